Background: an optimization exercise with open tools, aiming at a short achievable clock period and few clock cycles. Do not read the settings as production practice.
Function was checked by simulation only, so behaviour that the tests miss may differ from the original.
The runs stand in the order in which they began. Some may have run side by side, so a run need not build on the results above it, and the first need not be the original design.
The series may have gaps, and a smaller design here may also do less where the tests do not look.

==> flow/design.v <==
package cgra_pkg;
    localparam int DATA_W = 32;
    localparam int ADDR_W = 10;
    localparam int IMM_W  = 16;
    localparam int MAX_PE = 8;
    localparam int PE_IDX_W = $clog2(MAX_PE);
    typedef enum logic [2:0] {
        CMD_CFG_PE  = 3'd0,
        CMD_CFG_LSU = 3'd1,
        CMD_MEM_WR  = 3'd2,
        CMD_MEM_RD  = 3'd3,
        CMD_RUN     = 3'd4
    } host_op_e;
    typedef enum logic [2:0] {
        OP_PASS = 3'd0,
        OP_ADD  = 3'd1,
        OP_SUB  = 3'd2,
        OP_MUL  = 3'd3,
        OP_AND  = 3'd4,
        OP_XOR  = 3'd5,
        OP_SHL  = 3'd6
    } pe_op_e;
    typedef struct packed {
        host_op_e            op;
        logic [ADDR_W-1:0]   addr;
        logic [DATA_W-1:0]   data;
    } host_cmd_t;
    typedef struct packed {
        pe_op_e              op;
        logic [IMM_W-1:0]    imm;    
    } pe_cfg_t;
    localparam int PE_CFG_W = 3 + IMM_W;    
    typedef struct packed {
        logic [ADDR_W-1:0]   src_base;
        logic [ADDR_W-1:0]   dst_base;
        logic [ADDR_W-1:0]   count;
    } lsu_cfg_t;
    typedef struct packed {
        logic [DATA_W-1:0]   data;
    } host_rsp_t;
    typedef struct packed {
        logic                valid;
        logic [DATA_W-1:0]   data;
    } stream_t;
endpackage
`timescale 1ns/1ps
import cgra_pkg::*;
module cgra_spm #(
    parameter int SPM_DEPTH = 256
) (
    input  logic                clk,
    input  logic                re,
    input  logic [cgra_pkg::ADDR_W-1:0]   raddr,
    output logic [cgra_pkg::DATA_W-1:0]   rdata,
    input  logic                we,
    input  logic [cgra_pkg::ADDR_W-1:0]   waddr,
    input  logic [cgra_pkg::DATA_W-1:0]   wdata
);
    localparam int IDX_W = $clog2(SPM_DEPTH);
    logic [DATA_W-1:0] mem [SPM_DEPTH];
    always_ff @(posedge clk) begin
        if (we) begin
            mem[waddr[IDX_W-1:0]] <= wdata;
        end
    end
    always_ff @(posedge clk) begin
        if (re) begin
            rdata <= mem[raddr[IDX_W-1:0]];
        end
    end
endmodule
`timescale 1ns/1ps
import cgra_pkg::*;
module cgra_host_if #(
    parameter int NUM_PE = 4
) (
    input  logic                clk,
    input  logic                arst_n,
    input  cgra_pkg::host_cmd_t           cmd,
    input  logic                cmd_valid,
    output logic                cmd_ready,
    output cgra_pkg::host_rsp_t           rsp,
    output logic                rsp_valid,
    input  logic                rsp_ready,
    output logic [NUM_PE-1:0][cgra_pkg::PE_CFG_W-1:0] pe_cfg,    
    output cgra_pkg::lsu_cfg_t            lsu_cfg,
    output logic                start,
    input  logic                done,
    output logic                host_we,
    output logic [cgra_pkg::ADDR_W-1:0]   host_waddr,
    output logic [cgra_pkg::DATA_W-1:0]   host_wdata,
    output logic                host_re,
    output logic [cgra_pkg::ADDR_W-1:0]   host_raddr,
    input  logic [cgra_pkg::DATA_W-1:0]   spm_rdata
);
    typedef enum logic [1:0] {
        IDLE,
        READ_WAIT,
        RSP_HOLD,
        RUNNING
    } state_e;
    state_e                state, state_nxt;
    logic                  accept;
    logic [PE_IDX_W-1:0]   pe_idx;
    logic                  pe_hit;
    logic [DATA_W-1:0]     rsp_data;
    logic                  start_q;
    assign cmd_ready = (state == IDLE);
    assign accept    = cmd_valid && cmd_ready;
    assign pe_idx    = cmd.addr[PE_IDX_W-1:0];
    assign pe_hit    = (cmd.addr < ADDR_W'(NUM_PE));    
    assign host_we    = accept && (cmd.op == CMD_MEM_WR);
    assign host_waddr = cmd.addr;
    assign host_wdata = cmd.data;
    assign host_re    = accept && (cmd.op == CMD_MEM_RD);
    assign host_raddr = cmd.addr;
    assign rsp.data  = rsp_data;
    assign rsp_valid = (state == RSP_HOLD);
    assign start     = start_q;
    always_comb begin
        state_nxt = state;
        case (state)
            IDLE: begin
                if (accept && cmd.op == CMD_MEM_RD) state_nxt = READ_WAIT;
                if (accept && cmd.op == CMD_RUN)    state_nxt = RUNNING;
            end
            READ_WAIT: state_nxt = RSP_HOLD;
            RSP_HOLD:  if (rsp_ready) state_nxt = IDLE;
            RUNNING:   if (done) state_nxt = IDLE;
            default:   state_nxt = IDLE;
        endcase
    end
    always_ff @(posedge clk or negedge arst_n) begin
        if (!arst_n) begin
            state   <= IDLE;
            start_q <= 1'b0;
            lsu_cfg <= '0;
            for (int k = 0; k < NUM_PE; k++) begin
                pe_cfg[k] <= '0;    
            end
        end else begin
            state   <= state_nxt;
            start_q <= accept && (cmd.op == CMD_RUN);
            for (int k = 0; k < NUM_PE; k++) begin
                if (accept && cmd.op == CMD_CFG_PE && pe_hit && pe_idx == PE_IDX_W'(k)) begin
                    pe_cfg[k] <= cmd.data[PE_CFG_W-1:0];
                end
            end
            if (accept && cmd.op == CMD_CFG_LSU) begin
                case (cmd.addr)
                    ADDR_W'(0): lsu_cfg.src_base <= cmd.data[ADDR_W-1:0];
                    ADDR_W'(1): lsu_cfg.dst_base <= cmd.data[ADDR_W-1:0];
                    ADDR_W'(2): lsu_cfg.count    <= cmd.data[ADDR_W-1:0];
                    default: ;
                endcase
            end
        end
    end
    always_ff @(posedge clk) begin
        if (state == READ_WAIT) rsp_data <= spm_rdata;
    end
endmodule
`timescale 1ns/1ps
import cgra_pkg::*;
module cgra_load_lsu (
    input  logic                clk,
    input  logic                arst_n,
    input  logic                start,
    input  cgra_pkg::lsu_cfg_t            lsu_cfg,
    output logic                re,
    output logic [cgra_pkg::ADDR_W-1:0]   raddr,
    input  logic [cgra_pkg::DATA_W-1:0]   spm_rdata,
    output cgra_pkg::stream_t             out
);
    logic                active;
    logic [ADDR_W-1:0]   addr_q;
    logic [ADDR_W-1:0]   remain_q;
    logic                valid_q;    
    assign re    = active;
    assign raddr = addr_q;
    assign out.valid = valid_q;
    assign out.data  = spm_rdata;
    always_ff @(posedge clk or negedge arst_n) begin
        if (!arst_n) begin
            active   <= 1'b0;
            addr_q   <= '0;
            remain_q <= '0;
            valid_q  <= 1'b0;
        end else begin
            valid_q <= active;
            if (start) begin
                active   <= (lsu_cfg.count != '0);
                addr_q   <= lsu_cfg.src_base;
                remain_q <= lsu_cfg.count;
            end else if (active) begin
                addr_q   <= addr_q + 1'b1;
                remain_q <= remain_q - 1'b1;
                if (remain_q == ADDR_W'(1)) begin
                    active <= 1'b0;    
                end
            end
        end
    end
endmodule
`timescale 1ns/1ps
import cgra_pkg::*;
module cgra_pe (
    input  logic      clk,
    input  logic      arst_n,
    input  cgra_pkg::pe_cfg_t   cfg,
    input  cgra_pkg::stream_t   in,
    output cgra_pkg::stream_t   out
);
    logic [DATA_W-1:0]   imm_ext;
    logic [DATA_W-1:0]   result;
    logic                valid_q;
    logic [DATA_W-1:0]   data_q;
    assign imm_ext = {{(DATA_W-IMM_W){cfg.imm[IMM_W-1]}}, cfg.imm};
    always_comb begin
        case (cfg.op)
            OP_PASS: result = in.data;
            OP_ADD:  result = in.data + imm_ext;
            OP_SUB:  result = in.data - imm_ext;
            OP_MUL:  result = in.data * imm_ext;    
            OP_AND:  result = in.data & imm_ext;
            OP_XOR:  result = in.data ^ imm_ext;
            OP_SHL:  result = in.data << cfg.imm[4:0];
            default: result = in.data;
        endcase
    end
    always_ff @(posedge clk or negedge arst_n) begin
        if (!arst_n) begin
            valid_q <= 1'b0;
        end else begin
            valid_q <= in.valid;
        end
    end
    always_ff @(posedge clk) begin
        if (in.valid) begin
            data_q <= result;
        end
    end
    assign out.valid = valid_q;
    assign out.data  = data_q;
endmodule
`timescale 1ns/1ps
import cgra_pkg::*;
module cgra_store_lsu (
    input  logic                clk,
    input  logic                arst_n,
    input  logic                start,
    input  cgra_pkg::lsu_cfg_t            lsu_cfg,
    input  cgra_pkg::stream_t             in,
    output logic                we,
    output logic [cgra_pkg::ADDR_W-1:0]   waddr,
    output logic [cgra_pkg::DATA_W-1:0]   wdata,
    output logic                done
);
    logic [ADDR_W-1:0]   idx_q;
    logic                last_wr;
    logic                zero_q;    
    logic                done_q;
    assign we      = in.valid;
    assign waddr   = lsu_cfg.dst_base + idx_q;
    assign wdata   = in.data;
    assign last_wr = in.valid && (idx_q == lsu_cfg.count - 1'b1);
    assign done    = done_q;
    always_ff @(posedge clk or negedge arst_n) begin
        if (!arst_n) begin
            idx_q  <= '0;
            zero_q <= 1'b0;
            done_q <= 1'b0;
        end else begin
            if (start) begin
                idx_q <= '0;
            end else if (in.valid) begin
                idx_q <= idx_q + 1'b1;
            end
            zero_q <= start && (lsu_cfg.count == '0);
            done_q <= last_wr || zero_q;
        end
    end
endmodule
`timescale 1ns/1ps
import cgra_pkg::*;
module cgra_top #(
    parameter int NUM_PE    = 4,
    parameter int SPM_DEPTH = 256
) (
    input  logic        clk,
    input  logic        arst_n,
    input  logic [44:0] cmd,         
    input  logic        cmd_valid,
    output logic        cmd_ready,
    output logic [31:0] rsp,         
    output logic        rsp_valid,
    input  logic        rsp_ready,
    output logic        done
);
    logic [NUM_PE-1:0][PE_CFG_W-1:0] pe_cfg;    
    cgra_pkg::lsu_cfg_t            lsu_cfg;
    logic                start;
    logic                host_we, host_re;
    logic [ADDR_W-1:0]   host_waddr, host_raddr;
    logic [DATA_W-1:0]   host_wdata;
    logic                lsu_we, lsu_re;
    logic [ADDR_W-1:0]   lsu_waddr, lsu_raddr;
    logic [DATA_W-1:0]   lsu_wdata;
    logic                spm_we, spm_re;
    logic [ADDR_W-1:0]   spm_waddr, spm_raddr;
    logic [DATA_W-1:0]   spm_wdata, spm_rdata;
    logic [NUM_PE:0][DATA_W:0]       pe_stream;    
    cgra_pkg::host_rsp_t           rsp_s;
    assign rsp = rsp_s;
    assign spm_re    = cmd_ready ? host_re    : lsu_re;
    assign spm_raddr = cmd_ready ? host_raddr : lsu_raddr;
    assign spm_we    = cmd_ready ? host_we    : lsu_we;
    assign spm_waddr = cmd_ready ? host_waddr : lsu_waddr;
    assign spm_wdata = cmd_ready ? host_wdata : lsu_wdata;
    cgra_host_if #(.NUM_PE(NUM_PE)) u_host_if (
        .clk        (clk),
        .arst_n     (arst_n),
        .cmd        (cmd),
        .cmd_valid  (cmd_valid),
        .cmd_ready  (cmd_ready),
        .rsp        (rsp_s),
        .rsp_valid  (rsp_valid),
        .rsp_ready  (rsp_ready),
        .pe_cfg     (pe_cfg),
        .lsu_cfg    (lsu_cfg),
        .start      (start),
        .done       (done),
        .host_we    (host_we),
        .host_waddr (host_waddr),
        .host_wdata (host_wdata),
        .host_re    (host_re),
        .host_raddr (host_raddr),
        .spm_rdata  (spm_rdata)
    );
    cgra_spm #(.SPM_DEPTH(SPM_DEPTH)) u_spm (
        .clk   (clk),
        .re    (spm_re),
        .raddr (spm_raddr),
        .rdata (spm_rdata),
        .we    (spm_we),
        .waddr (spm_waddr),
        .wdata (spm_wdata)
    );
    cgra_load_lsu u_load_lsu (
        .clk       (clk),
        .arst_n    (arst_n),
        .start     (start),
        .lsu_cfg   (lsu_cfg),
        .re        (lsu_re),
        .raddr     (lsu_raddr),
        .spm_rdata (spm_rdata),
        .out       (pe_stream[0])
    );
    for (genvar k = 0; k < NUM_PE; k++) begin : g_pe
        cgra_pe u_pe (
            .clk    (clk),
            .arst_n (arst_n),
            .cfg    (pe_cfg[k]),
            .in     (pe_stream[k]),
            .out    (pe_stream[k+1])
        );
    end
    cgra_store_lsu u_store_lsu (
        .clk     (clk),
        .arst_n  (arst_n),
        .start   (start),
        .lsu_cfg (lsu_cfg),
        .in      (pe_stream[NUM_PE]),
        .we      (lsu_we),
        .waddr   (lsu_waddr),
        .wdata   (lsu_wdata),
        .done    (done)
    );
endmodule
==> flow/run.sh <==
#!/bin/bash
# synth_recipe.tcl (not shown) runs the flow's synth.tcl, then flattens the netlist and writes it again
# the make line also repeats each setting of config.mk as NAME=value (left out here)
make -C /OpenROAD-flow-scripts/flow DESIGN_CONFIG=/design/flow/config.mk WORK_HOME=/design/flow/orfs CLKGATE_MAP_FILE= SYNTH_SCRIPT=/design/flow/synth_recipe.tcl finish
==> flow/config.mk <==
export PLATFORM = sky130hd
export DESIGN_NAME = cgra_top
export DESIGN_NICKNAME = cgra_top
export VERILOG_FILES = /design/flow/design.v
export SDC_FILE = /design/flow/constraint.sdc
export NUM_CORES = 8
export LEC_CHECK = 0
export CAP_MARGIN = 20
export CORE_MARGIN = 2
export CORE_UTILIZATION = 40
export SLEW_MARGIN = 20
export SYNTH_MEMORY_MAX_BITS = 16384
==> flow/constraint.sdc <==
create_clock -name core_clock -period 10.0 [get_ports {clk}]
set_input_delay 2.0000 -clock core_clock [delete_from_list [all_inputs] [get_ports {clk}]]
set_output_delay 2.0000 -clock core_clock [all_outputs]
set_load 0.01 [all_outputs]
==> impl_metrics.json, run 1 <==
{
  "status": "no timing/DRC/antenna violations",
  "syn_inst": 24600,
  "track_usage": 0.239,
  "hpwl_mm": 754,
  "timing.fmax_mhz": 122,
  "gp_congestion": 0.916,
  "max_slew_margin": 0.143,
  "post-cts-setup-buffers": 0,
  "synth_edf_count": 8384,
  "grt_pass1_wl_mm": 1720,
  "period_needed_ps": 8160,
  "drc_errors": 0,
  "hold_buffers": 0,
  "cp_max_fo": 21,
  "post_cts_resized": 0,
  "grt_busiest_layer": "met2",
  "setup_viol": 0,
  "fin_worst_hold_slack_ps": 492,
  "netlist_top_cells_area": "edfxtp_1, mux4_2, fa_1",
  "fin_tns_setup_ps": 0,
  "async_flop_share": 0.0165,
  "slew_violations": 0,
  "synth_area_per_cell_um2": 16.1,
  "cp-start-kind": "flop",
  "die_w_um": 999,
  "cts.sinks": 8525,
  "routed_wl_mm": 1220,
  "grt_max_degree": 155,
  "cts_tree": "done",
  "drtAntennaViolNets": 0,
  "first_global_vias": 229000,
  "start_util": 0.401,
  "finalHoldViolCount": 0,
  "r2r_setup_slack_ps": 1840,
  "boundaryPins": 84,
  "dr.pass1.iters": 14,
  "dp_cells": 37400,
  "cts_max_level": 6,
  "ys_top_cells_by_count": "edfxtp_1, nand2_1, mux4_2",
  "fp.dieH_um": 999,
  "num_rows": 365,
  "portBuffers": 83,
  "critical_path_class": "reg -> reg",
  "worstPathRequired_ps": 10840,
  "drtIter0Drc": 29700,
  "clockRootBuffer": "clkbuf_16",
  "clkTransAtPathRegs_ps": 60,
  "final_nets": 27000,
  "hold_path.class": "reg -> reg",
  "grt_overflow": 0,
  "ys_types": 89,
  "arrival_ps": 9010,
  "grtUsageMet2": 0.373,
  "grt_use_met1": 0.336,
  "min_path_cells": 2,
  "synth_top_area_share": 0.636,
  "drive_gt1_frac": 0.188,
  "syn_area_um2": 396000,
  "cap_violations": 0,
  "drt-wirelength-per-cell_um": 31.2,
  "ys_warn_count": 5,
  "r2r_cells": 19,
  "area_growth_pct": 12.5,
  "ys_seq_elements": 8525,
  "drt-vias-per-instance": 5.89,
  "synth.most_common_cell": "edfxtp_1",
  "rsz0062_at_grt": "no",
  "coreArea_um2": 987000,
  "instances_no_fill": 39000,
  "clk_path_buf_depth": 4,
  "clock_skew_ps": 128,
  "worstMarginPinSlew_ps": 1290,
  "antenna_found_initial": 87,
  "synth_flop_cell": "edfxtp_1",
  "num_vias": 230000,
  "dieArea_um2": 998000,
  "synth_top_area_cell": "edfxtp_1",
  "endpoint_kind": "flop",
  "yosysSeqAreaShare": 0.644,
  "cts_buffers": 842,
  "use_met3": 0.0455,
  "clk_latency_ps": 1210,
  "fin_crit_sh": 0.816
}
-- worst max-delay path, cell delays in order (launching register included) --
cell	delay, ps
edfxtp_1	940
nand2_1	180
fa_1	540
fa_1	590
fa_1	450
fa_1	550
inv_1	50
fa_1	510
fa_1	420
ha_1	340
a21o_1	200
a2111oi_1	1020
a211o_1	270
nand3_1	180
a2111oi_0	650
o21ai_0	220
a21oi_1	270
o21ba_1	180
xor2_1	160
o221ai_1	120
-- path summary, 6_finish.rpt --
check | end | startpoint
setup / recovery | g_pe[3].u_pe.data_q[30] | g_pe[2].u_pe.data_q[10]
hold / removal | u_load_lsu.addr_q[0] | u_host_if.lsu_cfg[20]
setup reg to reg | g_pe[3].u_pe.data_q[30] | g_pe[2].u_pe.data_q[10]
hold reg to reg | u_load_lsu.addr_q[0] | u_host_if.lsu_cfg[20]
max in group asynchronous | u_host_if.pe_cfg[56] | arst_n
min in group asynchronous | u_host_if.pe_cfg[42] | arst_n
-- cells in the final DEF, fill, tap and decap left out, types with 81 or more instances in the layout --
cell type  instances
ha_1             652
edfxtp_1        8384
buf_12           120
nand3_1          567
buf_4            836
o21ai_0          342
mux2i_1          176
clkbuf_1         181
dfrtp_1          121
mux4_2          2108
and3_1           284
clkbuf_16        846
clkinv_1         204
xnor2_1          263
nand2_1         3354
o211ai_1          84
mux2_2           117
o21a_1            81
and2_1           599
a21oi_1          562
a31oi_1          175
nor2_4           256
xor2_1           127
inv_1           1690
a311oi_1         312
clkinv_2         156
fa_1            1221
nor2_1           596
-- cell families (layout without fill, tap and decap cells) --
kind of cell             count (synthesis)  after routing  share of synthesized area
multiplexers                          2404           2404                      0.128
flip-flops                            8525           8525                      0.644
AO/OA/AOI/OAI                         2194           2194                     0.0373
adder cells (fa/ha/maj)               1877           1877                     0.0824
AND/OR/NAND/NOR                       6047           6047                     0.0666
buffers and inverters                 3194           4290                     0.0329
XOR/XNOR                               390            390                    0.00862
other                                    0             44                          0
-- final cells by class --
class                      count  area (um^2)
multi-input combinational  12900       131000
inverter                    1704         6400
clock buffer                1029        21900
clock inverter               508         5010
tap                        13200        16500
antenna                       44          110
sequential                  8525       255000
timing repair buffer        1049         9740
fill                       85600       542000
-- layer usage --
| metal | routed length [um] | part of all wire | vias up |
|---|---|---|---|
| met5 | 210 | 0.00017 | - |
| met4 | 50200 | 0.041 | 30 |
| met3 | 121000 | 0.099 | 1899 |
| met2 | 559000 | 0.46 | 11700 |
| met1 | 485000 | 0.40 | 122000 |
| li1 | - | - | 93600 |
-- registers in the layout, indices dropped and copies added (netlist names) --
register / count
u_store_lsu.done_q: 1
u_host_if.pe_cfg: 76
u_spm.mem: 8192
u_load_lsu.addr_q: 8
u_store_lsu.zero_q: 1
u_spm.rdata: 32
u_host_if.start_q: 1
u_load_lsu.valid_q: 1
u_host_if.rsp_data: 32
u_host_if.lsu_cfg: 26
u_load_lsu.active: 1
g_pe.u_pe.valid_q: 4
u_load_lsu.remain_q: 10
g_pe.u_pe.data_q: 128
u_store_lsu.idx_q: 10
u_host_if.state: 2
-- stage by stage --
step / setup slack, ps / utilization / area (um^2)
floorplan: 2520 / - / 396000
global placement: 945 / 0.424 / 418000
CTS: 1940 / 0.451 / 445000
detailed placement: 1980 / 0.424 / 419000
global route: 1490 / 0.451 / 446000
finish: 1840 / 0.452 / 446000
Testbench counts, summed over its fixed seeds: cycles 13,850.
Power of run 1 is not shown: the default activity estimate is doubtful for this run.
==> run 2: changes to the inputs <==
==> flow/design.v (replaced) <==
package cgra_pkg;
    localparam int DATA_W = 32;
    localparam int ADDR_W = 10;
    localparam int IMM_W  = 16;
    localparam int LANES  = 4;
    localparam int LANE_W = 2;                   
    localparam int ROWS   = 256 / LANES;         
    localparam int ROW_W  = 6;                   
    localparam int SLOTS  = 4;                   
    localparam logic [2:0] CMD_CFG_PE  = 3'd0;
    localparam logic [2:0] CMD_CFG_LSU = 3'd1;
    localparam logic [2:0] CMD_MEM_WR  = 3'd2;
    localparam logic [2:0] CMD_MEM_RD  = 3'd3;
    localparam logic [2:0] CMD_RUN     = 3'd4;
    localparam logic [2:0] OP_PASS = 3'd0;
    localparam logic [2:0] OP_ADD  = 3'd1;
    localparam logic [2:0] OP_SUB  = 3'd2;
    localparam logic [2:0] OP_MUL  = 3'd3;
    localparam logic [2:0] OP_AND  = 3'd4;
    localparam logic [2:0] OP_XOR  = 3'd5;
    localparam logic [2:0] OP_SHL  = 3'd6;
    localparam int PE_CFG_W = 3 + IMM_W;         
    localparam int SLOT_G_W = 6 * 32;
    localparam int SLOT_L_W = 3 * 8 + 5;
endpackage
`timescale 1ns/1ps
import cgra_pkg::*;
module cgra_spm (
    input  logic                          clk,
    input  logic [LANES-1:0][ROWS-1:0]    rrow,
    output logic [LANES-1:0][DATA_W-1:0]  rdata,
    input  logic [LANES-1:0][ROWS-1:0]    wen,       
    input  logic [LANES-1:0][DATA_W-1:0]  wdata
);
    logic [LANES-1:0][ROWS-1:0][DATA_W-1:0] mem;
    always_ff @(posedge clk) begin
        for (int b = 0; b < LANES; b++) begin
            for (int r = 0; r < ROWS; r++) begin
                if (wen[b][r]) mem[b][r] <= wdata[b];
            end
        end
    end
    always_comb begin
        for (int b = 0; b < LANES; b++) begin
            rdata[b] = '0;
            for (int r = 0; r < ROWS; r++) begin
                rdata[b] = rdata[b] | (mem[b][r] & {DATA_W{rrow[b][r]}});
            end
        end
    end
endmodule
`timescale 1ns/1ps
import cgra_pkg::*;
module cgra_host_if (
    input  logic                          clk,
    input  logic                          arst_n,
    input  logic [44:0]                   cmd,
    input  logic                          cmd_valid,
    output logic                          cmd_ready,
    output logic [DATA_W-1:0]             rsp,
    output logic                          rsp_valid,
    input  logic                          rsp_ready,
    output logic [3:0][PE_CFG_W-1:0]      pe_cfg,
    output logic [3:0][DATA_W-1:0]        pe_cadd,      
    output logic [ADDR_W-1:0]             src_base,
    output logic [ADDR_W-1:0]             dst_base,
    output logic [ADDR_W-1:0]             count,
    output logic                          cfg_stale,    
    output logic                          run_go,       
    input  logic                          done_set,     
    input  logic [LANES-1:0]              e_we,         
    input  logic [LANES-1:0][ROW_W-1:0]   e_wrow,
    output logic [LANES-1:0]              h_we,
    output logic [ROW_W-1:0]              h_wrow,
    output logic [DATA_W-1:0]             h_wdata,
    output logic                          acc_rd,       
    output logic                          acc_wr,       
    output logic                          acc_other,    
    output logic                          run_acc,      
    output logic [7:0]                    hr_d,         
    output logic [ADDR_W-1:0]             src_next,     
    output logic                          src_wr,       
    input  logic                          host_mode,    
    input  logic [LANES-1:0][DATA_W-1:0]  rowd          
);
    logic        v_q;
    logic [44:0] cmd_q;
    logic [2:0]  op_q;
    logic [9:0]  addr_q;
    logic [31:0] data_q;
    logic [2:0]  op_in;
    logic        acc;
    logic [LANES-1:0] hsel_q;
    logic [3:0]  pe_we_q;               
    logic [2:0]  lsu_we_q;              
    logic [1:0]  stale_q;
    logic [7:0]  hr_q, hp_q;
    logic [LANES-1:0] hp_oh_q;          
    logic        busy_q;                
    logic        busy_o_q;              
    logic        rsp_valid_o_q;         
    logic [DATA_W-1:0] rd_b;
    logic        ok_q;
    logic        hit, miss, miss_q1, miss_q2;
    logic        rsp_valid_q;
    logic [DATA_W-1:0] rsp_q;
    assign op_in  = cmd[44:42];
    assign acc    = cmd_valid && !busy_q;
    assign op_q   = cmd_q[44:42];
    assign addr_q = cmd_q[41:32];
    assign data_q = cmd_q[31:0];
    assign cmd_ready = !busy_o_q;
    assign rsp       = rsp_q;
    assign rsp_valid = rsp_valid_o_q;
    assign run_go    = v_q && (op_q == CMD_RUN);
    assign h_we      = hsel_q;
    assign h_wrow    = addr_q[7:LANE_W];
    assign h_wdata   = data_q;
    assign acc_rd    = acc && (op_in == CMD_MEM_RD);
    assign run_acc   = acc && (op_in == CMD_RUN);
    assign acc_wr    = acc && (op_in == CMD_MEM_WR);
    assign acc_other = acc && (op_in != CMD_MEM_RD) && (op_in != CMD_RUN);
    assign src_wr    = lsu_we_q[0];
    assign src_next  = src_wr ? data_q[ADDR_W-1:0] : src_base;
    assign cfg_stale = (stale_q != 2'd0);
    function automatic logic wr_hits(input logic [7:0] w,
                                     input logic [LANES-1:0] hs,
                                     input logic [7:0] ha,
                                     input logic [LANES-1:0] ewe,
                                     input logic [LANES-1:0][ROW_W-1:0] ewr);
        wr_hits = (|hs && ha == w) ||
                  (ewe[w[LANE_W-1:0]] && ewr[w[LANE_W-1:0]] == w[7:LANE_W]);
    endfunction
    logic hit_ok;
    assign hit_ok = ok_q && !wr_hits(hp_q, hsel_q, addr_q[7:0], e_we, e_wrow);
    assign hit    = acc && (op_in == CMD_MEM_RD) && (cmd[39:32] == hp_q) && hit_ok;
    assign miss   = acc && (op_in == CMD_MEM_RD) && !hit;
    always_comb begin
        rd_b = '0;
        for (int b = 0; b < LANES; b++) rd_b = rd_b | (rowd[b] & {DATA_W{hp_oh_q[b]}});
    end
    always_comb begin
        if (acc)          hr_d = hit ? (hp_q + 8'd1) : cmd[39:32];
        else if (miss_q1) hr_d = hr_q + 8'd1;
        else if (run_go)  hr_d = dst_base[7:0];
        else              hr_d = hr_q;
    end
    always_ff @(posedge clk) begin
        cmd_q  <= cmd;
    end
    always_ff @(posedge clk or negedge arst_n) begin
        if (!arst_n) begin
            v_q         <= 1'b0;
            hsel_q      <= '0;
            pe_we_q     <= '0;
            lsu_we_q    <= '0;
            rsp_q       <= '0;
            for (int k = 0; k < 4; k++) pe_cadd[k] <= '0;
            hr_q        <= '0;
            hp_q        <= '0;
            hp_oh_q     <= LANES'(1);
            busy_q      <= 1'b0;
            busy_o_q    <= 1'b0;
            rsp_valid_o_q <= 1'b0;
            ok_q        <= 1'b0;
            miss_q1     <= 1'b0;
            miss_q2     <= 1'b0;
            rsp_valid_q <= 1'b0;
            stale_q     <= '0;
            src_base    <= '0;
            dst_base    <= '0;
            count       <= '0;
            for (int k = 0; k < 4; k++) pe_cfg[k] <= '0;
        end else begin
            v_q         <= acc;
            busy_q      <= !done_set && (busy_q || (cmd_valid && op_in == CMD_RUN));
            busy_o_q    <= !done_set && (busy_o_q || (cmd_valid && op_in == CMD_RUN));
            for (int c = 0; c < LANES; c++) begin
                hsel_q[c] <= acc && (op_in == CMD_MEM_WR) && (cmd[32+LANE_W-1:32] == LANE_W'(c));
            end
            for (int k = 0; k < 4; k++) begin
                pe_we_q[k] <= acc && (op_in == CMD_CFG_PE) && (cmd[41:32] == 10'(k));
            end
            for (int k = 0; k < 3; k++) begin
                lsu_we_q[k] <= acc && (op_in == CMD_CFG_LSU) && (cmd[41:32] == 10'(k));
            end
            if (!rsp_valid_q) rsp_q <= rd_b;
            hp_q    <= hr_q;
            hp_oh_q <= LANES'(1) << hr_q[LANE_W-1:0];
            ok_q    <= host_mode && !wr_hits(hr_q, hsel_q, addr_q[7:0], e_we, e_wrow);
            hr_q    <= hr_d;
            miss_q1 <= miss;
            miss_q2 <= miss_q1;
            if (hit || miss_q2) begin
                rsp_valid_q <= 1'b1;
            end else if (rsp_ready) begin
                rsp_valid_q <= 1'b0;
            end
            if (hit || miss_q2) begin
                rsp_valid_o_q <= 1'b1;
            end else if (rsp_ready) begin
                rsp_valid_o_q <= 1'b0;
            end
            if (stale_q != 2'd0) stale_q <= stale_q - 2'd1;
            for (int k = 0; k < 4; k++) begin
                if (pe_we_q[k]) begin
                    pe_cfg[k]  <= data_q[PE_CFG_W-1:0];
                    pe_cadd[k] <= (data_q[PE_CFG_W-1 -: 3] == OP_SUB) ?
                                  (32'd0 - {{16{data_q[15]}}, data_q[15:0]}) :
                                  {{16{data_q[15]}}, data_q[15:0]};
                end
            end
            if (|pe_we_q) stale_q <= 2'd3;
            if (lsu_we_q[0]) src_base <= data_q[ADDR_W-1:0];
            if (lsu_we_q[1]) dst_base <= data_q[ADDR_W-1:0];
            if (lsu_we_q[2]) count    <= data_q[ADDR_W-1:0];
        end
    end
endmodule
`timescale 1ns/1ps
import cgra_pkg::*;
module cgra_load_lsu (
    input  logic                         clk,
    input  logic                         arst_n,
    input  logic                         acc_rd,
    input  logic                         acc_other,   
    input  logic                         run_acc,
    input  logic [7:0]                   hr_d,        
    input  logic [ADDR_W-1:0]            src_next,    
    input  logic                         src_wr,      
    input  logic                         eng_wr,      
    input  logic                         cfg_stale,
    input  logic [ADDR_W-1:0]            count,
    output logic [LANES-1:0][ROWS-1:0]   row,         
    output logic                         host_mode,   
    output logic                         start,       
    output logic [LANES-1:0]             lane_valid,  
    output logic                         grp_last     
);
    localparam logic [1:0] S_IDLE = 2'd0, S_PREP = 2'd1, S_STREAM = 2'd2;
    logic [1:0]           st_q;
    logic                 first_q;
    logic                 host_q;
    logic [ADDR_W:0]      rem_q;
    logic                 spec_ok, reading, abort;
    logic [ADDR_W:0]      rem;
    logic [LANES-1:0][ROWS-1:0] base_oh, next_oh;
    logic [ROWS-1:0]      host_oh;
    assign host_mode = host_q;
    logic sel_rot, sel_host, to_host, zero_cnt;
    assign zero_cnt = (count == '0);
    assign to_host  = !run_acc && (((st_q == S_PREP) && zero_cnt) ||
                                   ((st_q == S_STREAM) && first_q && zero_cnt) ||
                                   (reading && grp_last));
    assign sel_rot  = run_acc ? spec_ok :
                      (((st_q == S_PREP) && !zero_cnt && !cfg_stale) ||
                       (reading && !grp_last));
    assign sel_host = !run_acc && (to_host ||
                      ((st_q == S_IDLE) && (acc_rd || (host_q && !acc_other))));
    always_comb begin
        for (int b = 0; b < LANES; b++) begin
            base_oh[b] = ROWS'(1) << (src_next[7:LANE_W] +
                                      ((LANE_W'(b) < src_next[LANE_W-1:0]) ? 1'b1 : 1'b0));
            next_oh[b] = {row[b][ROWS-2:0], row[b][ROWS-1]};
        end
        host_oh = ROWS'(1) << hr_d[7:LANE_W];
    end
    assign spec_ok = !host_q && !src_wr && !eng_wr && (st_q == S_IDLE);
    assign abort   = first_q && ((count == '0) || cfg_stale);
    assign reading = (st_q == S_STREAM) && !abort;
    assign start   = reading && first_q;
    assign rem     = first_q ? {1'b0, count} : rem_q;
    always_comb begin
        for (int b = 0; b < LANES; b++) begin
            logic [LANE_W-1:0] off;
            off = LANE_W'(b) - src_next[LANE_W-1:0];    
            lane_valid[b] = reading && ((rem >= (ADDR_W+1)'(LANES)) ||
                                        ({{(ADDR_W+1-LANE_W){1'b0}}, off} < rem));
        end
    end
    assign grp_last = reading && (rem <= (ADDR_W+1)'(LANES));
    always_ff @(posedge clk or negedge arst_n) begin
        if (!arst_n) begin
            st_q    <= S_IDLE;
            first_q <= 1'b0;
            host_q  <= 1'b0;
            rem_q   <= '0;
            for (int b = 0; b < LANES; b++) row[b] <= ROWS'(1);
        end else begin
            if (reading) begin
                first_q <= 1'b0;
                rem_q   <= rem - (ADDR_W+1)'(LANES);
            end
            if (run_acc) host_q <= 1'b0;
            else if (to_host) host_q <= 1'b1;
            else if ((st_q == S_IDLE) && acc_rd) host_q <= 1'b1;
            else if ((st_q == S_IDLE) && acc_other) host_q <= 1'b0;
            for (int b = 0; b < LANES; b++) begin
                row[b] <= sel_rot ? next_oh[b] : (sel_host ? host_oh : base_oh[b]);
            end
            if (run_acc) begin
                first_q <= 1'b1;
                st_q    <= spec_ok ? S_STREAM : S_PREP;
            end else if (to_host) begin
                st_q    <= S_IDLE;
            end else if (st_q == S_PREP && !cfg_stale) begin
                st_q    <= S_STREAM;
            end else if (st_q == S_STREAM && abort) begin
                st_q    <= S_PREP;
            end
        end
    end
endmodule
`timescale 1ns/1ps
import cgra_pkg::*;
module cgra_pe_compile (
    input  logic                           clk,
    input  logic [3:0][PE_CFG_W-1:0]       pe_cfg,
    input  logic [3:0][DATA_W-1:0]         pe_cadd,
    output logic [2:0]                     first,      
    output logic [DATA_W-1:0]              b0_m,
    output logic [DATA_W-1:0]              b0_v,
    output logic [SLOTS-1:0][SLOT_G_W-1:0] slot_g,     
    output logic [SLOTS-1:0][SLOT_L_W-1:0] slot_l      
);
    logic [3:0]              ar;
    logic [3:0][2:0]         seg;
    logic [2:0]              n;
    logic [SLOTS:1][3:0]     a_pe_d, b_pe_d;    
    logic [3:0]              b0_pe_d;           
    logic [SLOTS:1][3:0]     a_pe, b_pe;
    logic [3:0]              b0_pe;
    always_comb begin
        for (int k = 0; k < 4; k++) begin
            logic [2:0] op;
            op = pe_cfg[k][PE_CFG_W-1 -: 3];
            ar[k] = (op == OP_ADD) || (op == OP_SUB) || (op == OP_MUL) || (op == OP_SHL);
        end
        seg[0] = {2'b0, ar[0]};
        for (int k = 1; k < 4; k++) seg[k] = seg[k-1] + {2'b0, ar[k]};
        n = seg[3];
        for (int k = 0; k < 4; k++) begin
            b0_pe_d[k] = !ar[k] && (seg[k] == 3'd0);
            for (int s = 1; s <= SLOTS; s++) begin
                a_pe_d[s][k] = ar[k]  && (3'd4 - n + seg[k]) == 3'(s);
                b_pe_d[s][k] = !ar[k] && (seg[k] != 3'd0) && (3'd4 - n + seg[k]) == 3'(s);
            end
        end
    end
    always_ff @(posedge clk) begin
        a_pe  <= a_pe_d;
        b_pe  <= b_pe_d;
        b0_pe <= b0_pe_d;
        first <= 3'd5 - n;
    end
    logic [3:0]              k_mul, k_add, k_shl;
    logic [3:0][DATA_W-1:0]  bm, bv, cadd, kconst;
    logic [3:0][SLOT_L_W-1:0] lcfg;
    always_comb begin
        for (int k = 0; k < 4; k++) begin
            logic [2:0]  op;
            logic [15:0] imm;
            logic [DATA_W-1:0] s_ext;
            logic [7:0]  sel1, sel2, neg;
            logic        b2, b1, b0;
            op    = pe_cfg[k][PE_CFG_W-1 -: 3];
            imm   = pe_cfg[k][IMM_W-1:0];
            s_ext = {{16{imm[15]}}, imm};
            k_mul[k] = (op == OP_MUL);
            k_add[k] = (op == OP_ADD) || (op == OP_SUB);
            k_shl[k] = (op == OP_SHL);
            bm[k] = (op == OP_AND) ? s_ext : '1;
            bv[k] = (op == OP_XOR) ? s_ext : '0;
            cadd[k] = pe_cadd[k];
            kconst[k] = '0;
            for (int j = 0; j < 8; j++) begin
                b2 = imm[2*j+1];
                b1 = imm[2*j];
                b0 = (j == 0) ? 1'b0 : imm[2*j-1];
                sel1[j] = b1 ^ b0;
                sel2[j] = (b2 & ~b1 & ~b0) | (~b2 & b1 & b0);
                neg[j]  = b2 & ~(b1 & b0);
                kconst[k][2*j] = neg[j];
            end
            lcfg[k] = {sel1, sel2, neg, imm[4:0]};
        end
    end
    logic [DATA_W-1:0]              b0_m_d, b0_v_d;
    logic [SLOTS-1:0][SLOT_G_W-1:0] slot_g_d;
    logic [SLOTS-1:0][SLOT_L_W-1:0] slot_l_d;
    always_comb begin
        b0_m_d = '1;
        b0_v_d = '0;
        for (int k = 0; k < 4; k++) begin
            if (b0_pe[k]) begin
                b0_v_d = (b0_v_d & bm[k]) ^ bv[k];
                b0_m_d = b0_m_d & bm[k];
            end
        end
        for (int s = 1; s <= SLOTS; s++) begin
            logic [DATA_W-1:0] m, v, ca, kc;
            logic [SLOT_L_W-1:0] l;
            logic km, ka, ks;
            km = 1'b0; ka = 1'b0; ks = 1'b0;
            ca = '0; kc = '0; l = '0;
            m = '1;
            v = '0;
            for (int k = 0; k < 4; k++) begin
                if (a_pe[s][k]) begin
                    km = km | k_mul[k];
                    ka = ka | k_add[k];
                    ks = ks | k_shl[k];
                    ca = ca | cadd[k];
                    kc = kc | kconst[k];
                    l  = l  | lcfg[k];
                end
                if (b_pe[s][k]) begin
                    v = (v & bm[k]) ^ bv[k];
                    m = m & bm[k];
                end
            end
            if (!(km || ka || ks)) v = '0;
            slot_g_d[s-1] = {m & {DATA_W{km}}, m & {DATA_W{ka}}, m & {DATA_W{ks}}, v, ca, kc};
            slot_l_d[s-1] = l;
        end
    end
    always_ff @(posedge clk) begin
        b0_m   <= b0_m_d;
        b0_v   <= b0_v_d;
        slot_g <= slot_g_d;
        slot_l <= slot_l_d;
    end
endmodule
module cgra_pe (
    input  logic                  clk,
    input  logic                  arst_n,
    input  logic                  en,       
    input  logic [SLOT_L_W-1:0]   cfg_l,
    input  logic [SLOT_G_W-1:0]   cfg_g,
    input  logic [DATA_W-1:0]     x,        
    output logic [DATA_W-1:0]     y         
);
    logic [SLOT_L_W-1:0] cl_q;
    always_ff @(posedge clk or negedge arst_n) begin
        if (!arst_n)  cl_q <= '0;
        else if (en)  cl_q <= cfg_l;
    end
    logic [DATA_W-1:0] s_mul, s_add, s_shl, bv, cadd, kconst;
    logic [4:0]        sh;
    logic [7:0]        sel1, sel2, neg;
    assign {s_mul, s_add, s_shl, bv, cadd, kconst} = cfg_g;
    assign {sel1, sel2, neg, sh} = cl_q;
    logic [8:0][DATA_W-1:0] pp;
    always_comb begin
        for (int j = 0; j < 8; j++) begin
            logic [DATA_W-1:0] z;
            z = ({DATA_W{sel1[j]}} & x) | ({DATA_W{sel2[j]}} & {x[DATA_W-2:0], 1'b0});
            z = z ^ {DATA_W{neg[j]}};
            pp[j] = z << (2 * j);
        end
        pp[8] = kconst;
    end
    function automatic logic [2*DATA_W-1:0] csa(input logic [DATA_W-1:0] a,
                                                 input logic [DATA_W-1:0] b,
                                                 input logic [DATA_W-1:0] c);
        logic [DATA_W-1:0] s, cy;
        s  = a ^ b ^ c;
        cy = (a & b) | (a & c) | (b & c);
        csa = {s, cy[DATA_W-2:0], 1'b0};
    endfunction
    logic [DATA_W-1:0] l1s0, l1c0, l1s1, l1c1, l1s2, l1c2;
    logic [DATA_W-1:0] l2s0, l2c0, l2s1, l2c1;
    logic [DATA_W-1:0] l3s, l3c;
    logic [DATA_W-1:0] l4s, l4c;
    assign {l1s0, l1c0} = csa(pp[0], pp[1], pp[2]);
    assign {l1s1, l1c1} = csa(pp[3], pp[4], pp[5]);
    assign {l1s2, l1c2} = csa(pp[6], pp[7], pp[8]);
    assign {l2s0, l2c0} = csa(l1s0, l1c0, l1s1);
    assign {l2s1, l2c1} = csa(l1c1, l1s2, l1c2);
    assign {l3s, l3c}   = csa(l2s0, l2c0, l2s1);
    assign {l4s, l4c}   = csa(l3s, l3c, l2c1);
    logic [DATA_W-1:0] ms_q, mc_q;
    always_ff @(posedge clk) begin
        ms_q <= l4s;
        mc_q <= l4c;
    end
    logic [DATA_W-1:0] y_mul, y_add, y_shl;
    assign y_mul = ms_q + mc_q;
    assign y_add = x + cadd;
    assign y_shl = x << sh;
    assign y     = ((s_mul & y_mul) | (s_add & y_add) | (s_shl & y_shl)) ^ bv;
endmodule
`timescale 1ns/1ps
import cgra_pkg::*;
module cgra_store_lsu (
    input  logic                             clk,
    input  logic                             arst_n,
    input  logic                             start,
    input  logic                             run_go,
    input  logic [ADDR_W-1:0]                src_base,
    input  logic [ADDR_W-1:0]                dst_base,
    input  logic [ADDR_W-1:0]                count,
    input  logic [LANES-1:0]                 f_valid,    
    input  logic [LANES-1:0][DATA_W-1:0]     f_data,
    input  logic                             f_last_d,   
    input  logic [LANES-1:0]                 f_valid_d,  
    output logic [LANES-1:0]                 we,         
    output logic [LANES-1:0][ROW_W-1:0]      wrow,
    output logic [LANES-1:0]                 we_d,       
    output logic [LANES-1:0][ROW_W-1:0]      wrow_d,
    output logic [LANES-1:0][DATA_W-1:0]     wdata,
    output logic                             done_set,
    output logic                             done
);
    logic [LANES-1:0][LANES-1:0] esel_q;    
    logic [LANE_W-1:0] rot, d_lo;
    logic [ROW_W-1:0]  d_hi;
    logic              done_q;
    assign d_lo = dst_base[LANE_W-1:0];
    assign d_hi = dst_base[7:LANE_W];
    assign rot  = src_base[LANE_W-1:0] - d_lo;
    always_comb begin
        for (int c = 0; c < LANES; c++) begin
            we[c]    = 1'b0;
            wdata[c] = '0;
            for (int l = 0; l < LANES; l++) begin
                we[c]    = we[c] | (esel_q[c][l] & f_valid[l]);
                wdata[c] = wdata[c] | (f_data[l] & {DATA_W{esel_q[c][l]}});
            end
        end
    end
    assign done_set = f_last_d || (run_go && count == '0);
    assign done     = done_q;
    logic [LANES-1:0][LANES-1:0] esel_d;
    always_comb begin
        for (int c = 0; c < LANES; c++) begin
            for (int l = 0; l < LANES; l++) begin
                esel_d[c][l] = start ? (LANE_W'(l) == LANE_W'(c) + rot) : esel_q[c][l];
            end
            wrow_d[c] = start ? (d_hi + ((LANE_W'(c) < d_lo) ? 1'b1 : 1'b0)) :
                        ((|f_valid) ? wrow[c] + 1'b1 : wrow[c]);
            we_d[c] = |(esel_d[c] & f_valid_d);
        end
    end
    always_ff @(posedge clk or negedge arst_n) begin
        if (!arst_n) begin
            esel_q <= '0;
            wrow   <= '0;
            done_q <= 1'b0;
        end else begin
            done_q <= done_set;
            esel_q <= esel_d;
            wrow   <= wrow_d;
        end
    end
endmodule
`timescale 1ns/1ps
import cgra_pkg::*;
module cgra_top #(
    parameter int NUM_PE    = 4,
    parameter int SPM_DEPTH = 256
) (
    input  logic        clk,
    input  logic        arst_n,
    input  logic [44:0] cmd,         
    input  logic        cmd_valid,
    output logic        cmd_ready,
    output logic [31:0] rsp,
    output logic        rsp_valid,
    input  logic        rsp_ready,
    output logic        done
);
    logic [3:0][PE_CFG_W-1:0]  pe_cfg;
    logic [3:0][DATA_W-1:0]    pe_cadd;
    logic [ADDR_W-1:0]         src_base, dst_base, count;
    logic                      cfg_stale, run_go, done_set;
    logic [LANES-1:0]          h_we;
    logic [ROW_W-1:0]          h_wrow;
    logic [DATA_W-1:0]         h_wdata;
    logic                      acc_rd, acc_wr, acc_other, run_acc, src_wr, host_mode;
    logic [7:0]                hr_d;
    logic [ADDR_W-1:0]         src_next;
    logic                      start, grp_last;
    logic [LANES-1:0][ROWS-1:0]   rd_row;
    logic [LANES-1:0]          lane_valid;
    logic [LANES-1:0][DATA_W-1:0] spm_rdata;
    logic [LANES-1:0][DATA_W-1:0] rowd;       
    logic [2:0]                first;
    logic [DATA_W-1:0]         b0_m, b0_v;
    logic [SLOTS-1:0][SLOT_G_W-1:0] slot_g;
    logic [SLOTS-1:0][SLOT_L_W-1:0] slot_l;
    logic [LANES-1:0]             e_we, e_we_d;
    logic [LANES-1:0][ROW_W-1:0]  e_wrow, e_wrow_d;
    logic [LANES-1:0][ROWS-1:0]   wen_q;       
    logic [LANES-1:0]             f_v_d;
    logic [LANES-1:0][DATA_W-1:0] e_wdata, spm_wdata;
    cgra_host_if u_host_if (
        .clk       (clk),
        .arst_n    (arst_n),
        .cmd       (cmd),
        .cmd_valid (cmd_valid),
        .cmd_ready (cmd_ready),
        .rsp       (rsp),
        .rsp_valid (rsp_valid),
        .rsp_ready (rsp_ready),
        .pe_cfg    (pe_cfg),
        .pe_cadd   (pe_cadd),
        .src_base  (src_base),
        .dst_base  (dst_base),
        .count     (count),
        .cfg_stale (cfg_stale),
        .run_go    (run_go),
        .done_set  (done_set),
        .e_we      (e_we),
        .e_wrow    (e_wrow),
        .h_we      (h_we),
        .h_wrow    (h_wrow),
        .h_wdata   (h_wdata),
        .acc_rd    (acc_rd),
        .acc_wr    (acc_wr),
        .acc_other (acc_other),
        .run_acc   (run_acc),
        .hr_d      (hr_d),
        .src_next  (src_next),
        .src_wr    (src_wr),
        .host_mode (host_mode),
        .rowd      (rowd)
    );
    cgra_pe_compile u_compile (
        .clk     (clk),
        .pe_cfg  (pe_cfg),
        .pe_cadd (pe_cadd),
        .first  (first),
        .b0_m   (b0_m),
        .b0_v   (b0_v),
        .slot_g (slot_g),
        .slot_l (slot_l)
    );
    cgra_load_lsu u_load_lsu (
        .clk        (clk),
        .arst_n     (arst_n),
        .acc_rd     (acc_rd),
        .acc_other  (acc_other),
        .run_acc    (run_acc),
        .hr_d       (hr_d),
        .src_next   (src_next),
        .src_wr     (src_wr),
        .eng_wr     (|f_v),
        .cfg_stale  (cfg_stale),
        .count      (count),
        .host_mode  (host_mode),
        .start      (start),
        .row        (rd_row),
        .lane_valid (lane_valid),
        .grp_last   (grp_last)
    );
    logic [SLOTS:1][LANES-1:0][DATA_W-1:0] in_q;      
    logic [SLOTS:1][LANES-1:0][DATA_W-1:0] y;         
    logic [SLOTS:1][LANES-1:0]             in_v, m_v, out_v;
    logic [SLOTS:1]                        in_l, m_l, out_l;
    logic [SLOTS:1]                        k_mul;
    logic [LANES-1:0][DATA_W-1:0]          entry;
    logic [LANES-1:0][DATA_W-1:0]          f_q;
    logic [LANES-1:0]                      f_v;
    logic                                  f_l_d;
    logic [LANES-1:0]                      idle;
    logic [LANES-1:0][SLOTS+1:1]           ent_q;     
    always_comb begin
        for (int b = 0; b < LANES; b++) begin
            idle[b] = !f_v[b];
            for (int s = 1; s <= SLOTS; s++) idle[b] = idle[b] && !in_v[s][b] && !m_v[s][b];
        end
    end
    for (genvar b = 0; b < LANES; b++) begin : g_entry
        assign entry[b] = (rowd[b] & b0_m) ^ b0_v;
        always_ff @(posedge clk or negedge arst_n) begin
            if (!arst_n) begin
                ent_q[b] <= '0;
            end else if (idle[b]) begin
                for (int s = 1; s <= SLOTS + 1; s++) ent_q[b][s] <= (first == 3'(s));
            end
        end
    end
    for (genvar s = 1; s <= SLOTS; s++) begin : g_slot
        assign k_mul[s] = |slot_g[s-1][SLOT_G_W-1 -: DATA_W];
        assign out_v[s] = k_mul[s] ? m_v[s] : in_v[s];
        assign out_l[s] = k_mul[s] ? m_l[s] : in_l[s];
        for (genvar b = 0; b < LANES; b++) begin : g_lane
            cgra_pe u_pe (
                .clk   (clk),
                .arst_n(arst_n),
                .en    (idle[b]),
                .cfg_l (slot_l[s-1]),
                .cfg_g (slot_g[s-1]),
                .x     (in_q[s][b]),
                .y     (y[s][b])
            );
            if (s == 1) begin : g_in1
                always_ff @(posedge clk) in_q[s][b] <= entry[b];
            end else begin : g_inn
                always_ff @(posedge clk) begin
                    in_q[s][b] <= y[s-1][b] | (entry[b] & {DATA_W{ent_q[b][s]}});
                end
            end
        end
        always_ff @(posedge clk or negedge arst_n) begin
            if (!arst_n) begin
                in_v[s] <= '0;
                in_l[s] <= 1'b0;
                m_v[s]  <= '0;
                m_l[s]  <= 1'b0;
            end else begin
                if (s == 1) begin
                    in_v[s] <= (first == 3'd1) ? lane_valid : '0;
                    in_l[s] <= (first == 3'd1) && grp_last;
                end else begin
                    in_v[s] <= (first == 3'(s)) ? lane_valid : out_v[s-1];
                    in_l[s] <= (first == 3'(s)) ? grp_last : out_l[s-1];
                end
                m_v[s] <= in_v[s];
                m_l[s] <= in_l[s];
            end
        end
    end
    assign f_l_d = (first == 3'd5) ? grp_last : out_l[SLOTS];
    for (genvar b = 0; b < LANES; b++) begin : g_f
        always_ff @(posedge clk) begin
            f_q[b] <= y[SLOTS][b] | (entry[b] & {DATA_W{ent_q[b][SLOTS+1]}});
        end
    end
    assign f_v_d = (first == 3'd5) ? lane_valid : out_v[SLOTS];
    always_ff @(posedge clk or negedge arst_n) begin
        if (!arst_n) f_v <= '0;
        else         f_v <= f_v_d;
    end
    cgra_store_lsu u_store_lsu (
        .clk      (clk),
        .arst_n   (arst_n),
        .start    (start),
        .run_go   (run_go),
        .src_base (src_base),
        .dst_base (dst_base),
        .count    (count),
        .f_valid  (f_v),
        .f_data   (f_q),
        .f_last_d (f_l_d),
        .f_valid_d(f_v_d),
        .we       (e_we),
        .wrow     (e_wrow),
        .we_d     (e_we_d),
        .wrow_d   (e_wrow_d),
        .wdata    (e_wdata),
        .done_set (done_set),
        .done     (done)
    );
    always_ff @(posedge clk or negedge arst_n) begin
        if (!arst_n) begin
            wen_q <= '0;
        end else begin
            for (int c = 0; c < LANES; c++) begin
                for (int r = 0; r < ROWS; r++) begin
                    wen_q[c][r] <= (e_we_d[c] && e_wrow_d[c] == ROW_W'(r)) ||
                                   (acc_wr && cmd[32+LANE_W-1:32] == LANE_W'(c) &&
                                    cmd[39:32+LANE_W] == ROW_W'(r));
                end
            end
        end
    end
    for (genvar c = 0; c < LANES; c++) begin : g_wport
        assign spm_wdata[c] = h_we[c] ? h_wdata : e_wdata[c];
    end
    cgra_spm u_spm (
        .clk   (clk),
        .rrow  (rd_row),
        .rdata (spm_rdata),
        .wen   (wen_q),
        .wdata (spm_wdata)
    );
    for (genvar b = 0; b < LANES; b++) begin : g_rowd
        logic fwd;
        assign fwd = h_we[b] && |(rd_row[b] & wen_q[b]);
        always_ff @(posedge clk) begin
            rowd[b] <= fwd ? h_wdata : spm_rdata[b];
        end
    end
endmodule
==> flow/flow/run.sh (new file) <==
#!/bin/bash
# Standard ORFS layout (standard.sh, unchanged synthesis), with the
# timing repair asked to leave extra setup slack so that it optimises towards
# the period the design can reach instead of stopping at the 10 ns clock,
# wider clock-tree sink clusters (fewer tree levels), and global routing
# steered to the upper metal layers (flow/fastroute.tcl).
set -euo pipefail
bash standard.sh SETUP_SLACK_MARGIN=6.3 TNS_END_PERCENT=100 ABC_CLOCK_PERIOD_IN_PS=3800 \
    CORE_UTILIZATION=40 PLACE_DENSITY=0.52 CTS_CLUSTER_SIZE=20 CTS_CLUSTER_DIAMETER=120 \
    FASTROUTE_TCL="$PWD/flow/fastroute.tcl" \
    finish > flow_make.log 2>&1
==> flow/flow/fastroute.tcl (new file) <==
# Global routing capacity: keep most signal wiring off met1/met2, where the
# dense datapath and scratchpad cells need the tracks for pin access.
set_global_routing_layer_adjustment met1 0.55
set_global_routing_layer_adjustment met2 0.35
set_global_routing_layer_adjustment met3 0.15
set_global_routing_layer_adjustment met4 0.15
set_global_routing_layer_adjustment met5 0.15

set_routing_layers -clock $::env(MIN_CLK_ROUTING_LAYER)-$::env(MAX_ROUTING_LAYER)
set_routing_layers -signal $::env(MIN_ROUTING_LAYER)-$::env(MAX_ROUTING_LAYER)
==> flow/standard.sh (new file) <==
#!/bin/bash
# synth_recipe.tcl (not shown) runs the flow's synth.tcl, then flattens the netlist and writes it again
# the make line also repeats each setting of config.mk as NAME=value (left out here)
make -C /OpenROAD-flow-scripts/flow DESIGN_CONFIG=/design/flow/config.mk WORK_HOME=/design/flow/orfs CLKGATE_MAP_FILE= SYNTH_SCRIPT=/design/flow/synth_recipe.tcl "${@:-finish}"
removed: flow/run.sh
==> impl_metrics.json, run 2 <==
{
  "max_slew_margin": -0.0110,
  "setup_slack_ps": 5830,
  "arrival_ps": 2170,
  "clk_path_buf_depth": 5,
  "drt-wirelength-per-cell_um": 49.2,
  "clockRootBuffer": "clkbuf_16",
  "ys_warn_count": 7,
  "fin_worst_hold_slack_ps": 383,
  "fin_crit_sh": 0.417,
  "grt_pass1_wl_mm": 4630,
  "fp.dieH_mm": 1.24,
  "hold_path.class": "reg -> reg",
  "final_common_cell": "edfxtp_1",
  "boundaryPins": 84,
  "portBuffers": 83,
  "drc_errors": 0,
  "cp_cell_sequence": "buf_6",
  "r2r_cells": 8,
  "ys_seq_elements": 11800,
  "hold_buffers": 0,
  "dieArea_um2": 1540000,
  "synth_top_area_share": 0.401,
  "syn_inst": 50200,
  "slew_violations": 22,
  "cts_tree": "done",
  "num_vias": 479000,
  "crit_buf_inv": 1,
  "so_faults": "capacitance limit, slew limit",
  "gp_congestion": 1.06,
  "netlist_top_cells_area": "edfxtp_1, a22oi_1, dfxtp_1",
  "drtIter0Drc": 40600,
  "largest_register_ffs": 8192,
  "dp_worst_setup_slack_ps": 3030,
  "cts_max_level": 6,
  "syn_area_um2": 613000,
  "fin_tns_setup_ps": 0,
  "grt_max_degree": 140,
  "crit_family": "flip-flops",
  "drt-vias-per-instance": 6.60,
  "clkTransAtPathRegs_ps": 90,
  "ys_types": 115,
  "dpl_cell_area_um2": 645000,
  "grt_overflow": 0,
  "setup_viol": 0,
  "r2r_setup_slack_ps": 6060,
  "clock_skew_ps": 147,
  "drtAntennaViolNets": 0,
  "min_path_cells": 0,
  "synth_flop_cell": "edfxtp_1",
  "stdcell_area_um2": 690000,
  "hpwl_mm": 2350,
  "track_usage": 0.559,
  "mostFrequentLayoutCells": "edfxtp_1, a22oi_1, nand2_1",
  "antenna_found_initial": 719,
  "endpoint_kind": "output pin",
  "coreArea_um2": 1530000,
  "period_needed_ps": 4170,
  "status": "complete, but fails checks",
  "die_w_mm": 1.24,
  "final_nets": 53600,
  "area_growth_pct": 12.5,
  "synth.most_common_cell": "edfxtp_1",
  "critical_path_class": "reg -> out",
  "cp-start-kind": "flop",
  "max_stage_delay_ps": 650,
  "worstPathRequired_ps": 8000,
  "synth_edf_count": 8192,
  "worstMarginPinSlew_ps": 1510,
  "yosysSeqAreaShare": 0.528,
  "start_util": 0.401,
  "timing.fmax_mhz": 240,
  "clk_latency_ps": 1350,
  "async_flop_share": 0.110,
  "rsz0062_at_grt": "yes",
  "drive_gt1_frac": 0.147,
  "routed_wl_mm": 3570,
  "cts.sinks": 11800,
  "finalHoldViolCount": 0,
  "dr.pass1.iters": 8,
  "ys_top_cells_by_count": "edfxtp_1, a22oi_1, nand2_1",
  "first_global_vias": 493000,
  "synth_top_area_cell": "edfxtp_1",
  "cpMaxStageDelayCell": "dfrtp_4",
  "num_rows": 454,
  "worstSetupPathDepth": 1,
  "cts_buffers": 717,
  "synth_area_per_cell_um2": 12.2,
  "cap_violations": 1,
  "cp_max_fo": 2
}
-- run 2: cell count changes in the layout (fill, tap and decap cells not counted), moves of 900 or more --
cell,delta
xnor2_1,+2755
mux4_2,-1751
diode_2,+1979
a221oi_1,+1010
a22oi_1,+6019
ha_1,+900
dfxtp_1,+1939
fa_1,+946
buf_4,+1382
a22o_1,+1028
xor2_1,+1502
nor2_1,+961
-- run 2: final timing paths --
path / from / end
worst max-delay path: u_host_if.rsp_q[16] / rsp[16]
worst min-delay path: in_l[4] / m_l[4]
min in group asynchronous: arst_n / g_slot[2].g_lane[1].u_pe.cl_q[12]
max in group asynchronous: arst_n / wen_q[101]
worst max register to register: g_slot[2].g_lane[3].u_pe.cl_q[21] / in_q[357]
worst min register to register: in_l[4] / m_l[4]
-- run 2: logic make-up after synthesis --
logic type,after synthesis,synth area share
AOI/OAI and AO/OA,13400,0.159
xor gates and xnor gates,4844,0.0692
adders and majority gates,3836,0.105
buffers and inverters,6563,0.0404
DFF,11800,0.528
muxes,1772,0.0378
other,1,0.00000611
and+or+nand+nor,8130,0.0606
-- run 2: per-layer routing --
metal	GRT usage	share of wire	vias up
li1	-	-	189000
met1	0.668	0.29	235000
met2	0.704	0.39	39700
met3	0.411	0.18	14500
met4	0.513	0.13	545
met5	0.101	0.0045	-
-- run 2: metrics by stage --
step	instances	util
2_1_floorplan	50300	-
3_3_place_gp	68700	0.422
3_5_place_dp	68800	0.422
4_1_cts	70200	0.441
5_1_grt	71900	0.450
6_report	72600	0.451
-- run 2: worst register-to-register path, delay by kind of cell (launching register included) --
| kind | cells | cell delay, ps |
|---|---|---|
| buffers and inverters | 1 | 380 |
| DFF | 1 | 390 |
| muxes | 1 | 430 |
| and+or+nand+nor | 2 | 650 |
| xor gates and xnor gates | 1 | 560 |
| AOI/OAI and AO/OA | 3 | 1270 |
-- run 2: layout make-up --
type	instances	area, um^2
flip-flops and latches	11800	326000
multi-input cells	32000	276000
repair inverters	1	5.00
clock inverters	166	2380
fillers	139000	839000
inverters	2465	9290
repair buffers	2873	27000
well taps	20300	25400
clock buffers	1084	19600
diodes	2023	5060
-- run 2: repair_timing --
item | 4_1_cts | 5_1_grt
setup endpoints to repair | 1682 | 989
setup buffers | 218 | 300
pin swaps | 171 | 330
cloned | 22 | 29
gates resized for setup | 1514 | 1349
Testbench counts for the RTL of run 2, summed over its fixed seeds: cycles 9,107.
Power of run 2 is not shown: the default activity estimate is doubtful for this run.
==> run 3: changes to the inputs <==
--- a/flow/design.v
+++ b/flow/design.v
@@ -98,7 +98,6 @@
     logic [LANES-1:0] hp_oh_q;          
     logic        busy_q;                
     logic        busy_o_q;              
-    logic        rsp_valid_o_q;         
     logic [DATA_W-1:0] rd_b;
     logic        ok_q;
     logic        hit, miss, miss_q1, miss_q2;
@@ -111,7 +110,7 @@
     assign data_q = cmd_q[31:0];
     assign cmd_ready = !busy_o_q;
     assign rsp       = rsp_q;
-    assign rsp_valid = rsp_valid_o_q;
+    assign rsp_valid = rsp_valid_q;
     assign run_go    = v_q && (op_q == CMD_RUN);
     assign h_we      = hsel_q;
     assign h_wrow    = addr_q[7:LANE_W];
@@ -161,12 +160,11 @@
             hp_oh_q     <= LANES'(1);
             busy_q      <= 1'b0;
             busy_o_q    <= 1'b0;
-            rsp_valid_o_q <= 1'b0;
             ok_q        <= 1'b0;
             miss_q1     <= 1'b0;
             miss_q2     <= 1'b0;
             rsp_valid_q <= 1'b0;
-            stale_q     <= '0;
+            stale_q     <= 2'd3;         
             src_base    <= '0;
             dst_base    <= '0;
             count       <= '0;
@@ -184,7 +182,7 @@
             for (int k = 0; k < 3; k++) begin
                 lsu_we_q[k] <= acc && (op_in == CMD_CFG_LSU) && (cmd[41:32] == 10'(k));
             end
-            if (!rsp_valid_q) rsp_q <= rd_b;
+            if (hit || miss_q2) rsp_q <= rd_b;
             hp_q    <= hr_q;
             hp_oh_q <= LANES'(1) << hr_q[LANE_W-1:0];
             ok_q    <= host_mode && !wr_hits(hr_q, hsel_q, addr_q[7:0], e_we, e_wrow);
@@ -196,11 +194,6 @@
             end else if (rsp_ready) begin
                 rsp_valid_q <= 1'b0;
             end
-            if (hit || miss_q2) begin
-                rsp_valid_o_q <= 1'b1;
-            end else if (rsp_ready) begin
-                rsp_valid_o_q <= 1'b0;
-            end
             if (stale_q != 2'd0) stale_q <= stale_q - 2'd1;
             for (int k = 0; k < 4; k++) begin
                 if (pe_we_q[k]) begin
@@ -435,28 +428,37 @@
     input  logic                  clk,
     input  logic                  arst_n,
     input  logic                  en,       
+    input  logic                  en2,      
     input  logic [SLOT_L_W-1:0]   cfg_l,
     input  logic [SLOT_G_W-1:0]   cfg_g,
     input  logic [DATA_W-1:0]     x,        
     output logic [DATA_W-1:0]     y         
 );
-    logic [SLOT_L_W-1:0] cl_q;
+    logic [SLOT_L_W-1:0] cl_q, ch_q;
     always_ff @(posedge clk or negedge arst_n) begin
         if (!arst_n)  cl_q <= '0;
         else if (en)  cl_q <= cfg_l;
     end
+    always_ff @(posedge clk or negedge arst_n) begin
+        if (!arst_n)  ch_q <= '0;
+        else if (en2) ch_q <= cfg_l;
+    end
     logic [DATA_W-1:0] s_mul, s_add, s_shl, bv, cadd, kconst;
     logic [4:0]        sh;
-    logic [7:0]        sel1, sel2, neg;
+    logic [7:0]        sel1, sel2, neg, sel1h, sel2h, negh;
+    logic [4:0]        shh;
     assign {s_mul, s_add, s_shl, bv, cadd, kconst} = cfg_g;
     assign {sel1, sel2, neg, sh} = cl_q;
+    assign {sel1h, sel2h, negh, shh} = ch_q;
     logic [8:0][DATA_W-1:0] pp;
     always_comb begin
         for (int j = 0; j < 8; j++) begin
-            logic [DATA_W-1:0] z;
-            z = ({DATA_W{sel1[j]}} & x) | ({DATA_W{sel2[j]}} & {x[DATA_W-2:0], 1'b0});
-            z = z ^ {DATA_W{neg[j]}};
-            pp[j] = z << (2 * j);
+            logic [DATA_W-1:0] z, zh;
+            z  = ({DATA_W{sel1[j]}} & x) | ({DATA_W{sel2[j]}} & {x[DATA_W-2:0], 1'b0});
+            z  = z ^ {DATA_W{neg[j]}};
+            zh = ({DATA_W{sel1h[j]}} & x) | ({DATA_W{sel2h[j]}} & {x[DATA_W-2:0], 1'b0});
+            zh = zh ^ {DATA_W{negh[j]}};
+            pp[j] = ((z << (2 * j)) & 32'h0000_FFFF) | ((zh << (2 * j)) & 32'hFFFF_0000);
         end
         pp[8] = kconst;
     end
@@ -690,6 +692,7 @@
                 .clk   (clk),
                 .arst_n(arst_n),
                 .en    (idle[b]),
+                .en2   (!in_v[s][b] && !m_v[s][b]),
                 .cfg_l (slot_l[s-1]),
                 .cfg_g (slot_g[s-1]),
                 .x     (in_q[s][b]),
==> flow/flow/run.sh (replaced) <==
#!/bin/bash
# Standard ORFS layout (standard.sh, unchanged synthesis) in two parts:
#  1. synthesis, floorplan and placement;
#  2. the flip-flops that drive output ports are moved next to their port
#     buffers and the placement is legalised again (flow/move_run.tcl);
#  3. clock tree, routing and finishing.
# Settings: the timing repair leaves extra setup slack so that it optimises
# towards the period the design can reach instead of stopping at the 10 ns
# clock, wider clock-tree sink clusters (fewer tree levels), and global
# routing steered to the upper metal layers (flow/fastroute.tcl).
set -euo pipefail
VARS=(SETUP_SLACK_MARGIN=6.3 TNS_END_PERCENT=100 ABC_CLOCK_PERIOD_IN_PS=3800
      CORE_UTILIZATION=44 PLACE_DENSITY=0.55 CTS_CLUSTER_SIZE=20 CTS_CLUSTER_DIAMETER=120
      FASTROUTE_TCL="$PWD/flow/fastroute.tcl")
bash standard.sh "${VARS[@]}" place > flow_make_place.log 2>&1
ODB="$PWD/orfs/results/${FLOW_PLATFORM}/cgra_top/base/3_place.odb"
MOVE_ODB="$ODB" openroad -no_init -exit flow/move_run.tcl > flow_move.log 2>&1
bash standard.sh "${VARS[@]}" finish > flow_make.log 2>&1
==> flow/flow/move_out.tcl (new file) <==
# Move the flip-flops that drive output ports next to the port buffers, so
# the output paths are short; the paths into those flip-flops are internal
# and have time to spare. Then legalise.
set block [ord::get_db_block]
set core [$block getCoreArea]
set cx [expr {([$core xMin] + [$core xMax]) / 2}]
set cy [expr {([$core yMin] + [$core yMax]) / 2}]
set moved 0
proc driver_inst {net} {
  foreach it [$net getITerms] {
    if {[$it isOutputSignal]} { return [$it getInst] }
  }
  return ""
}
proc input_net {inst} {
  foreach it [$inst getITerms] {
    if {[$it isInputSignal]} { return [$it getNet] }
  }
  return ""
}
foreach bt [$block getBTerms] {
  if {[$bt getIoType] != "OUTPUT"} { continue }
  set net [$bt getNet]
  if {$net == "NULL" || $net == ""} { continue }
  set buf [driver_inst $net]
  if {$buf == ""} { continue }
  # walk back through buffers/inverters (single-input cells) to the flip-flop
  set cur $buf
  set chain {}
  for {set k 0} {$k < 4} {incr k} {
    set in [input_net $cur]
    if {$in == ""} { break }
    set d [driver_inst $in]
    if {$d == ""} { break }
    lappend chain $d
    set m [[$d getMaster] getName]
    if {[string match "*df*" $m]} { break }
    set cur $d
  }
  set loc [$buf getLocation]
  set bx [lindex $loc 0]; set by [lindex $loc 1]
  # step from the buffer towards the core centre
  set dx [expr {$cx > $bx ? 8000 : -8000}]
  set dy [expr {$cy > $by ? 8000 : -8000}]
  set i 1
  foreach d $chain {
    if {[$d isFixed]} { continue }
    $d setLocation [expr {$bx + $i * $dx / 2}] [expr {$by + $i * $dy / 2}]
    incr i
    incr moved
  }
}
puts "moved $moved cells"
==> flow/flow/move_run.tcl (new file) <==
# Reads the placed design, moves the output-driving flip-flops next to their
# port buffers (move_out.tcl), legalises and writes the placement back.
set odb $::env(MOVE_ODB)
read_db $odb
source [file join [file dirname [info script]] move_out.tcl]
detailed_placement
check_placement -verbose
write_db $odb
==> impl_metrics.json, run 3 <==
{
  "clock_skew_ps": 172,
  "cpMaxStageDelayCell": "a31oi_4",
  "reg2reg_to": "u_host_if.rsp_q[12]",
  "synth_flop_cell": "edfxtp_1",
  "clkTransAtPathRegs_ps": 90,
  "worstPathRequired_ps": 11020,
  "fin_tns_setup_ps": 0,
  "hp-start": "in_l[1]",
  "netlist_top_cells_area": "edfxtp_1, a22oi_1, dfxtp_1",
  "num_rows": 438,
  "largest_register_ffs": 8192,
  "r2r_cells": 10,
  "synth_top_area_cell": "edfxtp_1",
  "status": "complete, but fails checks",
  "crit_buf_inv": 4,
  "area_growth_pct": 12.0,
  "ys_top_cells_by_count": "edfxtp_1, a22oi_1, nand2_1",
  "fin_crit_sh": 0.432,
  "cap_violations": 3,
  "dp_worst_setup_slack_ps": 3250,
  "r2r_start": "u_host_if.hp_q[1]",
  "synth_edf_count": 8192,
  "ys_seq_elements": 12100,
  "rsz0062_at_grt": "yes",
  "drt-wirelength-per-cell_um": 49.5,
  "slew_violations": 54,
  "so_faults": "capacitance limit, slew limit",
  "setup_slack_ps": 5680,
  "drive_gt1_frac": 0.151,
  "dr.pass1.iters": 10,
  "finalHoldViolCount": 0,
  "first_global_vias": 500000,
  "fp.dieH_mm": 1.20,
  "crit_top_cell": "buf_12",
  "drc_errors": 0,
  "clk_latency_ps": 1400,
  "synth_top_area_share": 0.393,
  "endpoint_kind": "flop",
  "cts_tree": "done",
  "fin_worst_hold_slack_ps": 374,
  "cts_max_level": 6,
  "syn_inst": 51100,
  "drtAntennaViolNets": 0,
  "grt_overflow": 0,
  "clockRootBuffer": "clkbuf_16",
  "cts.sinks": 12100,
  "hold_path.class": "reg -> reg",
  "coreArea_um2": 1420000,
  "setup_viol": 0,
  "max_slew_margin": -0.161,
  "syn_area_um2": 626000,
  "r2r_setup_slack_ps": 5680,
  "gp_congestion": 1.06,
  "synth_area_per_cell_um2": 12.2,
  "final_common_cell": "edfxtp_1",
  "yosysSeqAreaShare": 0.533,
  "routed_wl_mm": 3580,
  "hpwl_mm": 2370,
  "mostFrequentLayoutCells": "edfxtp_1, a22oi_1, nand2_1",
  "cp_max_fo": 25,
  "clk_path_buf_depth": 5,
  "cp_cell_sequence": "mux4_2, xor2_2, a2111o_2, o21ai_4, buf_8, nand2b_4, buf_12, buf_12, clkbuf_16, a31oi_4",
  "whs_endpoint": "m_l[1]",
  "start_util": 0.441,
  "track_usage": 0.608,
  "cts_buffers": 738,
  "min_path_cells": 0,
  "timing.fmax_mhz": 231,
  "crit_family": "compound AO/OA/AOI/OAI gates",
  "async_flop_share": 0.139,
  "max_stage_delay_ps": 1160,
  "ys_warn_count": 7,
  "grt_max_degree": 144,
  "dieArea_um2": 1430000,
  "worstMarginPinSlew_ps": 1740,
  "grt_pass1_wl_mm": 4650,
  "num_vias": 489000,
  "fin_util": 0.493,
  "die_w_mm": 1.20,
  "synth.most_common_cell": "edfxtp_1",
  "arrival_ps": 5340,
  "antenna_found_initial": 770,
  "period_needed_ps": 4320,
  "final_nets": 54300,
  "ys_types": 118,
  "cp-start-kind": "flop",
  "portBuffers": 83,
  "hold_buffers": 0,
  "drtIter0Drc": 43600,
  "boundaryPins": 84,
  "critical_path_class": "reg -> reg",
  "drt-vias-per-instance": 6.77
}
==> run 3: cell types whose count changed in the layout (fill, tap and decap cells not counted), sizes merged, moves of 122 or more <==
cell and delta:
a21oi +173, a31oi -243, buf -124, dfrtp +382, diode +288, mux2 +378, mux4 -122, nor2 +135
==> run 3: timing repair <==
action	CTS	global route
pin swaps	182	387
resized for setup	1425	1379
gates cloned	16	20
hold endpoints to repair	0	0
setup buffers	226	234
endpoints found under the setup margin	1405	1143
==> run 3: cell type report <==
type / count / area (um^2)
diodes: 2311 / 5780
multi-input cells: 32400 / 278000
inverters: 2480 / 9370
well taps: 18900 / 23700
flip-flops and latches: 12100 / 335000
fillers: 125000 / 720000
clock buffers: 1160 / 20300
repair buffers: 2732 / 25300
repair inverters: 5 / 38.8
clock inverters: 167 / 2680
==> run 3: per-layer routing <==
metal,routed length [um],up-vias,GRT usage,part of all wire
met1,1010000,238000,0.706,0.28
li1,-,191000,-,-
met5,25400,-,0.161,0.0071
met2,1360000,43300,0.734,0.38
met4,491000,600,0.571,0.14
met3,692000,15700,0.482,0.19
==> run 3: metrics by stage <==
stage,area (um^2),cells
finish,701000,72300
CTS,686000,69700
floorplan,626000,51100
global placement,655000,68100
global route,699000,71600
detailed placement,656000,68100
==> run 3: kinds of logic (layout without fill, tap and decap cells) <==
kind of cell             Yosys count  count (layout)  share of synthesized area
buffers and inverters           6631            6544                     0.0400
multiplexers                    2042            2042                     0.0397
AND/OR/NAND/NOR                 8085            8086                     0.0586
XOR/XNOR                        4908            4908                     0.0687
AO/OA/AOI/OAI                  13500           13500                      0.157
other                              1            2317                 0.00000599
flip-flops                     12100           12100                      0.533
adder cells (fa/ha/maj)         3836            3836                      0.103
==> run 3: worst max path at each step <==
stage,slack [ps],startpoint,cells after the start,endpoint
5_1_grt,5710,u_host_if.hp_q[1],10,u_host_if.rsp_q[12]
4_1_cts,6020,in_q[352],15,in_q[508]
3_3_place_gp,2160,cmd[42],11,u_load_lsu.row[152]
6_report,5680,u_host_if.hp_q[1],10,u_host_if.rsp_q[12]
3_5_place_dp,3250,cmd[43],12,u_load_lsu.row[23]
2_1_floorplan,5820,cmd[32],12,u_load_lsu.row[214]
==> run 3: worst register-to-register path: stages, from the launching register on <==
cell and delay, ps:
dfrtp_4 530, mux4_2 560, xor2_2 160, a2111o_2 630, o21ai_4 210, buf_8 140, nand2b_4 60, buf_12 160
buf_12 220, clkbuf_16 180, a31oi_4 1170
Testbench counts for the RTL of run 3, summed over its fixed seeds: cycles 9,107.
Power of run 3 is not shown: the default activity estimate is doubtful for this run.
==> run 4: changes to the inputs <==
--- a/flow/flow/run.sh
+++ b/flow/flow/run.sh
@@ -9,7 +9,7 @@
 # clock, wider clock-tree sink clusters (fewer tree levels), and global
 # routing steered to the upper metal layers (flow/fastroute.tcl).
 set -euo pipefail
-VARS=(SETUP_SLACK_MARGIN=6.3 TNS_END_PERCENT=100 ABC_CLOCK_PERIOD_IN_PS=3800
+VARS=(SETUP_SLACK_MARGIN=6.3 TNS_END_PERCENT=100 ABC_CLOCK_PERIOD_IN_PS=3800 CAP_MARGIN=40 SLEW_MARGIN=40
       CORE_UTILIZATION=44 PLACE_DENSITY=0.55 CTS_CLUSTER_SIZE=20 CTS_CLUSTER_DIAMETER=120
       FASTROUTE_TCL="$PWD/flow/fastroute.tcl")
 bash standard.sh "${VARS[@]}" place > flow_make_place.log 2>&1
==> impl_metrics.json, run 4 <==
{
  "status": "no timing/DRC/antenna violations",
  "dr.pass1.iters": 8,
  "die_w_mm": 1.20,
  "arrival_ps": 5260,
  "boundaryPins": 84,
  "yosysSeqAreaShare": 0.533,
  "worstPathRequired_ps": 11070,
  "dieArea_um2": 1430000,
  "dpl_cell_area_um2": 659000,
  "clockRootBuffer": "clkbuf_16",
  "finalHoldViolCount": 0,
  "num_rows": 438,
  "max_slew_margin": 0.205,
  "setup_slack_ps": 5810,
  "critical_path_class": "reg -> reg",
  "dp_cells": 68200,
  "hold_path.class": "reg -> reg",
  "multiInputGateArea_um2": 279000,
  "hold_buffers": 0,
  "stdcell_area_um2": 702000,
  "synth.most_common_cell": "edfxtp_1",
  "coreArea_um2": 1420000,
  "cts_buffers": 739,
  "regArea_um2": 336000,
  "synth_edf_count": 8192,
  "ys_top_cells_by_count": "edfxtp_1, a22oi_1, nand2_1",
  "drt-wirelength-per-cell_um": 49.4,
  "cap_violations": 0,
  "track_usage": 0.603,
  "portBuffers": 83,
  "worstMarginPinSlew_ps": 1190,
  "cts.sinks": 12100,
  "syn_inst": 51100,
  "cts_tree": "done",
  "period_needed_ps": 4190,
  "clock_skew_ps": 179,
  "drtAntennaViolNets": 0,
  "clk_path_buf_depth": 5,
  "ys_warn_count": 7,
  "setup_viol": 0,
  "drt-vias-per-instance": 6.76,
  "final_common_cell": "edfxtp_1",
  "start_util": 0.441,
  "cp_max_fo": 17,
  "cts_max_level": 6,
  "ys_types": 118,
  "gp_congestion": 1.06,
  "num_vias": 486000,
  "fill_cells": 125000,
  "r2r_setup_slack_ps": 5810,
  "grt_overflow": 0,
  "fp.dieH_mm": 1.20,
  "fin_tns_setup_ps": 0,
  "final_nets": 54400,
  "routed_wl_mm": 3560,
  "async_flop_share": 0.139,
  "antenna_found_initial": 739,
  "instances_no_fill": 72000,
  "grt_max_degree": 144,
  "synth_flop_cell": "edfxtp_1",
  "rsz0062_at_grt": "yes",
  "synth_area_per_cell_um2": 12.2,
  "grt_pass1_wl_mm": 4610,
  "synth_top_area_cell": "edfxtp_1",
  "slew_violations": 0,
  "clkTransAtPathRegs_ps": 90,
  "dp_worst_setup_slack_ps": 3630,
  "first_global_vias": 499000,
  "cp-start-kind": "flop",
  "largest_register_ffs": 8192,
  "clk_latency_ps": 1390,
  "mostFrequentLayoutCells": "edfxtp_1, a22oi_1, nand2_1",
  "ys_seq_elements": 12100,
  "fin_crit_sh": 0.419,
  "min_path_cells": 0,
  "netlist_top_cells_area": "edfxtp_1, a22oi_1, dfxtp_1",
  "area_growth_pct": 12.2,
  "endpoint_kind": "flop",
  "r2r_cells": 13,
  "drive_gt1_frac": 0.154,
  "synth_top_area_share": 0.393,
  "timing.fmax_mhz": 239,
  "syn_area_um2": 626000,
  "drc_errors": 0,
  "drtIter0Drc": 43900,
  "hpwl_mm": 2370
}
[run 4: cell count changes in the layout (fill, tap and decap cells not counted), moves of 23 or more]
cell,delta
dfxtp_4,+28
buf_8,+29
buf_4,-144
a21oi_1,-36
buf_2,+23
diode_2,-377
mux2_4,+55
dfrtp_1,-32
buf_6,+128
mux2_2,-56
dfxtp_1,-32
a21oi_2,+24
[run 4: worst max-delay path: stages (launching register included)]
cell and delay (ps):
dfrtp_4 540, mux4_2 530, xor2_1 150, a2111o_1 450
buf_12 160, buf_6 110, o21ai_4 120, buf_6 140
nand2b_4 210, buf_12 240, buf_12 130, buf_16 140
buf_4 150, a31oi_4 850
[run 4: final cells by class]
cell class                 count  area share
antenna                     1934     0.00689
clock buffer                1169      0.0290
clock inverter               163     0.00384
inverter                    2480      0.0133
multi-input combinational  32400       0.397
sequential                 12100       0.478
tap                        18900      0.0337
timing repair buffer        2781      0.0379
timing repair inverter         1   0.0000232
[run 4: metrics by stage]
step / util / hold slack, ps
2_1_floorplan: - / 350
3_3_place_gp: 0.461 / 359
3_5_place_dp: 0.464 / 357
4_1_cts: 0.486 / 377
5_1_grt: 0.493 / 404
6_report: 0.494 / 374
[run 4: path summary, 6_finish.rpt]
kind                                                           to         startpoint
min in group asynchronous       g_slot[3].g_lane[3].u_pe.ch_q[25]             arst_n
worst min register to register                             m_l[1]            in_l[1]
worst min-delay path                                       m_l[1]            in_l[1]
max in group asynchronous                     u_load_lsu.row[138]             arst_n
worst max register to register                u_host_if.rsp_q[13]  u_host_if.hp_q[1]
worst max-delay path                          u_host_if.rsp_q[13]  u_host_if.hp_q[1]
[run 4: cells by family (layout without fill, tap and decap cells)]
family,Yosys count,count (layout),share of synthesized area
AOI/OAI and AO/OA,13500,13500,0.157
DFF,12100,12100,0.533
and+or+nand+nor,8085,8087,0.0586
buffers and inverters,6631,6594,0.0400
xor gates and xnor gates,4908,4908,0.0687
adders and majority gates,3836,3836,0.103
muxes,2042,2042,0.0397
other,1,1940,0.00000599
[run 4: layer usage]
| layer | track usage | up-vias | part of all wire |
|---|---|---|---|
| met2 | 0.734 | 42300 | 0.38 |
| met5 | 0.154 | - | 0.0062 |
| met1 | 0.708 | 237000 | 0.28 |
| li1 | - | 191000 | - |
| met4 | 0.570 | 569 | 0.14 |
| met3 | 0.463 | 15000 | 0.19 |
[run 4: repair_timing]
action / CTS / global route
resized for setup: 1484 / 998
setup buffers: 268 / 167
setup endpoints to repair: 1136 / 927
gates cloned: 14 / 14
pin swaps: 265 / 318
Power of run 4 is not shown: the default activity estimate is doubtful for this run.
==> run 5: changes to the inputs <==
--- a/flow/design.v
+++ b/flow/design.v
@@ -490,7 +490,10 @@
     assign y_mul = ms_q + mc_q;
     assign y_add = x + cadd;
     assign y_shl = x << sh;
-    assign y     = ((s_mul & y_mul) | (s_add & y_add) | (s_shl & y_shl)) ^ bv;
+    logic [DATA_W-1:0] kb;
+    assign kb    = bv & ~(s_mul | s_add | s_shl);
+    assign y     = (s_mul & (y_mul ^ bv)) | (s_add & (y_add ^ bv)) |
+                   (s_shl & (y_shl ^ bv)) | kb;
 endmodule
 `timescale 1ns/1ps
 import cgra_pkg::*;
--- a/flow/flow/run.sh
+++ b/flow/flow/run.sh
@@ -10,7 +10,7 @@
 # routing steered to the upper metal layers (flow/fastroute.tcl).
 set -euo pipefail
 VARS=(SETUP_SLACK_MARGIN=6.3 TNS_END_PERCENT=100 ABC_CLOCK_PERIOD_IN_PS=3800 CAP_MARGIN=40 SLEW_MARGIN=40
-      CORE_UTILIZATION=44 PLACE_DENSITY=0.55 CTS_CLUSTER_SIZE=20 CTS_CLUSTER_DIAMETER=120
+      CORE_UTILIZATION=50 PLACE_DENSITY=0.60 CTS_CLUSTER_SIZE=20 CTS_CLUSTER_DIAMETER=120
       FASTROUTE_TCL="$PWD/flow/fastroute.tcl")
 bash standard.sh "${VARS[@]}" place > flow_make_place.log 2>&1
 ODB="$PWD/orfs/results/${FLOW_PLATFORM}/cgra_top/base/3_place.odb"
==> impl_metrics.json, run 5 <==
{
  "worstPathRequired_ps": 11100,
  "largest_register_ffs": 8192,
  "mostFrequentLayoutCells": "edfxtp_1, a22oi_1, xnor2_1",
  "final_nets": 54100,
  "fin_worst_hold_slack_ps": 391,
  "boundaryPins": 84,
  "drive_gt1_frac": 0.145,
  "track_usage": 0.669,
  "start_util": 0.501,
  "slew_violations": 0,
  "coreArea_um2": 1270000,
  "clockRootBuffer": "clkbuf_16",
  "max_slew_margin": 0.0509,
  "r2r_start": "u_load_lsu.row[146]",
  "hold_path.class": "reg -> reg",
  "netlist_top_cells_area": "edfxtp_1, dfxtp_1, a22oi_1",
  "num_vias": 506000,
  "fp.dieH_mm": 1.13,
  "num_rows": 414,
  "arrival_ps": 5200,
  "grt_pass1_wl_mm": 4600,
  "whs_endpoint": "m_l[2]",
  "antenna_found_initial": 825,
  "synth.most_common_cell": "edfxtp_1",
  "drt-vias-per-instance": 7.22,
  "synth_flop_cell": "edfxtp_1",
  "dr.pass1.iters": 10,
  "finalHoldViolCount": 0,
  "r2r_setup_slack_ps": 5900,
  "ys_types": 106,
  "synth_area_per_cell_um2": 12.4,
  "ys_warn_count": 7,
  "cts.sinks": 12100,
  "cp_max_fo": 33,
  "timing.fmax_mhz": 244,
  "max_stage_delay_ps": 1050,
  "synth_top_area_share": 0.387,
  "clk_path_buf_depth": 5,
  "cts_buffers": 725,
  "cpMaxStageDelayCell": "a31oi_1",
  "hp-start": "in_l[2]",
  "synth_edf_count": 8192,
  "ys_top_cells_by_count": "edfxtp_1, a22oi_1, xnor2_1",
  "ys_seq_elements": 12100,
  "drt-wirelength-per-cell_um": 49.9,
  "reg2reg_to": "rowd[75]",
  "stdcell_area_um2": 702000,
  "fin_crit_sh": 0.410,
  "gp_congestion": 1.09,
  "first_global_vias": 519000,
  "min_path_cells": 0,
  "yosysSeqAreaShare": 0.525,
  "r2r_cells": 8,
  "area_growth_pct": 10.5,
  "hpwl_mm": 2310,
  "setup_viol": 0,
  "cts_max_level": 6,
  "die_w_mm": 1.13,
  "clock_skew_ps": 192,
  "drc_errors": 0,
  "cap_violations": 0,
  "period_needed_ps": 4100,
  "dpl_cell_area_um2": 664000,
  "endpoint_kind": "flop",
  "routed_wl_mm": 3500,
  "rsz0062_at_grt": "yes",
  "async_flop_share": 0.139,
  "cp-start-kind": "flop",
  "fin_tns_setup_ps": 0,
  "drtIter0Drc": 49800,
  "grt_max_degree": 132,
  "portBuffers": 83,
  "syn_area_um2": 635000,
  "grt_overflow": 0,
  "final_common_cell": "edfxtp_1",
  "critical_path_class": "reg -> reg",
  "cp_cell_sequence": "a22o_1, a221oi_1, nand3_1, or4_1, o41ai_4, clkbuf_8, nor2_1, a31oi_1",
  "cts_tree": "done",
  "syn_inst": 51100,
  "drtAntennaViolNets": 0,
  "clkTransAtPathRegs_ps": 90,
  "clk_latency_ps": 1450,
  "status": "no timing/DRC/antenna violations",
  "dieArea_um2": 1280000,
  "synth_top_area_cell": "edfxtp_1",
  "worstMarginPinSlew_ps": 1420
}
==> run 5: cell types whose count changed after synthesis, sizes merged, moves of 99 or more <==
cell	previous run	this run
o21ai	945	807
mux4	235	351
xor2	1667	1977
nor3	361	485
nor2	1773	1609
nand2	3455	2210
a21oi	1553	1454
xnor2	3241	3987
o221ai	23	167
a221oi	1113	1220
a221o	29	335
==> run 5: layer usage <==
metal	up-vias	part of all wire	GRT usage
met4	771	0.15	0.657
met1	240000	0.27	0.724
met3	20300	0.21	0.567
li1	192000	-	-
met2	52100	0.37	0.785
met5	-	0.0079	0.268
==> run 5: critical path: cells and delay by family (launching register included) <==
family | cells | cell delay (ps)
AO/OA/AOI/OAI | 4 | 1810
buffers and inverters | 1 | 470
flip-flops | 1 | 710
AND/OR/NAND/NOR | 3 | 760
==> run 5: how the worst max path moves through the flow <==
stage | startpoint | to | slack (ps) | cells past startpoint
5_1_grt | g_slot[3].g_lane[0].u_pe.mc_q[4] | in_q[407] | 5930 | 11
3_5_place_dp | cmd_valid | u_load_lsu.row[12] | 2800 | 11
2_1_floorplan | cmd[37] | u_load_lsu.row[129] | 5720 | 12
4_1_cts | u_host_if.rsp_q[8] | rsp[8] | 6050 | 1
3_3_place_gp | cmd_valid | u_load_lsu.row[97] | 2740 | 11
6_report | u_load_lsu.row[146] | rowd[75] | 5900 | 8
==> run 5: timing repair <==
| action | 4_1_cts | 5_1_grt |
|---|---|---|
| hold buffers | 0 | 0 |
| cloned | 15 | 3 |
| pin swaps | 71 | 94 |
| endpoints found under the setup margin | 1009 | 841 |
| gates resized for setup | 899 | 591 |
| setup buffers | 151 | 120 |
==> run 5: cells by family after synthesis <==
logic type | share of synthesized area
buf+inv | 0.0401
other cells | 0.00000591
xor+xnor | 0.0823
mux | 0.0432
simple gates | 0.0500
fa+ha+maj | 0.101
flops | 0.525
compound gates | 0.158
==> run 5: cell type report <==
cell class,count,area [um^2]
diodes,2364,5920
clock buffers,1188,20100
clock inverters,146,2390
fillers,103000,567000
inverters,2439,9190
multi-input cells,32300,284000
flip-flops and latches,12100,335000
well taps,16800,21100
repair buffers,2640,23900
==> run 5: per-stage QoR <==
stage / worst slack [ps] / std cells / util
final: 5900 / 70100 / 0.553
after floorplan: 5720 / 51200 / -
after CTS: 6050 / 67500 / 0.545
after global routing: 5930 / 69400 / 0.552
after global placement: 2740 / 65900 / 0.521
after detailed placement: 2800 / 66000 / 0.523
Testbench counts for the RTL of run 5, summed over its fixed seeds: cycles 9,107.
Power of run 5 is not shown: the default activity estimate is doubtful for this run.
==> run 6: changes to the inputs <==
--- a/flow/flow/run.sh
+++ b/flow/flow/run.sh
@@ -7,11 +7,14 @@
 # Settings: the timing repair leaves extra setup slack so that it optimises
 # towards the period the design can reach instead of stopping at the 10 ns
 # clock, wider clock-tree sink clusters (fewer tree levels), and global
-# routing steered to the upper metal layers (flow/fastroute.tcl).
+# routing steered to the upper metal layers (flow/fastroute.tcl); the data
+# ports are placed as one group, so that the flip-flops moved next to the
+# output ports stay close to each other.
 set -euo pipefail
 VARS=(SETUP_SLACK_MARGIN=6.3 TNS_END_PERCENT=100 ABC_CLOCK_PERIOD_IN_PS=3800 CAP_MARGIN=40 SLEW_MARGIN=40
       CORE_UTILIZATION=50 PLACE_DENSITY=0.60 CTS_CLUSTER_SIZE=20 CTS_CLUSTER_DIAMETER=120
-      FASTROUTE_TCL="$PWD/flow/fastroute.tcl")
+      FASTROUTE_TCL="$PWD/flow/fastroute.tcl"
+      "PLACE_PINS_ARGS=-group_pins {rsp[0] rsp[1] rsp[2] rsp[3] rsp[4] rsp[5] rsp[6] rsp[7] rsp[8] rsp[9] rsp[10] rsp[11] rsp[12] rsp[13] rsp[14] rsp[15] rsp[16] rsp[17] rsp[18] rsp[19] rsp[20] rsp[21] rsp[22] rsp[23] rsp[24] rsp[25] rsp[26] rsp[27] rsp[28] rsp[29] rsp[30] rsp[31] rsp_valid done cmd_ready rsp_ready cmd_valid cmd[0] cmd[1] cmd[2] cmd[3] cmd[4] cmd[5] cmd[6] cmd[7] cmd[8] cmd[9] cmd[10] cmd[11] cmd[12] cmd[13] cmd[14] cmd[15] cmd[16] cmd[17] cmd[18] cmd[19] cmd[20] cmd[21] cmd[22] cmd[23] cmd[24] cmd[25] cmd[26] cmd[27] cmd[28] cmd[29] cmd[30] cmd[31] cmd[32] cmd[33] cmd[34] cmd[35] cmd[36] cmd[37] cmd[38] cmd[39] cmd[40] cmd[41] cmd[42] cmd[43] cmd[44] arst_n}")
 bash standard.sh "${VARS[@]}" place > flow_make_place.log 2>&1
 ODB="$PWD/orfs/results/${FLOW_PLATFORM}/cgra_top/base/3_place.odb"
 MOVE_ODB="$ODB" openroad -no_init -exit flow/move_run.tcl > flow_move.log 2>&1
==> impl_metrics.json, run 6 <==
{
  "boundaryPins": 84,
  "synth-xor-area-share": 0.0823,
  "use_met3": 0.545,
  "cts_buffers": 719,
  "final_common_cell": "edfxtp_1",
  "whs_endpoint": "m_l[1]",
  "max_stage_delay_ps": 1020,
  "yosys.area_share.simple": 0.0500,
  "netlist_top_cells_area": "edfxtp_1, dfxtp_1, a22oi_1",
  "worstPathRequired_ps": 11080,
  "start_util": 0.501,
  "clkTransAtPathRegs_ps": 90,
  "timing.fmax_mhz": 250,
  "ys_types": 106,
  "synthMuxAreaShare": 0.0432,
  "dieArea_um2": 1280000,
  "clk_latency_ps": 1370,
  "grtUsageMet2": 0.782,
  "clock_skew_ps": 171,
  "drc_errors": 0,
  "drt-vias-per-instance": 7.19,
  "dr.pass1.iters": 10,
  "grt_pass1_wl_mm": 4540,
  "fin_crit_sh": 0.400,
  "r2r_cells": 7,
  "synth.most_common_cell": "edfxtp_1",
  "cp_max_fo": 20,
  "cpMaxStageDelayCell": "a31oi_4",
  "gp_congestion": 1.11,
  "yosysSeqAreaShare": 0.525,
  "period_needed_ps": 4000,
  "slew_violations": 0,
  "r2r_setup_slack_ps": 6060,
  "endpoint_kind": "flop",
  "worstMarginPinSlew_ps": 1370,
  "routed_wl_mm": 3470,
  "max_slew_margin": 0.0839,
  "track_usage": 0.661,
  "fill_cells": 104000,
  "fin_tns_setup_ps": 0,
  "area_growth_pct": 10.1,
  "synth_top_area_share": 0.387,
  "grt_max_degree": 138,
  "grt_use_met1": 0.718,
  "drtIter0Drc": 47300,
  "drt-wirelength-per-cell_um": 49.7,
  "synth_comb_area_leader": "compound AO/OA/AOI/OAI gates",
  "reg2reg_to": "u_host_if.rsp_q[7]",
  "fp.dieH_mm": 1.13,
  "async_flop_share": 0.139,
  "num_rows": 414,
  "first_global_vias": 512000,
  "rsz0062_at_grt": "yes",
  "grt_overflow": 0,
  "cts_tree": "done",
  "hold_buffers": 0,
  "ys_top_cells_by_count": "edfxtp_1, a22oi_1, xnor2_1",
  "drtAntennaViolNets": 0,
  "syn_inst": 51100,
  "cp-start-kind": "input port",
  "arrival_ps": 5080,
  "die_w_mm": 1.13,
  "ys_warn_count": 7,
  "coreArea_um2": 1270000,
  "largest_register_ffs": 8192,
  "status": "no timing/DRC/antenna violations",
  "antenna_found_initial": 798,
  "synth_edf_count": 8192,
  "cap_violations": 0,
  "r2r_start": "u_host_if.hp_q[1]",
  "ys_seq_elements": 12100,
  "fin_util": 0.551,
  "hp-start": "in_l[1]",
  "setup_viol": 0,
  "cp_cell_sequence": "dlygate4sd2_1, buf_12, xnor2_2, nand4_1, nor4_4, buf_6, buf_4, o21ai_4, nand2b_4, clkbuf_16, nor2_1, a31oi_4",
  "final_nets": 54000,
  "finalHoldViolCount": 0,
  "clockRootBuffer": "clkbuf_16",
  "cts.sinks": 12100,
  "hpwl_mm": 2270,
  "clk_path_buf_depth": 5,
  "num_vias": 502000,
  "synth_compound_area_frac": 0.158,
  "min_path_cells": 0,
  "portBuffers": 83,
  "critical_path_class": "in -> reg",
  "mostFrequentLayoutCells": "edfxtp_1, a22oi_1, xnor2_1",
  "synth_top_area_cell": "edfxtp_1",
  "grt_busiest_layer": "met2",
  "syn_area_um2": 635000,
  "synth_fa_ha_area_frac": 0.101,
  "drive_gt1_frac": 0.143,
  "hold_path.class": "reg -> reg",
  "cts_max_level": 6,
  "synth_area_per_cell_um2": 12.4,
  "synth_flop_cell": "edfxtp_1"
}
run 6: cell counts after synthesis:
No cell type changed its count.
run 6: critical path, delay by kind of cell:
kind | cells | cell delay, ps
XOR/XNOR | 1 | 160
buffers and inverters | 5 | 970
AO/OA/AOI/OAI | 2 | 1130
AND/OR/NAND/NOR | 4 | 760
run 6: cells by family after synthesis:
family / after synthesis
XOR/XNOR: 5964
multiplexers: 2156
AND/OR/NAND/NOR: 6750
buffers and inverters: 6727
AO/OA/AOI/OAI: 13600
adder cells (fa/ha/maj): 3836
flip-flops: 12100
other: 1
run 6: layout make-up:
class,count,area (um^2),share of cell area
clock inverter,136,2200,0.00314
inverter,2439,9170,0.0131
sequential,12100,335000,0.480
multi-input combinational,32300,283000,0.405
antenna,2233,5590,0.00800
timing repair buffer,2509,22400,0.0320
clock buffer,1130,19700,0.0282
tap,16800,21100,0.0302
run 6: per-layer routing:
metal,vias to the layer above,part of all wire,wire length [um]
met3,19000,0.20,693000
met1,240000,0.27,942000
met4,649,0.14,497000
met2,50000,0.38,1310000
li1,192000,-,-
met5,-,0.0074,25600
run 6: per-stage QoR:
stage	instance area, um^2	std cells	hold slack (ps)	worst slack [ps]
6_report	699000	69700	390	6000
5_1_grt	697000	69000	396	6030
4_1_cts	688000	67300	389	6040
3_5_place_dp	663000	65900	367	2750
3_3_place_gp	660000	65900	357	2760
2_1_floorplan	636000	51200	352	5720
run 6: worst max path at each step:
stage / endpoint / slack [ps] / from
detailed placement: u_load_lsu.row[143] / 2750 / cmd_valid
global placement: u_load_lsu.row[15] / 2760 / cmd_valid
global route: rsp[8] / 6030 / u_host_if.rsp_q[8]
finish: u_host_if.rsp_q[2] / 6000 / cmd[37]
floorplan: u_load_lsu.row[129] / 5720 / cmd[37]
CTS: rsp[17] / 6040 / u_host_if.rsp_q[17]
run 6: timing repair:
item	4_1_cts	5_1_grt
setup buffers	120	126
endpoints found under the setup margin	896	778
resized for setup	850	657
gates cloned	6	11
pin swaps	53	94
Power of run 6 is not shown: the default activity estimate is doubtful for this run.
==> run 7: changes to the inputs <==
--- a/flow/design.v
+++ b/flow/design.v
@@ -70,6 +70,8 @@
     input  logic                          done_set,     
     input  logic [LANES-1:0]              e_we,         
     input  logic [LANES-1:0][ROW_W-1:0]   e_wrow,
+    input  logic [LANES-1:0]              e_we_d,       
+    input  logic [LANES-1:0][ROW_W-1:0]   e_wrow_d,
     output logic [LANES-1:0]              h_we,
     output logic [ROW_W-1:0]              h_wrow,
     output logic [DATA_W-1:0]             h_wdata,
@@ -130,8 +132,8 @@
         wr_hits = (|hs && ha == w) ||
                   (ewe[w[LANE_W-1:0]] && ewr[w[LANE_W-1:0]] == w[7:LANE_W]);
     endfunction
-    logic hit_ok;
-    assign hit_ok = ok_q && !wr_hits(hp_q, hsel_q, addr_q[7:0], e_we, e_wrow);
+    logic hit_ok, eng_hit_q;
+    assign hit_ok = ok_q && !eng_hit_q && !(|hsel_q && addr_q[7:0] == hp_q);
     assign hit    = acc && (op_in == CMD_MEM_RD) && (cmd[39:32] == hp_q) && hit_ok;
     assign miss   = acc && (op_in == CMD_MEM_RD) && !hit;
     always_comb begin
@@ -161,6 +163,7 @@
             busy_q      <= 1'b0;
             busy_o_q    <= 1'b0;
             ok_q        <= 1'b0;
+            eng_hit_q   <= 1'b0;
             miss_q1     <= 1'b0;
             miss_q2     <= 1'b0;
             rsp_valid_q <= 1'b0;
@@ -186,6 +189,7 @@
             hp_q    <= hr_q;
             hp_oh_q <= LANES'(1) << hr_q[LANE_W-1:0];
             ok_q    <= host_mode && !wr_hits(hr_q, hsel_q, addr_q[7:0], e_we, e_wrow);
+            eng_hit_q <= e_we_d[hr_q[LANE_W-1:0]] && (e_wrow_d[hr_q[LANE_W-1:0]] == hr_q[7:LANE_W]);
             hr_q    <= hr_d;
             miss_q1 <= miss;
             miss_q2 <= miss_q1;
@@ -222,6 +226,7 @@
     input  logic [ADDR_W-1:0]            src_next,    
     input  logic                         src_wr,      
     input  logic                         eng_wr,      
+    input  logic                         host_wr,     
     input  logic                         cfg_stale,
     input  logic [ADDR_W-1:0]            count,
     output logic [LANES-1:0][ROWS-1:0]   row,         
@@ -258,7 +263,7 @@
         end
         host_oh = ROWS'(1) << hr_d[7:LANE_W];
     end
-    assign spec_ok = !host_q && !src_wr && !eng_wr && (st_q == S_IDLE);
+    assign spec_ok = !host_q && !src_wr && !eng_wr && !host_wr && (st_q == S_IDLE);
     assign abort   = first_q && ((count == '0) || cfg_stale);
     assign reading = (st_q == S_STREAM) && !abort;
     assign start   = reading && first_q;
@@ -385,8 +390,11 @@
         b0_m_d = '1;
         b0_v_d = '0;
         for (int k = 0; k < 4; k++) begin
+            logic [DATA_W-1:0] later;
+            later = '1;
+            for (int j = k + 1; j < 4; j++) later = later & (b0_pe[j] ? bm[j] : '1);
             if (b0_pe[k]) begin
-                b0_v_d = (b0_v_d & bm[k]) ^ bv[k];
+                b0_v_d = b0_v_d ^ (bv[k] & later);
                 b0_m_d = b0_m_d & bm[k];
             end
         end
@@ -408,7 +416,10 @@
                     l  = l  | lcfg[k];
                 end
                 if (b_pe[s][k]) begin
-                    v = (v & bm[k]) ^ bv[k];
+                    logic [DATA_W-1:0] later;
+                    later = '1;
+                    for (int j = k + 1; j < 4; j++) later = later & (b_pe[s][j] ? bm[j] : '1);
+                    v = v ^ (bv[k] & later);
                     m = m & bm[k];
                 end
             end
@@ -618,6 +629,8 @@
         .done_set  (done_set),
         .e_we      (e_we),
         .e_wrow    (e_wrow),
+        .e_we_d    (e_we_d),
+        .e_wrow_d  (e_wrow_d),
         .h_we      (h_we),
         .h_wrow    (h_wrow),
         .h_wdata   (h_wdata),
@@ -651,6 +664,7 @@
         .src_next   (src_next),
         .src_wr     (src_wr),
         .eng_wr     (|f_v),
+        .host_wr    (|h_we),
         .cfg_stale  (cfg_stale),
         .count      (count),
         .host_mode  (host_mode),
@@ -782,11 +796,5 @@
         .wen   (wen_q),
         .wdata (spm_wdata)
     );
-    for (genvar b = 0; b < LANES; b++) begin : g_rowd
-        logic fwd;
-        assign fwd = h_we[b] && |(rd_row[b] & wen_q[b]);
-        always_ff @(posedge clk) begin
-            rowd[b] <= fwd ? h_wdata : spm_rdata[b];
-        end
-    end
+    always_ff @(posedge clk) rowd <= spm_rdata;
 endmodule
--- a/flow/flow/move_out.tcl
+++ b/flow/flow/move_out.tcl
@@ -46,6 +46,17 @@
   foreach d $chain {
     if {[$d isFixed]} { continue }
     $d setLocation [expr {$bx + $i * $dx / 2}] [expr {$by + $i * $dy / 2}]
+    # next to the port buffer the flip-flop drives a short wire: the
+    # smallest drive strength switches fastest
+    set m [[$d getMaster] getName]
+    if {[regexp {^(sky130_fd_sc_hd__df[a-z]+)_[0-9]+$} $m -> base]} {
+      set small [[ord::get_db] findMaster ${base}_1]
+      if {$small != "NULL" && $small != ""} {
+        $d swapMaster $small
+        # keep the timing repair from sizing it back up
+        $d setDoNotTouch 1
+      }
+    }
     incr i
     incr moved
   }
==> impl_metrics.json, run 7 <==
{
  "ys_types": 97,
  "status": "stopped before the end",
  "ys_seq_elements": 12100,
  "synth_edf_count": 8192,
  "portBuffers": 83,
  "syn_inst": 50100,
  "start_util": 0.501,
  "dp_worst_setup_slack_ps": 3100,
  "synth.most_common_cell": "edfxtp_1",
  "syn_area_um2": 632000,
  "firstError": "[ERROR ODB-0370] Attempt to disconnect term CLK of dont_touch instance u_store_lsu.done_q$_DFF_PN0_",
  "die_w_mm": 1.13,
  "gp_congestion": 1.10,
  "ys_top_cells_by_count": "edfxtp_1, xnor2_1, a22oi_1",
  "lastStage": "4_1_cts",
  "synth_top_area_share": 0.389,
  "yosysSeqAreaShare": 0.527,
  "hpwl_mm": 2210,
  "cts.sinks": 12100,
  "synth_flop_cell": "edfxtp_1",
  "netlist_top_cells_area": "edfxtp_1, dfxtp_1, fa_1",
  "boundaryPins": 84,
  "fp.dieH_mm": 1.13,
  "synth_top_area_cell": "edfxtp_1",
  "synth_area_per_cell_um2": 12.6,
  "async_flop_share": 0.139,
  "ys_warn_count": 7,
  "num_rows": 413
}
[run 7: stage by stage]
stage	cells	cell area [um^2]
after floorplan	50100	633000
after global placement	64700	656000
after detailed placement	64800	659000
[run 7: cell families after synthesis]
logic type,count (synthesis),share of synthesized area
AO/OA/AOI/OAI,13100,0.157
XOR/XNOR,6020,0.0834
adder cells (fa/ha/maj),3836,0.102
buffers and inverters,6547,0.0391
flip-flops,12100,0.527
multiplexers,2255,0.0456
other,1,0.00000593
AND/OR/NAND/NOR,6144,0.0454
[run 7: how the worst min path moves through the flow]
stage                        end
after floorplan           m_l[1]
after global placement    m_l[2]
after detailed placement  m_l[4]
Testbench counts for the RTL of run 7, summed over its fixed seeds: cycles 9,107.
==> run 8: changes to the inputs <==
--- a/flow/design.v
+++ b/flow/design.v
@@ -104,6 +104,7 @@
     logic        ok_q;
     logic        hit, miss, miss_q1, miss_q2;
     logic        rsp_valid_q;
+    logic        hold_n_q;
     logic [DATA_W-1:0] rsp_q;
     assign op_in  = cmd[44:42];
     assign acc    = cmd_valid && !busy_q;
@@ -167,6 +168,7 @@
             miss_q1     <= 1'b0;
             miss_q2     <= 1'b0;
             rsp_valid_q <= 1'b0;
+            hold_n_q    <= 1'b1;
             stale_q     <= 2'd3;         
             src_base    <= '0;
             dst_base    <= '0;
@@ -185,7 +187,7 @@
             for (int k = 0; k < 3; k++) begin
                 lsu_we_q[k] <= acc && (op_in == CMD_CFG_LSU) && (cmd[41:32] == 10'(k));
             end
-            if (hit || miss_q2) rsp_q <= rd_b;
+            if (hold_n_q) rsp_q <= rd_b;
             hp_q    <= hr_q;
             hp_oh_q <= LANES'(1) << hr_q[LANE_W-1:0];
             ok_q    <= host_mode && !wr_hits(hr_q, hsel_q, addr_q[7:0], e_we, e_wrow);
@@ -198,6 +200,11 @@
             end else if (rsp_ready) begin
                 rsp_valid_q <= 1'b0;
             end
+            if (hit || miss_q2) begin
+                hold_n_q <= 1'b0;
+            end else if (rsp_ready) begin
+                hold_n_q <= 1'b1;
+            end
             if (stale_q != 2'd0) stale_q <= stale_q - 2'd1;
             for (int k = 0; k < 4; k++) begin
                 if (pe_we_q[k]) begin
--- a/flow/flow/run.sh
+++ b/flow/flow/run.sh
@@ -9,11 +9,12 @@
 # clock, wider clock-tree sink clusters (fewer tree levels), and global
 # routing steered to the upper metal layers (flow/fastroute.tcl); the data
 # ports are placed as one group, so that the flip-flops moved next to the
-# output ports stay close to each other.
+# output ports stay close to each other; the clock port goes to the middle
+# of an edge (flow/io_pre.tcl).
 set -euo pipefail
 VARS=(SETUP_SLACK_MARGIN=6.3 TNS_END_PERCENT=100 ABC_CLOCK_PERIOD_IN_PS=3800 CAP_MARGIN=40 SLEW_MARGIN=40
       CORE_UTILIZATION=50 PLACE_DENSITY=0.60 CTS_CLUSTER_SIZE=20 CTS_CLUSTER_DIAMETER=120
-      FASTROUTE_TCL="$PWD/flow/fastroute.tcl"
+      FASTROUTE_TCL="$PWD/flow/fastroute.tcl" PRE_IO_PLACEMENT_TCL="$PWD/flow/io_pre.tcl"
       "PLACE_PINS_ARGS=-group_pins {rsp[0] rsp[1] rsp[2] rsp[3] rsp[4] rsp[5] rsp[6] rsp[7] rsp[8] rsp[9] rsp[10] rsp[11] rsp[12] rsp[13] rsp[14] rsp[15] rsp[16] rsp[17] rsp[18] rsp[19] rsp[20] rsp[21] rsp[22] rsp[23] rsp[24] rsp[25] rsp[26] rsp[27] rsp[28] rsp[29] rsp[30] rsp[31] rsp_valid done cmd_ready rsp_ready cmd_valid cmd[0] cmd[1] cmd[2] cmd[3] cmd[4] cmd[5] cmd[6] cmd[7] cmd[8] cmd[9] cmd[10] cmd[11] cmd[12] cmd[13] cmd[14] cmd[15] cmd[16] cmd[17] cmd[18] cmd[19] cmd[20] cmd[21] cmd[22] cmd[23] cmd[24] cmd[25] cmd[26] cmd[27] cmd[28] cmd[29] cmd[30] cmd[31] cmd[32] cmd[33] cmd[34] cmd[35] cmd[36] cmd[37] cmd[38] cmd[39] cmd[40] cmd[41] cmd[42] cmd[43] cmd[44] arst_n}")
 bash standard.sh "${VARS[@]}" place > flow_make_place.log 2>&1
 ODB="$PWD/orfs/results/${FLOW_PLATFORM}/cgra_top/base/3_place.odb"
==> flow/flow/io_pre.tcl (new file) <==
# Before the pins are placed: put the clock port in the middle of the bottom
# edge, closest to where the clock tree's root buffer goes (the core centre).
set die [[ord::get_db_block] getDieArea]
set dbu [[ord::get_db_block] getDbUnitsPerMicron]
set mid [expr {([$die xMin] + [$die xMax]) / 2.0 / $dbu}]
set_io_pin_constraint -pin_names {clk} -region [format "bottom:%.1f-%.1f" [expr {$mid - 15}] [expr {$mid + 15}]]
--- a/flow/flow/move_out.tcl
+++ b/flow/flow/move_out.tcl
@@ -51,11 +51,7 @@
     set m [[$d getMaster] getName]
     if {[regexp {^(sky130_fd_sc_hd__df[a-z]+)_[0-9]+$} $m -> base]} {
       set small [[ord::get_db] findMaster ${base}_1]
-      if {$small != "NULL" && $small != ""} {
-        $d swapMaster $small
-        # keep the timing repair from sizing it back up
-        $d setDoNotTouch 1
-      }
+      if {$small != "NULL" && $small != ""} { $d swapMaster $small }
     }
     incr i
     incr moved
==> impl_metrics.json, run 8 <==
{
  "gp_congestion": 1.12,
  "largest_register_ffs": 8192,
  "rsz0062_at_grt": "yes",
  "clkTransAtPathRegs_ps": 100,
  "ys_warn_count": 7,
  "syn_inst": 50200,
  "cts_tree": "done",
  "max_stage_delay_ps": 430,
  "cp-start-kind": "flop",
  "fin_tns_setup_ps": 0,
  "clock_skew_ps": 143,
  "worstMarginPinSlew_ps": 1340,
  "final_nets": 53000,
  "r2r_cells": 10,
  "first_global_vias": 495000,
  "drc_errors": 0,
  "min_path_cells": 0,
  "ys_types": 98,
  "synth_top_area_cell": "edfxtp_1",
  "track_usage": 0.633,
  "final_common_cell": "edfxtp_1",
  "period_needed_ps": 3970,
  "ys_seq_elements": 12100,
  "grt_pass1_wl_mm": 4350,
  "r2r_start": "u_host_if.lsu_we_q[0]",
  "slew_violations": 0,
  "cts_buffers": 707,
  "worstPathRequired_ps": 8000,
  "routed_wl_mm": 3320,
  "clk_latency_ps": 1300,
  "coreArea_um2": 1260000,
  "synth_edf_count": 8192,
  "dieArea_um2": 1270000,
  "fp.dieH_mm": 1.13,
  "timing.fmax_mhz": 252,
  "whs_endpoint": "m_l[1]",
  "drtIter0Drc": 45200,
  "cts.sinks": 12100,
  "synth_flop_cell": "edfxtp_1",
  "netlist_top_cells_area": "edfxtp_1, dfxtp_1, fa_1",
  "grt_max_degree": 124,
  "area_growth_pct": 9.48,
  "num_rows": 413,
  "ys_top_cells_by_count": "edfxtp_1, xnor2_1, a22oi_1",
  "async_flop_share": 0.139,
  "crit_buf_inv": 1,
  "mostFrequentLayoutCells": "edfxtp_1, xnor2_1, a22oi_1",
  "clockRootBuffer": "clkbuf_16",
  "hpwl_mm": 2170,
  "drt-wirelength-per-cell_um": 48.6,
  "synth_top_area_share": 0.389,
  "num_vias": 486000,
  "r2r_setup_slack_ps": 6240,
  "so_faults": "antenna rules",
  "cpMaxStageDelayCell": "dfrtp_1",
  "drt-vias-per-instance": 7.11,
  "crit_family": "flip-flops",
  "fin_crit_sh": 0.397,
  "endpoint_kind": "output pin",
  "start_util": 0.501,
  "cp_cell_sequence": "buf_8",
  "grt_overflow": 0,
  "setup_viol": 0,
  "syn_area_um2": 632000,
  "portBuffers": 83,
  "yosysSeqAreaShare": 0.528,
  "drive_gt1_frac": 0.138,
  "die_w_mm": 1.13,
  "clk_path_buf_depth": 5,
  "synth.most_common_cell": "edfxtp_1",
  "boundaryPins": 84,
  "arrival_ps": 1970,
  "hp-start": "in_l[1]",
  "max_slew_margin": 0.109,
  "finalHoldViolCount": 0,
  "critical_path_class": "reg -> out",
  "status": "complete, but fails checks",
  "synth_area_per_cell_um2": 12.6,
  "cap_violations": 0,
  "drtAntennaViolNets": 2,
  "cts_max_level": 6,
  "reg2reg_to": "u_load_lsu.row[15]",
  "hold_path.class": "reg -> reg",
  "dr.pass1.iters": 10,
  "cp_max_fo": 2,
  "antenna_found_initial": 727
}
==> run 8: logic make-up (layout without fill, tap and decap cells) <==
group,after synthesis,in the layout,share of synthesized area
AO/OA/AOI/OAI,13100,13100,0.157
XOR/XNOR,6020,6020,0.0834
adder cells (fa/ha/maj),3836,3836,0.102
buffers and inverters,6530,5970,0.0389
flip-flops,12100,12100,0.528
multiplexers,2199,2199,0.0446
other,1,1861,0.00000593
AND/OR/NAND/NOR,6333,6333,0.0467
==> run 8: metrics by stage <==
| stage | hold WS, ps | instance area (um^2) | worst slack, ps | cells | util |
|---|---|---|---|---|---|
| floorplan | 350 | 632000 | 5830 | 50200 | - |
| global placement | 357 | 656000 | 3300 | 64900 | 0.519 |
| detailed placement | 361 | 659000 | 3580 | 64900 | 0.522 |
| CTS | 382 | 683000 | 6080 | 66300 | 0.541 |
| global route | 388 | 690000 | 6090 | 67700 | 0.547 |
| finish | 383 | 692000 | 6030 | 68300 | 0.548 |
==> run 8: final cells by class <==
type / count / area, um^2
clock buffer: 1162 / 19700
multi-input combinational: 31500 / 280000
antenna: 1855 / 4640
timing repair buffer: 2302 / 20800
clock inverter: 99 / 1640
tap: 16800 / 21000
fill: 105000 / 571000
sequential: 12100 / 335000
inverter: 2407 / 9070
==> run 8: how the worst max path moves through the flow <==
| stage | start | end | slack (ps) | cells after the start |
|---|---|---|---|---|
| finish | u_host_if.rsp_q[7] | rsp[7] | 6030 | 1 |
| global route | u_host_if.rsp_q[7] | rsp[7] | 6090 | 1 |
| CTS | u_host_if.rsp_q[11] | rsp[11] | 6080 | 1 |
| detailed placement | cmd_valid | u_load_lsu.row[160] | 3580 | 10 |
| global placement | cmd_valid | u_load_lsu.row[198] | 3300 | 9 |
| floorplan | cmd[32] | u_load_lsu.row[152] | 5830 | 10 |
==> run 8: repair_timing <==
action	CTS	global route
hold buffers	0	0
gates resized for setup	718	590
endpoints found under the setup margin	858	730
pin swaps	58	89
setup buffers	101	98
cloned	4	3
==> run 8: per-layer routing <==
metal	vias to the layer above	routed length, um	part of all wire	GRT usage
met5	-	44300	0.013	0.335
met3	14700	762000	0.23	0.579
li1	188000	-	-	-
met4	861	383000	0.12	0.508
met1	235000	945000	0.28	0.738
met2	47100	1180000	0.36	0.723
Testbench counts for the RTL of run 8, summed over its fixed seeds: cycles 9,107.
Power of run 8 is not shown: the default activity estimate is doubtful for this run.
==> run 9: changes to the inputs <==
--- a/flow/flow/run.sh
+++ b/flow/flow/run.sh
@@ -1,8 +1,9 @@
 #!/bin/bash
 # Standard ORFS layout (standard.sh, unchanged synthesis) in two parts:
 #  1. synthesis, floorplan and placement;
-#  2. the flip-flops that drive output ports are moved next to their port
-#     buffers and the placement is legalised again (flow/move_run.tcl);
+#  2. each output port's buffer is moved next to its port and the flip-flop
+#     driving it next to the buffer, and the placement is legalised again
+#     (flow/move_run.tcl, flow/move_out.tcl);
 #  3. clock tree, routing and finishing.
 # Settings: the timing repair leaves extra setup slack so that it optimises
 # towards the period the design can reach instead of stopping at the 10 ns
==> flow/flow/move_out.tcl (replaced) <==
# Move each output port's buffer next to its port, and the flip-flop that
# drives it (through any single-input cells) next to the buffer, so the output
# paths are short; the paths into those flip-flops are internal and have time
# to spare. The flip-flops get the smallest drive strength (they drive a short
# wire). Legalisation follows (move_run.tcl).
set block [ord::get_db_block]
set die [$block getDieArea]
set moved 0
proc driver_inst {net} {
  foreach it [$net getITerms] {
    if {[$it isOutputSignal]} { return [$it getInst] }
  }
  return ""
}
proc input_net {inst} {
  foreach it [$inst getITerms] {
    if {[$it isInputSignal]} { return [$it getNet] }
  }
  return ""
}
foreach bt [$block getBTerms] {
  if {[$bt getIoType] != "OUTPUT"} { continue }
  set net [$bt getNet]
  if {$net == "NULL" || $net == ""} { continue }
  set buf [driver_inst $net]
  if {$buf == ""} { continue }
  set chain [list $buf]
  set cur $buf
  for {set k 0} {$k < 4} {incr k} {
    set in [input_net $cur]
    if {$in == ""} { break }
    set d [driver_inst $in]
    if {$d == ""} { break }
    lappend chain $d
    if {[string match "*df*" [[$d getMaster] getName]]} { break }
    set cur $d
  }
  # inward step from the port's edge
  set bb [$bt getBBox]
  set px [expr {([$bb xMin] + [$bb xMax]) / 2}]
  set py [expr {([$bb yMin] + [$bb yMax]) / 2}]
  set dx 0; set dy 0
  if {$px <= [$die xMin]} { set dx 1 } elseif {$px >= [$die xMax]} { set dx -1 } elseif {$py <= [$die yMin]} { set dy 1 } else { set dy -1 }
  set i 1
  foreach d $chain {
    if {[$d isFixed]} { continue }
    $d setLocation [expr {$px + $dx * (3000 + $i * 6000)}] [expr {$py + $dy * (3000 + $i * 6000)}]
    set m [[$d getMaster] getName]
    if {[regexp {^(sky130_fd_sc_hd__df[a-z]+)_[0-9]+$} $m -> base]} {
      set small [[ord::get_db] findMaster ${base}_1]
      if {$small != "NULL" && $small != ""} { $d swapMaster $small }
    }
    incr i
    incr moved
  }
}
puts "moved $moved cells"
==> impl_metrics.json, run 9 <==
{
  "cap_violations": 0,
  "num_rows": 413,
  "drt-vias-per-instance": 7.12,
  "drtAntennaViolNets": 0,
  "cp-start-kind": "flop",
  "fin_util": 0.548,
  "ys_types": 98,
  "drc_errors": 0,
  "antenna_found_initial": 740,
  "coreArea_um2": 1260000,
  "setup_viol": 0,
  "portBuffers": 83,
  "timing.fmax_mhz": 258,
  "crit_buf_inv": 2,
  "final_common_cell": "edfxtp_1",
  "endpoint_kind": "output pin",
  "clk_path_buf_depth": 5,
  "finalHoldViolCount": 0,
  "largest_register_ffs": 8192,
  "synth_edf_count": 8192,
  "fin_tns_setup_ps": 0,
  "hold_path.class": "reg -> reg",
  "synth_top_area_share": 0.389,
  "synth_flop_cell": "edfxtp_1",
  "period_needed_ps": 3870,
  "hold_buffers": 0,
  "boundaryPins": 84,
  "synth_top_area_cell": "edfxtp_1",
  "track_usage": 0.635,
  "arrival_ps": 1870,
  "area_growth_pct": 9.55,
  "async_flop_share": 0.139,
  "clk_latency_ps": 1320,
  "ys_top_cells_by_count": "edfxtp_1, xnor2_1, a22oi_1",
  "stdcell_area_um2": 692000,
  "grt_pass1_wl_mm": 4360,
  "gp_congestion": 1.12,
  "cts_tree": "done",
  "clock_skew_ps": 124,
  "ys_seq_elements": 12100,
  "netlist_top_cells_area": "edfxtp_1, dfxtp_1, fa_1",
  "final_nets": 53000,
  "cp_cell_sequence": "inv_2, buf_6",
  "cts.sinks": 12100,
  "first_global_vias": 496000,
  "cp_max_fo": 2,
  "drt-wirelength-per-cell_um": 48.7,
  "worstPathRequired_ps": 8000,
  "cts_max_level": 6,
  "grt_max_degree": 124,
  "clkTransAtPathRegs_ps": 90,
  "hpwl_mm": 2170,
  "critical_path_class": "reg -> out",
  "dieArea_um2": 1270000,
  "clockRootBuffer": "clkbuf_16",
  "syn_area_um2": 632000,
  "routed_wl_mm": 3330,
  "fp.dieH_mm": 1.13,
  "drive_gt1_frac": 0.139,
  "start_util": 0.501,
  "instances_no_fill": 68400,
  "grt_overflow": 0,
  "drtIter0Drc": 45100,
  "dpl_cell_area_um2": 659000,
  "crit_family": "flip-flops",
  "max_slew_margin": 0.210,
  "syn_inst": 50200,
  "dp_cells": 64900,
  "ys_warn_count": 7,
  "worstMarginPinSlew_ps": 1180,
  "dr.pass1.iters": 13,
  "num_vias": 487000,
  "synth.most_common_cell": "edfxtp_1",
  "die_w_mm": 1.13,
  "mostFrequentLayoutCells": "edfxtp_1, xnor2_1, a22oi_1",
  "slew_violations": 0,
  "fin_crit_sh": 0.387,
  "status": "no timing/DRC/antenna violations",
  "cts_buffers": 708,
  "max_stage_delay_ps": 430,
  "rsz0062_at_grt": "yes",
  "yosysSeqAreaShare": 0.528,
  "cpMaxStageDelayCell": "dfrtp_2",
  "synth_area_per_cell_um2": 12.6
}
-- run 9: final cells by class --
type                             count  area [um^2]
Antenna cell                      1902         4760
Clock buffer                      1161        19700
Clock inverter                     102         1680
Fill cell                       105000       570000
Inverter                          2407         9060
Multi-Input combinational cell   31500       280000
Sequential cell                  12100       335000
Tap cell                         16800        21000
Timing Repair Buffer              2320        20800
-- run 9: path summary, 6_finish.rpt --
kind                       slack, ps                                to                  from  cells past startpoint
setup / recovery                6130                         cmd_ready    u_host_if.busy_o_q                      2
hold / removal                   380                            m_l[1]               in_l[1]                      0
setup reg to reg                6210                         in_q[332]  u_compile.slot_l[50]                     14
hold reg to reg                  380                            m_l[1]               in_l[1]                      0
max in group asynchronous       7140  g_slot[3].g_lane[2].u_pe.cl_q[5]                arst_n                      3
min in group asynchronous        590               u_host_if.rsp_q[31]                arst_n                      1
-- run 9: logic make-up (layout without fill, tap and decap cells) --
| logic type | after synthesis | count (layout) | synth area share |
|---|---|---|---|
| muxes | 2199 | 2199 | 0.0446 |
| and+or+nand+nor | 6333 | 6333 | 0.0467 |
| xor gates and xnor gates | 6020 | 6020 | 0.0834 |
| AOI/OAI and AO/OA | 13100 | 13100 | 0.157 |
| adders and majority gates | 3836 | 3836 | 0.102 |
| buffers and inverters | 6530 | 5990 | 0.0389 |
| DFF | 12100 | 12100 | 0.528 |
| other | 1 | 1908 | 0.00000593 |
-- run 9: repair_timing --
action / CTS / global route
pin swaps: 60 / 83
gates cloned: 4 / 3
setup endpoints to repair: 858 / 721
setup buffers: 110 / 102
resized for setup: 680 / 564
-- run 9: routing by layer --
layer,vias up,share of wire,GRT usage
li1,188000,-,-
met2,47300,0.36,0.723
met5,-,0.013,0.347
met3,14800,0.23,0.579
met1,236000,0.29,0.736
met4,814,0.12,0.518
-- run 9: per-stage QoR --
stage | hold slack, ps | worst slack (ps)
after floorplan | 350 | 5830
after global placement | 357 | 3300
after detailed placement | 361 | 3580
after CTS | 382 | 6130
after global routing | 388 | 6090
final | 382 | 6130
-- run 9: worst register-to-register path: cells and delay by family, from the launching register on --
kind | cells | cell delay, ps
simple gates | 2 | 160
flops | 1 | 420
xor+xnor | 1 | 160
buf+inv | 2 | 340
fa+ha+maj | 2 | 620
compound gates | 7 | 1930
Power of run 9 is not shown: the default activity estimate is doubtful for this run.

[what the ideal ports hide]
In the flow no input, the clock included, has a driving cell. The finished layouts below were timed again as built, in two steps. Step 1 (the two cells are an assumption about what drives the block):
set clk [get_ports {clk}]
set_driving_cell -lib_cell sky130_fd_sc_hd__clkbuf_16 $clk
set_driving_cell -lib_cell sky130_fd_sc_hd__buf_2 [delete_from_list [all_inputs] $clk]
Step 2, shift: input delay + t, output delay - t, t = (earliest + latest rising clock arrival at the registers) / 2. This alone moves slack from input paths to output paths. a / b / c = no drivers / after step 1 / after step 2; a / b = the first two.
| run | t, ns | slack for setup (ns) | hold slack, ns | worst setup path at the end | worst register clock-pin slew, ns |
|---|---|---|---|---|---|
| run 1 | 1.284 | 1.836 / 1.836 / 1.836 | 0.492 / 0.492 / 0.492 | register to register | 0.07 / 0.07 |
| run 2 | 1.501 | 5.827 / 5.606 / 4.922 | 0.383 / 0.383 / 0.383 | input to register | 0.11 / 0.11 |
| run 3 | 1.515 | 5.675 / 5.675 / 4.479 | 0.374 / 0.374 / 0.374 | input to register | 0.11 / 0.11 |
| run 4 | 1.511 | 5.810 / 5.810 / 4.638 | 0.374 / 0.374 / 0.374 | input to register | 0.11 / 0.11 |
| run 5 | 1.568 | 5.903 / 5.817 / 4.543 | 0.391 / 0.391 / 0.391 | input to register | 0.11 / 0.11 |
| run 6 | 1.497 | 5.999 / 5.787 / 4.290 | 0.390 / 0.390 / 0.390 | input to register | 0.11 / 0.11 |
| run 8 | 1.353 | 6.030 / 5.906 / 5.020 | 0.383 / 0.383 / 0.383 | input to register | 0.11 / 0.11 |
| run 9 | 1.372 | 6.126 / 5.997 / 5.024 | 0.382 / 0.382 / 0.382 | input to register | 0.11 / 0.11 |
The setup slack of run 6, which loses most, moves by -0.212 ns with the drivers and by -1.709 ns with both steps.
